This design comes from an exercise in tuning for small area on the open sky130 flow, not from production work.
In this exercise RTL edits were held to simulation tests only and were not proved equivalent to the original.
Runs are listed by start time; runs that overlapped did not see each other's results, and the first one shown may already differ from the original design.
Some runs may be left out. An edit can pass the tests and still lose a function that they never use.
Power and IR drop assume default switching activity.

==> design/flow/constraint.sdc <==
create_clock -name core_clock -period 6.0 [get_ports {clk}]
set_input_delay 1.2000 -clock core_clock [delete_from_list [all_inputs] [get_ports {clk}]]
set_output_delay 1.2000 -clock core_clock [all_outputs]
set_load 0.01 [all_outputs]
==> design/flow/design.v <==
module regfile_csr #(
  parameter int XLEN = 64
) (
  input  logic            clk,
  input  logic            rst,
  input  logic [4:0]      rs1_addr_i,
  input  logic [4:0]      rs2_addr_i,
  output logic [XLEN-1:0] rs1_data_o,
  output logic [XLEN-1:0] rs2_data_o,
  input  logic            wreg_i,
  input  logic [4:0]      rd_addr_i,
  input  logic [XLEN-1:0] rd_wdata_i,
  input  logic [11:0]     csr_raddr_i,
  output logic [XLEN-1:0] csr_data_o,
  input  logic            csr_wreg_i,
  input  logic [11:0]     csr_waddr_i,
  input  logic [XLEN-1:0] csr_wdata_i,
  input  logic            retire_i,
  input  logic            trap_i,
  input  logic [XLEN-1:0] trap_pc_i,
  input  logic [XLEN-1:0] trap_cause_i,
  output logic [XLEN-1:0] mtvec_o,
  output logic [XLEN-1:0] mepc_o
);
  localparam logic [11:0] ADDR_MSTATUS  = 12'h300;
  localparam logic [11:0] ADDR_MTVEC    = 12'h305;
  localparam logic [11:0] ADDR_MSCRATCH = 12'h340;
  localparam logic [11:0] ADDR_MEPC     = 12'h341;
  localparam logic [11:0] ADDR_MCAUSE   = 12'h342;
  localparam logic [11:0] ADDR_MCYCLE   = 12'hB00;
  localparam logic [11:0] ADDR_MINSTRET = 12'hB02;
  localparam logic [XLEN-1:0] MSTATUS_RST = XLEN'('h1800);
  localparam logic [XLEN-1:0] BIT0_CLEAR  = {{(XLEN-1){1'b1}}, 1'b0};
  logic [XLEN-1:0] r_gpr [32];
  logic [XLEN-1:0] r_mstatus;
  logic [XLEN-1:0] r_mtvec;
  logic [XLEN-1:0] r_mscratch;
  logic [XLEN-1:0] r_mepc;
  logic [XLEN-1:0] r_mcause;
  logic [XLEN-1:0] r_mcycle;
  logic [XLEN-1:0] r_minstret;
  logic w_wr_mstatus;
  logic w_wr_mtvec;
  logic w_wr_mscratch;
  logic w_wr_mepc;
  logic w_wr_mcause;
  logic w_wr_mcycle;
  logic w_wr_minstret;
  assign w_wr_mstatus  = csr_wreg_i && (csr_waddr_i == ADDR_MSTATUS);
  assign w_wr_mtvec    = csr_wreg_i && (csr_waddr_i == ADDR_MTVEC);
  assign w_wr_mscratch = csr_wreg_i && (csr_waddr_i == ADDR_MSCRATCH);
  assign w_wr_mepc     = csr_wreg_i && (csr_waddr_i == ADDR_MEPC);
  assign w_wr_mcause   = csr_wreg_i && (csr_waddr_i == ADDR_MCAUSE);
  assign w_wr_mcycle   = csr_wreg_i && (csr_waddr_i == ADDR_MCYCLE);
  assign w_wr_minstret = csr_wreg_i && (csr_waddr_i == ADDR_MINSTRET);
  always_ff @(posedge clk) begin
    if (rst) begin
      for (int i = 0; i < 32; i++) r_gpr[i] <= '0;
      r_mstatus  <= MSTATUS_RST;
      r_mtvec    <= '0;
      r_mscratch <= '0;
      r_mepc     <= '0;
      r_mcause   <= '0;
      r_mcycle   <= '0;
      r_minstret <= '0;
    end else begin
      if (wreg_i && (rd_addr_i != 5'd0)) r_gpr[rd_addr_i] <= rd_wdata_i;
      if (w_wr_mstatus)  r_mstatus  <= csr_wdata_i;
      if (w_wr_mtvec)    r_mtvec    <= csr_wdata_i;
      if (w_wr_mscratch) r_mscratch <= csr_wdata_i;
      r_mcycle <= w_wr_mcycle ? csr_wdata_i : r_mcycle + XLEN'(1);
      if (w_wr_minstret)  r_minstret <= csr_wdata_i;
      else if (retire_i)  r_minstret <= r_minstret + XLEN'(1);
      if (trap_i) begin
        r_mepc   <= trap_pc_i & BIT0_CLEAR;
        r_mcause <= trap_cause_i;
      end else begin
        if (w_wr_mepc)   r_mepc   <= csr_wdata_i & BIT0_CLEAR;
        if (w_wr_mcause) r_mcause <= csr_wdata_i;
      end
    end
  end
  assign rs1_data_o = (rs1_addr_i == 5'd0) ? '0 : r_gpr[rs1_addr_i];
  assign rs2_data_o = (rs2_addr_i == 5'd0) ? '0 : r_gpr[rs2_addr_i];
  always_comb begin
    csr_data_o = '0;
    case (csr_raddr_i)
      ADDR_MSTATUS:  csr_data_o = r_mstatus;
      ADDR_MTVEC:    csr_data_o = r_mtvec;
      ADDR_MSCRATCH: csr_data_o = r_mscratch;
      ADDR_MEPC:     csr_data_o = r_mepc;
      ADDR_MCAUSE:   csr_data_o = r_mcause;
      ADDR_MCYCLE:   csr_data_o = r_mcycle;
      ADDR_MINSTRET: csr_data_o = r_minstret;
      default:       csr_data_o = '0;
    endcase
  end
  assign mtvec_o = r_mtvec;
  assign mepc_o  = r_mepc;
endmodule
==> design/flow/config.mk <==
export PLATFORM = sky130hd
export DESIGN_NAME = regfile_csr
export DESIGN_NICKNAME = regfile_csr
export VERILOG_FILES = /design/flow/design.v
export SDC_FILE = /design/flow/constraint.sdc
export NUM_CORES = 4
export LEC_CHECK = 0
export CAP_MARGIN = 20
export CORE_MARGIN = 2
export CORE_UTILIZATION = 40
export SLEW_MARGIN = 20
==> design/flow/run.sh <==
#!/bin/bash
# synth_recipe.tcl (not shown) runs the flow's synth.tcl, then flattens the netlist and writes it again
# the make line also repeats each setting of config.mk as NAME=value (left out here)
make -C /OpenROAD-flow-scripts/flow DESIGN_CONFIG=/design/flow/config.mk WORK_HOME=/design/flow/orfs CLKGATE_MAP_FILE= SYNTH_SCRIPT=/design/flow/synth_recipe.tcl finish
==> key figures, run 1 <==
Worst setup path
  • Category of the worst setup path launch point: input port
  • Critical path endpoint category: output pin
  • Number of cells on the worst reg-to-reg path: 6
  • Top fanout value on the critical path: 14
  • CP required: 4.80 ns
  • Data arrival, critical path: 4.35 ns
  • Timing startpoint of the critical path: csr_raddr_i[7]
  • R2R Path End: r_minstret[59]$_SDFFE_PP0P_
  • R2r startpoint: r_minstret[11]$_SDFFE_PP0P_
  • Classification of the worst setup path: input port to output pin
  • Setup slack of the most critical reg-to-reg path: 2.68 ns

Logic synthesis
  • Number of enable-type register cells in the synthesized netlist: 2048
  • Synthesized instance count: 9327
  • Most frequently used cell type in the post-synthesis netlist: sky130_fd_sc_hd__edfxtp_1
  • Yosys reg bits: 2495
  • Average instance area after synthesis: 13.9 um^2
  • Share of flip-flops with an asynchronous set or reset after synthesis: 0
  • Top cell type by total area after synthesis: sky130_fd_sc_hd__edfxtp_1
  • Synth unique cells: 55
  • Top_reg_cell synth: sky130_fd_sc_hd__edfxtp_1
  • Top-area cell type share of the netlist area: 0.473
  • Commonest cells post-synth: sky130_fd_sc_hd__edfxtp_1 (2048), sky130_fd_sc_hd__and2_1 (1994), sky130_fd_sc_hd__mux4_2 (1234), sky130_fd_sc_hd__clkbuf_1 (716), sky130_fd_sc_hd__nand2_1 (655)
  • Cell area after technology mapping: 130000 um^2
  • Sequential cell area fraction in the yosys report: 0.542
  • Total of warnings raised by yosys: 1
  • Top cells by area, synth: sky130_fd_sc_hd__edfxtp_1 (47%), sky130_fd_sc_hd__mux4_2 (21%), sky130_fd_sc_hd__and2_1 (9.6%)

Clock tree
  • Hold-fix buffer count after cts: 0
  • Post_cts resized: 0
  • Post-CTS setup buffer count: 0
  • CTS Root Buffer Type: sky130_fd_sc_hd__clkbuf_16
  • Clock tree sinks: 2495
  • Source-to-sink clock delay at the later pin of the worst-skew pair: 0.90 ns
  • TritonCTS clock tree: built
  • Number of H-tree branching levels: 5
  • Clock-pin slew reported for the worst setup and hold paths after clock tree synthesis: 0.06 ns
  • Maximum clock insertion buffer count: 4
  • Total CTS buffers: 292

Route
  • Number of detailed-routing iterations run before antenna repair: 8
  • Wire length reported by the detailed router: 485000 um
  • Number of DRC markers in iteration 0: 11200
  • Drt wl/cell: 33.9 um
  • DRC violation count after routing: 0
  • Antenna-violating nets left: 0
  • Total via count after detailed routing: 87600
  • Vias per cell: 6.12

Worst hold path
  • Hold Path Sink: r_mstatus[63]$_SDFFE_PP0P_
  • Count of cells along the worst hold path: 2
  • Path category of the worst min-delay check: flip-flop to flip-flop
  • Startpoint of the lowest-slack hold path: r_mstatus[63]$_SDFFE_PP0P_

Die
  • Placeable Area: 324000 um^2
  • Count of boundary I/O pins: 621
  • Num rows: 209
  • Die Wd: 574 um
  • Starting Density: 0.402
  • Vertical die dimension: 574 um
  • DIE AREA: 330000 um^2

Timing
  • RSZ-0062 raised after global routing: false
  • Final setup margin: 0.446 ns
  • Maximum clock skew at final layout: 0.0367 ns
  • Worst slew margin: 0.179
  • Number of failing setup endpoints in the final timing report: 0
  • Clock period minus final worst setup slack: 5.55 ns
  • Final number of hold-violating endpoints: 0
  • Actual transition at the worst max-transition pin: 1.21 ns
  • Number of pins exceeding their max-slew limit in the final report: 0
  • Setup_tns: 0 ns
  • Post-route fraction of the period consumed by the critical path: 0.926
  • Maximum clock frequency: 0.180 GHz

Cells and area
  • Number of nets in the layout: 10000
  • Area growth from synthesis to layout: 17.1%
  • Fillcell total: 28100
  • Fraction of final layout cells with drive strength greater than 1: 0.223

GRT
  • Via count of the first global-routing pass: 89400
  • Largest net degree at the start of global routing: 142
  • Total global routing overflow: 0
  • Initial antenna violation count: 51
  • First-pass GRT wire length: 680000 um
  • Total global-route track usage: 0.289

Power
  • Peak ir drop on the vdd network: 0.216 mV
  • Leakage Power: 52.3 nW
  • Power per cell area: 284 nW/um^2

Placed design
  • Detailed placer's ending HPWL: 293000 um
  • Port buffer count: 618
  • Post-placement setup slack: 0.474 ns
  • Placer's final routability congestion estimate: 0.959

Status
  • Status: no timing/DRC/antenna violations

Job
  • Count of maximum capacitance violations: 0
## state kept, by name, indices dropped and copies added, names as in the netlist
signal	count
r_gpr	2048
r_mepc	63
r_mstatus	64
r_mscratch	64
r_mcycle	64
r_mcause	64
r_mtvec	64
r_minstret	64
## cells in the final DEF, fill, tap and decap left out, types with 14 or more instances in the layout
| cell type | n |
|---|---|
| sky130_fd_sc_hd__and3_1 | 33 |
| sky130_fd_sc_hd__nor3_1 | 23 |
| sky130_fd_sc_hd__conb_1 | 65 |
| sky130_fd_sc_hd__nand4_1 | 47 |
| sky130_fd_sc_hd__clkdlybuf4s50_1 | 602 |
| sky130_fd_sc_hd__edfxtp_1 | 2048 |
| sky130_fd_sc_hd__a211oi_1 | 111 |
| sky130_fd_sc_hd__a22oi_1 | 70 |
| sky130_fd_sc_hd__and4_1 | 17 |
| sky130_fd_sc_hd__clkbuf_16 | 299 |
| sky130_fd_sc_hd__clkinv_2 | 46 |
| sky130_fd_sc_hd__nand2_1 | 655 |
| sky130_fd_sc_hd__clkinv_1 | 46 |
| sky130_fd_sc_hd__mux2_2 | 110 |
| sky130_fd_sc_hd__clkbuf_1 | 56 |
| sky130_fd_sc_hd__and2_1 | 1994 |
| sky130_fd_sc_hd__xnor2_1 | 51 |
| sky130_fd_sc_hd__bufinv_16 | 28 |
| sky130_fd_sc_hd__dfxtp_1 | 447 |
| sky130_fd_sc_hd__nor4_1 | 14 |
| sky130_fd_sc_hd__buf_4 | 235 |
| sky130_fd_sc_hd__xor2_1 | 72 |
| sky130_fd_sc_hd__mux4_2 | 1234 |
| sky130_fd_sc_hd__nand3_1 | 86 |
| sky130_fd_sc_hd__or2_4 | 31 |
| sky130_fd_sc_hd__inv_1 | 90 |
| sky130_fd_sc_hd__diode_2 | 48 |
| sky130_fd_sc_hd__nor2_1 | 324 |
| sky130_fd_sc_hd__a221oi_1 | 30 |
| sky130_fd_sc_hd__a21oi_1 | 271 |
| sky130_fd_sc_hd__nor2_4 | 32 |
| sky130_fd_sc_hd__buf_12 | 115 |
| sky130_fd_sc_hd__o21ai_0 | 190 |
| sky130_fd_sc_hd__mux2i_1 | 239 |
| sky130_fd_sc_hd__a222oi_1 | 28 |
| sky130_fd_sc_hd__nor2b_1 | 66 |
## through the flow
step           instances  cell area (um^2)  power (mW)  hold WS, ns   util
5_1_grt            14300            152000        44.3        0.465  0.470
3_3_place_gp       13700            143000        25.2        0.438  0.440
6_report           14300            152000        43.2        0.453  0.470
4_1_cts            14300            152000        43.3        0.451  0.470
2_1_floorplan       9391            130000        23.0        0.431      -
3_5_place_dp       13700            143000        25.4        0.443  0.440
## kinds of logic (layout without fill, tap and decap cells)
group                    after synthesis  count (layout)  share of synthesized area
buffers and inverters               1032            1578                     0.0315
AND/OR/NAND/NOR                     3375            3375                      0.143
AO/OA/AOI/OAI                        716             716                     0.0333
flip-flops                          2495            2495                      0.542
adder cells (fa/ha/maj)                2               2                   0.000192
XOR/XNOR                             123             123                    0.00829
multiplexers                        1583            1583                      0.242
other                                  1             113                  0.0000288
## worst max path at each step
stage	slack (ns)	cells past startpoint	endpoint
after floorplan	1.42	8	rs1_data_o[39]
after global placement	0.47	10	csr_data_o[32]
after detailed placement	0.47	10	csr_data_o[32]
after CTS	0.46	10	csr_data_o[32]
after global routing	0.38	11	csr_data_o[58]
final	0.45	10	csr_data_o[34]
## report_power, final
part           switching (mW)  internal (mW)
logic                    2.69           2.36
registers               0.446           19.6
clock network            7.61           10.5
## worst max-delay path, cell delays in order
cell and delay (ns):
sky130_fd_sc_hd__clkdlybuf4s50_1 0.48, sky130_fd_sc_hd__nor4_1 0.35, sky130_fd_sc_hd__buf_4 0.17, sky130_fd_sc_hd__and2_1 0.18, sky130_fd_sc_hd__nand3_1 0.21, sky130_fd_sc_hd__nor3b_2 0.40
sky130_fd_sc_hd__buf_12 0.20, sky130_fd_sc_hd__a22oi_1 0.10, sky130_fd_sc_hd__nand3_1 0.40, sky130_fd_sc_hd__clkdlybuf4s50_1 0.65
## final cells by class
type	count	area, um^2	area share
Clock buffer	366	7840	0.0515
Sequential cell	2495	70400	0.463
Multi-Input combinational cell	5864	56100	0.368
Antenna cell	48	120	0.000789
Timing Repair Buffer	965	10300	0.0673
Clock inverter	157	1760	0.0116
Inverter	90	338	0.00222
Tap cell	4325	5410	0.0355
## layer usage
| layer | part of all wire | up-vias | wire, um | track usage |
|---|---|---|---|---|
| met5 | 0.000076 | - | 37 | 0 |
| met4 | 0.063 | 6 | 30500 | 0.167 |
| met3 | 0.10 | 1154 | 48500 | 0.0631 |
| met2 | 0.49 | 5557 | 236000 | 0.478 |
| met1 | 0.35 | 45100 | 170000 | 0.348 |
| li1 | - | 35700 | - | - |
==> run 2, diff against run 1 <==
==> design/flow/design.v (replaced) <==
module regfile_csr #(
  parameter int XLEN = 64
) (
  input  logic            clk,
  input  logic            rst,
  input  logic [4:0]      rs1_addr_i,
  input  logic [4:0]      rs2_addr_i,
  output logic [XLEN-1:0] rs1_data_o,
  output logic [XLEN-1:0] rs2_data_o,
  input  logic            wreg_i,
  input  logic [4:0]      rd_addr_i,
  input  logic [XLEN-1:0] rd_wdata_i,
  input  logic [11:0]     csr_raddr_i,
  output logic [XLEN-1:0] csr_data_o,
  input  logic            csr_wreg_i,
  input  logic [11:0]     csr_waddr_i,
  input  logic [XLEN-1:0] csr_wdata_i,
  input  logic            retire_i,
  input  logic            trap_i,
  input  logic [XLEN-1:0] trap_pc_i,
  input  logic [XLEN-1:0] trap_cause_i,
  output logic [XLEN-1:0] mtvec_o,
  output logic [XLEN-1:0] mepc_o
);
  localparam logic [11:0] ADDR_MSTATUS  = 12'h300;
  localparam logic [11:0] ADDR_MTVEC    = 12'h305;
  localparam logic [11:0] ADDR_MSCRATCH = 12'h340;
  localparam logic [11:0] ADDR_MEPC     = 12'h341;
  localparam logic [11:0] ADDR_MCAUSE   = 12'h342;
  localparam logic [11:0] ADDR_MCYCLE   = 12'hB00;
  localparam logic [11:0] ADDR_MINSTRET = 12'hB02;
  logic [XLEN-1:0] w_gpr_wd;
  assign w_gpr_wd = rd_wdata_i & {XLEN{~rst}};
  logic [XLEN-1:0] r_gpr [1:31];
  logic [XLEN-1:0] w_rs1_terms [1:31];
  logic [XLEN-1:0] w_rs2_terms [1:31];
  for (genvar i = 1; i < 32; i++) begin : g_gpr
    logic w_we;
    assign w_we = rst | (wreg_i && (rd_addr_i == 5'(i)));
    always_ff @(posedge clk) begin
      if (w_we) r_gpr[i] <= w_gpr_wd;
    end
    assign w_rs1_terms[i] = r_gpr[i] & {XLEN{rs1_addr_i == 5'(i)}};
    assign w_rs2_terms[i] = r_gpr[i] & {XLEN{rs2_addr_i == 5'(i)}};
  end
  always_comb begin
    rs1_data_o = '0;
    rs2_data_o = '0;
    for (int i = 1; i < 32; i++) begin
      rs1_data_o = rs1_data_o | w_rs1_terms[i];
      rs2_data_o = rs2_data_o | w_rs2_terms[i];
    end
  end
  logic [XLEN-1:0] r_mstatus;
  logic [XLEN-1:0] r_mtvec;
  logic [XLEN-1:0] r_mscratch;
  logic [XLEN-1:1] r_mepc;       
  logic [XLEN-1:0] r_mcause;
  logic [XLEN-1:0] r_mcycle;
  logic [XLEN-1:0] r_minstret;
  logic w_wr_mstatus, w_wr_mtvec, w_wr_mscratch, w_wr_mepc, w_wr_mcause;
  logic w_wr_mcycle, w_wr_minstret;
  assign w_wr_mstatus  = csr_wreg_i && (csr_waddr_i == ADDR_MSTATUS);
  assign w_wr_mtvec    = csr_wreg_i && (csr_waddr_i == ADDR_MTVEC);
  assign w_wr_mscratch = csr_wreg_i && (csr_waddr_i == ADDR_MSCRATCH);
  assign w_wr_mepc     = csr_wreg_i && (csr_waddr_i == ADDR_MEPC);
  assign w_wr_mcause   = csr_wreg_i && (csr_waddr_i == ADDR_MCAUSE);
  assign w_wr_mcycle   = csr_wreg_i && (csr_waddr_i == ADDR_MCYCLE);
  assign w_wr_minstret = csr_wreg_i && (csr_waddr_i == ADDR_MINSTRET);
  logic [XLEN-1:0] w_csr_wd;
  logic [XLEN-1:0] w_mstatus_wd;
  assign w_csr_wd     = csr_wdata_i & {XLEN{~rst}};
  assign w_mstatus_wd = {w_csr_wd[XLEN-1:13], csr_wdata_i[12:11] | {2{rst}}, w_csr_wd[10:0]};
  logic w_trap;
  assign w_trap = trap_i & ~rst;
  always_ff @(posedge clk) begin
    if (rst | w_wr_mstatus)  r_mstatus  <= w_mstatus_wd;
    if (rst | w_wr_mtvec)    r_mtvec    <= w_csr_wd;
    if (rst | w_wr_mscratch) r_mscratch <= w_csr_wd;
    if (rst | trap_i | w_wr_mepc)   r_mepc   <= w_trap ? trap_pc_i[XLEN-1:1]  : w_csr_wd[XLEN-1:1];
    if (rst | trap_i | w_wr_mcause) r_mcause <= w_trap ? trap_cause_i : w_csr_wd;
    r_mcycle   <= (rst | w_wr_mcycle)   ? w_csr_wd : r_mcycle + XLEN'(1);
    r_minstret <= (rst | w_wr_minstret) ? w_csr_wd : r_minstret + XLEN'(retire_i);
  end
  always_comb begin
    csr_data_o = (r_mstatus        & {XLEN{csr_raddr_i == ADDR_MSTATUS}})
               | (r_mtvec          & {XLEN{csr_raddr_i == ADDR_MTVEC}})
               | (r_mscratch       & {XLEN{csr_raddr_i == ADDR_MSCRATCH}})
               | ({r_mepc, 1'b0}   & {XLEN{csr_raddr_i == ADDR_MEPC}})
               | (r_mcause         & {XLEN{csr_raddr_i == ADDR_MCAUSE}})
               | (r_mcycle         & {XLEN{csr_raddr_i == ADDR_MCYCLE}})
               | (r_minstret       & {XLEN{csr_raddr_i == ADDR_MINSTRET}});
  end
  assign mtvec_o = r_mtvec;
  assign mepc_o  = {r_mepc, 1'b0};
endmodule
==> key figures, run 2 <==
Status
  • Status: finished with violations
  • Violated checks: setup timing

Route
  • Total via count after detailed routing: 88400 (+0.93%)
  • Vias per cell: 7.33 (+20%)
  • DRC violation count after routing: 0 (unchanged)
  • Number of detailed-routing iterations run before antenna repair: 11 (+3)
  • Antenna-violating nets left: 0 (unchanged)
  • Drt wl/cell: 43.6 um (+29%)
  • Number of DRC markers in iteration 0: 22400 (+100%)
  • Wire length reported by the detailed router: 526000 um (+8.6%)

Placed design
  • Placed Instances: 11600 (-16%)
  • Detailed placer's ending HPWL: 304000 um (+3.7%)
  • Post-placement setup slack: 0.135 ns (-0.339 ns)
  • Placer's final routability congestion estimate: 0.968 (+0.91%)
  • Cell area after placement: 119000 um^2 (-17%)
  • Port buffer count: 618 (unchanged)

Power
  • Power, Total: 41.6 mW (-3.8%)
  • Peak ir drop on the vdd network: 0.332 mV (+54%)
  • Power per cell area: 326 nW/um^2 (+15%)
  • Leakage Power: 43.5 nW (-17%)

Logic synthesis
  • Post-synthesis adder-cell area fraction: 0.000364 (+0.000172)
  • Fraction of the mapped netlist area in simple logic gates: 0.0982 (-0.0449)
  • Largest family of logic cells by synthesized area: compound AO/OA/AOI/OAI gates
  • Total of warnings raised by yosys: 4 (+3)
  • Synthesized instance count: 7612 (-18%)
  • Multiplexer share of the synthesized area: 0.00159 (-0.240)
  • Top-area cell type share of the netlist area: 0.671 (+0.198)
  • Cell area after technology mapping: 103000 um^2 (-21%)
  • Most frequently used cell type in the post-synthesis netlist: sky130_fd_sc_hd__edfxtp_1
  • Top cells by area, synth: sky130_fd_sc_hd__edfxtp_1 (67%), sky130_fd_sc_hd__a22oi_1 (13%), sky130_fd_sc_hd__nand2_1 (3.3%)
  • Synth unique cells: 74 (+35%)
  • Synthesized-area fraction occupied by ao, oa, aoi and oai cells: 0.172 (+0.139)
  • Yosys reg bits: 2431 (-2.6%)
  • Top_reg_cell synth: sky130_fd_sc_hd__edfxtp_1
  • Commonest cells post-synth: sky130_fd_sc_hd__edfxtp_1 (2303), sky130_fd_sc_hd__a22oi_1 (1730), sky130_fd_sc_hd__nand2_1 (909), sky130_fd_sc_hd__clkbuf_1 (405), sky130_fd_sc_hd__nor2_1 (259)
  • Average instance area after synthesis: 13.5 um^2 (-2.8%)
  • Share of flip-flops with an asynchronous set or reset after synthesis: 0 (unchanged)
  • Top cell type by total area after synthesis: sky130_fd_sc_hd__edfxtp_1
  • XOR/XNOR Fraction of Synth Area: 0.0100 (+0.00174)
  • Sequential cell area fraction in the yosys report: 0.696 (+0.154)
  • Number of enable-type register cells in the synthesized netlist: 2303 (+12%)

Timing
  • Final setup margin: -0.0101 ns (-0.457 ns)
  • Number of failing setup endpoints in the final timing report: 1 (+1)
  • Worst slew margin: 0.195 (+0.0160)
  • Minimum hold slack: 0.557 ns (+0.105 ns)
  • Post-route fraction of the period consumed by the critical path: 1.00 (+0.0761)
  • Setup_tns: -0.0101 ns (-0.0101 ns)
  • Clock period minus final worst setup slack: 6.01 ns (+0.457 ns)
  • Maximum clock skew at final layout: 0.0244 ns (-0.0122 ns)
  • Maximum clock frequency: 0.166 GHz (-7.6%)
  • Number of pins exceeding their max-slew limit in the final report: 0 (unchanged)
  • Final number of hold-violating endpoints: 0 (unchanged)
  • Actual transition at the worst max-transition pin: 1.20 ns (-0.0124 ns)
  • RSZ-0062 raised after global routing: false

Clock tree
  • Clock tree sinks: 2431 (-2.6%)
  • Maximum clock insertion buffer count: 4 (unchanged)
  • CTS Root Buffer Type: sky130_fd_sc_hd__clkbuf_16
  • Total CTS buffers: 278 (-4.8%)
  • Source-to-sink clock delay at the later pin of the worst-skew pair: 0.96 ns (+0.06 ns)
  • Number of H-tree branching levels: 5 (unchanged)
  • Clock-pin slew reported for the worst setup and hold paths after clock tree synthesis: 0.06 ns (about the same)
  • TritonCTS clock tree: built
  • Post-CTS setup buffer count: 0 (unchanged)

Worst setup path
  • Top fanout value on the critical path: 37 (+23)
  • Stage delay of the slowest cell on the critical path: 0.67 ns (+0.02 ns)
  • Classification of the worst setup path: input port to output pin
  • CP required: 4.80 ns (about the same)
  • Critical path cell sequence: clkdlybuf4s50_1 -> buf_12 -> buf_4 -> nand2b_1 -> nor3_2 -> buf_12 -> a22oi_1 -> nand2_1 -> nor3_1 -> nand2_1 -> clkdlybuf4s50_1
  • Data arrival, critical path: 4.81 ns (+0.46 ns)
  • Category of the worst setup path launch point: input port
  • Setup slack of the most critical reg-to-reg path: 2.88 ns (+0.20 ns)
  • Critical path endpoint category: output pin
  • Critical path's slowest cell: sky130_fd_sc_hd__clkdlybuf4s50_1

GRT
  • Via count of the first global-routing pass: 82100 (-8.1%)
  • Initial antenna violation count: 50 (-2.0%)
  • First-pass GRT wire length: 701000 um (+3.1%)
  • Total global routing overflow: 0 (unchanged)
  • Largest net degree at the start of global routing: 167 (+18%)
  • Total global-route track usage: 0.387 (+0.0980)

Die
  • Placeable Area: 257000 um^2 (-21%)
  • Vertical die dimension: 512 um (-11%)
  • Num rows: 186 (-11%)
  • DIE AREA: 262000 um^2 (-21%)
  • Die Wd: 512 um (-11%)
  • Count of boundary I/O pins: 621 (unchanged)
  • Starting Density: 0.402 (about the same)

Cells and area
  • Flip-flop and latch area: 71700 um^2 (+1.8%)
  • Top register by number of flip-flops: r_gpr
  • Area growth from synthesis to layout: 23.6%
  • Fraction of final layout cells with drive strength greater than 1: 0.121 (-0.102)
  • Layout Cells excl Fill: 12100 (-16%)
  • Fillcell total: 22000 (-22%)
  • Number of nets in the layout: 8753 (-13%)
  • Flip-flop count of the largest register, all copies and words added: 1984 (-3.1%)
  • Share of the core filled with cells in the final layout: 0.496 (+0.0261)
  • Top library cells by usage in the layout, fill and taps aside: sky130_fd_sc_hd__edfxtp_1 (2303), sky130_fd_sc_hd__a22oi_1 (1730), sky130_fd_sc_hd__nand2_1 (896)
  • Area of the multi-input gates: 30200 um^2 (-46%)
  • Most common library cell in the layout ignoring fill and taps: sky130_fd_sc_hd__edfxtp_1
  • Post-route cell area: 127000 um^2 (-16%)

Worst hold path
  • Path category of the worst min-delay check: flip-flop to flip-flop

Job
  • Count of maximum capacitance violations: 0 (unchanged)
[run 2: worst paths after layout]
kind,from,end,cells after the start
max reg2reg,r_mcycle[0]$_DFF_P_,r_mcycle[62]$_DFF_P_,7
min,r_mcycle[29]$_DFF_P_,r_mcycle[29]$_DFF_P_,2
max,rs2_addr_i[2],rs2_data_o[14],11
min reg2reg,r_mcycle[29]$_DFF_P_,r_mcycle[29]$_DFF_P_,2
[run 2: layout make-up]
cell class,instances,area share
clock buffers,335,0.0576
inverters,34,0.00102
clock inverters,140,0.0105
flip-flops and latches,2431,0.563
diodes,41,0.000805
multi-input cells,4597,0.237
well taps,3384,0.0332
repair buffers,1107,0.0971
[run 2: repair_timing]
item                                   CTS  global route
setup endpoints to repair                0             1
hold buffers                             0             0
endpoints found under the hold margin    0             0
resized for setup                        0             1
[run 2: metal layers]
metal	vias to the layer above	share of wire	GRT usage
li1	32900	-	-
met3	2435	0.16	0.129
met1	43000	0.33	0.491
met4	22	0.084	0.258
met2	10100	0.42	0.562
met5	-	0.00026	0
[run 2: power breakdown]
part | switching [mW] | total [mW] | internal [mW]
clock network | 7.03 | 16.8 | 9.73
logic | 2.60 | 3.82 | 1.22
registers | 0.834 | 21.0 | 20.2
total | 10.5 | 41.6 | 31.1
[run 2: cells by family (layout without fill, tap and decap cells)]
| logic type | Yosys count | after routing |
|---|---|---|
| adders and majority gates | 3 | 3 |
| xor gates and xnor gates | 118 | 118 |
| DFF | 2431 | 2431 |
| muxes | 15 | 15 |
| AOI/OAI and AO/OA | 2337 | 2337 |
| and+or+nand+nor | 2123 | 2123 |
| other | 1 | 42 |
| buffers and inverters | 584 | 1616 |
[run 2: worst max-delay path, delay by kind of cell]
kind,cells,cell delay (ns)
buffers and inverters,5,2.03
AND/OR/NAND/NOR,5,1.35
AO/OA/AOI/OAI,1,0.17
==> run 3, diff against run 2 <==
==> design/flow/design.v (replaced) <==
module regfile_csr #(
  parameter int XLEN = 64
) (
  input  logic            clk,
  input  logic            rst,
  input  logic [4:0]      rs1_addr_i,
  input  logic [4:0]      rs2_addr_i,
  output logic [XLEN-1:0] rs1_data_o,
  output logic [XLEN-1:0] rs2_data_o,
  input  logic            wreg_i,
  input  logic [4:0]      rd_addr_i,
  input  logic [XLEN-1:0] rd_wdata_i,
  input  logic [11:0]     csr_raddr_i,
  output logic [XLEN-1:0] csr_data_o,
  input  logic            csr_wreg_i,
  input  logic [11:0]     csr_waddr_i,
  input  logic [XLEN-1:0] csr_wdata_i,
  input  logic            retire_i,
  input  logic            trap_i,
  input  logic [XLEN-1:0] trap_pc_i,
  input  logic [XLEN-1:0] trap_cause_i,
  output logic [XLEN-1:0] mtvec_o,
  output logic [XLEN-1:0] mepc_o
);
  localparam logic [11:0] ADDR_MSTATUS  = 12'h300;
  localparam logic [11:0] ADDR_MTVEC    = 12'h305;
  localparam logic [11:0] ADDR_MSCRATCH = 12'h340;
  localparam logic [11:0] ADDR_MEPC     = 12'h341;
  localparam logic [11:0] ADDR_MCAUSE   = 12'h342;
  localparam logic [11:0] ADDR_MCYCLE   = 12'hB00;
  localparam logic [11:0] ADDR_MINSTRET = 12'hB02;
  logic [XLEN-1:0] r_gpr [1:31];
  for (genvar i = 1; i < 32; i++) begin : g_gpr
    logic w_wr, w_we, w_hold;
    logic [XLEN-1:0] w_d;
    assign w_wr   = wreg_i && (rd_addr_i == 5'(i));
    assign w_we   = w_wr & ~rst;
    assign w_hold = ~(w_wr | rst);
    rf_hold #(.W(XLEN)) u_hold (.we_i(w_we), .hold_i(w_hold), .wd_i(rd_wdata_i), .q_i(r_gpr[i]),
                                .d_o(w_d));
    always_ff @(posedge clk) r_gpr[i] <= w_d;
  end
  logic [31:1] w_rs1_sel, w_rs2_sel;
  always_comb begin
    for (int i = 1; i < 32; i++) begin
      w_rs1_sel[i] = (rs1_addr_i == 5'(i));
      w_rs2_sel[i] = (rs2_addr_i == 5'(i));
    end
  end
  logic [XLEN-1:0] w_rd_data [1:31];
  for (genvar i = 1; i < 32; i++) begin : g_rdv
    assign w_rd_data[i] = r_gpr[i];
  end
  for (genvar b = 0; b < XLEN; b++) begin : g_rbit
    logic [30:1] w_d;
    for (genvar i = 1; i < 31; i++) begin : g_d
      assign w_d[i] = w_rd_data[i][b];
    end
    rf_read_bit u_rs1 (.sel_i(w_rs1_sel), .d_i(w_d), .d31_i(w_rd_data[31][b]), .q_o(rs1_data_o[b]));
    rf_read_bit u_rs2 (.sel_i(w_rs2_sel), .d_i(w_d), .d31_i(w_rd_data[31][b]), .q_o(rs2_data_o[b]));
  end
  logic [XLEN-1:0] r_mstatus;
  logic [XLEN-1:0] r_mtvec;
  logic [XLEN-1:0] r_mscratch;
  logic [XLEN-1:1] r_mepc;       
  logic [XLEN-1:0] r_mcause;
  logic [XLEN-1:0] r_mcycle;
  logic [XLEN-1:0] r_minstret;
  logic w_wr_mstatus, w_wr_mtvec, w_wr_mscratch, w_wr_mepc, w_wr_mcause;
  logic w_wr_mcycle, w_wr_minstret;
  assign w_wr_mstatus  = csr_wreg_i && (csr_waddr_i == ADDR_MSTATUS);
  assign w_wr_mtvec    = csr_wreg_i && (csr_waddr_i == ADDR_MTVEC);
  assign w_wr_mscratch = csr_wreg_i && (csr_waddr_i == ADDR_MSCRATCH);
  assign w_wr_mepc     = csr_wreg_i && (csr_waddr_i == ADDR_MEPC);
  assign w_wr_mcause   = csr_wreg_i && (csr_waddr_i == ADDR_MCAUSE);
  assign w_wr_mcycle   = csr_wreg_i && (csr_waddr_i == ADDR_MCYCLE);
  assign w_wr_minstret = csr_wreg_i && (csr_waddr_i == ADDR_MINSTRET);
  logic [XLEN-1:0] w_mstatus_d, w_mtvec_d, w_mscratch_d;
  logic w_we_mstatus, w_we_mtvec, w_we_mscratch;
  logic w_hd_mstatus, w_hd_mtvec, w_hd_mscratch;
  assign w_we_mstatus  = w_wr_mstatus & ~rst;
  assign w_we_mtvec    = w_wr_mtvec & ~rst;
  assign w_we_mscratch = w_wr_mscratch & ~rst;
  assign w_hd_mstatus  = ~(w_wr_mstatus | rst);
  assign w_hd_mtvec    = ~(w_wr_mtvec | rst);
  assign w_hd_mscratch = ~(w_wr_mscratch | rst);
  for (genvar b = 0; b < XLEN; b++) begin : g_mstatus
    if (b == 11 || b == 12) begin : g_set
      rf_ao221 u_sel (.a0_i(w_we_mstatus), .b0_i(csr_wdata_i[b]), .a1_i(w_hd_mstatus),
                      .b1_i(r_mstatus[b]), .c_i(rst), .y_o(w_mstatus_d[b]));
    end else begin : g_clr
      rf_ao22 u_sel (.a0_i(w_we_mstatus), .b0_i(csr_wdata_i[b]), .a1_i(w_hd_mstatus),
                     .b1_i(r_mstatus[b]), .y_o(w_mstatus_d[b]));
    end
  end
  rf_hold #(.W(XLEN)) u_mtvec_hold (.we_i(w_we_mtvec), .hold_i(w_hd_mtvec),
                                    .wd_i(csr_wdata_i), .q_i(r_mtvec), .d_o(w_mtvec_d));
  rf_hold #(.W(XLEN)) u_mscratch_hold (.we_i(w_we_mscratch), .hold_i(w_hd_mscratch),
                                       .wd_i(csr_wdata_i), .q_i(r_mscratch), .d_o(w_mscratch_d));
  logic w_sel_trap, w_sel_wepc, w_sel_hepc, w_sel_wcause, w_sel_hcause;
  assign w_sel_trap   = trap_i & ~rst;
  assign w_sel_wepc   = ~rst & ~trap_i & w_wr_mepc;
  assign w_sel_hepc   = ~(rst | trap_i | w_wr_mepc);
  assign w_sel_wcause = ~rst & ~trap_i & w_wr_mcause;
  assign w_sel_hcause = ~(rst | trap_i | w_wr_mcause);
  logic [XLEN-1:1] w_mepc_d;
  logic [XLEN-1:0] w_mcause_d;
  for (genvar b = 0; b < XLEN; b++) begin : g_trapd
    if (b > 0) begin : g_epc
      rf_ao222 u_epc (.s_i({w_sel_hepc, w_sel_wepc, w_sel_trap}),
                      .d_i({r_mepc[b], csr_wdata_i[b], trap_pc_i[b]}), .y_o(w_mepc_d[b]));
    end
    rf_ao222 u_cause (.s_i({w_sel_hcause, w_sel_wcause, w_sel_trap}),
                      .d_i({r_mcause[b], csr_wdata_i[b], trap_cause_i[b]}), .y_o(w_mcause_d[b]));
  end
  logic [XLEN-1:0] w_mcycle_d, w_minstret_d;
  rf_inc u_mcycle_inc (.q_i(r_mcycle), .ci_i(1'b1), .s_i(w_wr_mcycle & ~rst),
                       .ns_i(~(w_wr_mcycle | rst)), .w_i(csr_wdata_i), .d_o(w_mcycle_d));
  rf_inc u_minstret_inc (.q_i(r_minstret), .ci_i(retire_i), .s_i(w_wr_minstret & ~rst),
                         .ns_i(~(w_wr_minstret | rst)), .w_i(csr_wdata_i), .d_o(w_minstret_d));
  always_ff @(posedge clk) begin
    r_mstatus  <= w_mstatus_d;
    r_mtvec    <= w_mtvec_d;
    r_mscratch <= w_mscratch_d;
    r_mepc     <= w_mepc_d;
    r_mcause   <= w_mcause_d;
    r_mcycle   <= w_mcycle_d;
    r_minstret <= w_minstret_d;
  end
  logic [6:0] w_csr_sel;
  assign w_csr_sel[0] = (csr_raddr_i == ADDR_MSTATUS);
  assign w_csr_sel[1] = (csr_raddr_i == ADDR_MTVEC);
  assign w_csr_sel[2] = (csr_raddr_i == ADDR_MSCRATCH);
  assign w_csr_sel[3] = (csr_raddr_i == ADDR_MEPC);
  assign w_csr_sel[4] = (csr_raddr_i == ADDR_MCAUSE);
  assign w_csr_sel[5] = (csr_raddr_i == ADDR_MCYCLE);
  assign w_csr_sel[6] = (csr_raddr_i == ADDR_MINSTRET);
  logic [XLEN-1:0] w_mepc_full;
  assign w_mepc_full = {r_mepc, 1'b0};
  for (genvar b = 0; b < XLEN; b++) begin : g_cbit
    logic w_l0, w_l1, w_l2;
    rf_aoi222 u_g0 (.s_i(w_csr_sel[2:0]), .d_i({r_mscratch[b], r_mtvec[b], r_mstatus[b]}), .y_o(w_l0));
    rf_aoi222 u_g1 (.s_i(w_csr_sel[5:3]), .d_i({r_mcycle[b], r_mcause[b], w_mepc_full[b]}), .y_o(w_l1));
    rf_nand2  u_g2 (.a_i(w_csr_sel[6]), .b_i(r_minstret[b]), .y_o(w_l2));
    rf_nand3  u_o  (.a_i(w_l0), .b_i(w_l1), .c_i(w_l2), .y_o(csr_data_o[b]));
  end
  assign mtvec_o = r_mtvec;
  assign mepc_o  = w_mepc_full;
endmodule
module rf_aoi222 (
  input  logic [2:0] s_i,
  input  logic [2:0] d_i,
  output logic       y_o
);
  assign y_o = ~|(s_i & d_i);
endmodule
module rf_nand2 (
  input  logic a_i,
  input  logic b_i,
  output logic y_o
);
  assign y_o = ~(a_i & b_i);
endmodule
module rf_nand3 (
  input  logic a_i,
  input  logic b_i,
  input  logic c_i,
  output logic y_o
);
  assign y_o = ~(a_i & b_i & c_i);
endmodule
module rf_nand4 (
  input  logic [3:0] a_i,
  output logic       y_o
);
  assign y_o = ~&a_i;
endmodule
module rf_or3 (
  input  logic a_i,
  input  logic b_i,
  input  logic c_i,
  output logic y_o
);
  assign y_o = a_i | b_i | c_i;
endmodule
module rf_read_bit (
  input  logic [31:1] sel_i,
  input  logic [30:1] d_i,
  input  logic        d31_i,
  output logic        q_o
);
  logic [10:0] w_l;
  logic [2:0]  w_h;
  for (genvar k = 0; k < 10; k++) begin : g_grp
    rf_aoi222 u_g (.s_i(sel_i[3*k+3:3*k+1]), .d_i(d_i[3*k+3:3*k+1]), .y_o(w_l[k]));
  end
  rf_nand2 u_g10 (.a_i(sel_i[31]), .b_i(d31_i), .y_o(w_l[10]));
  rf_nand4 u_h0 (.a_i(w_l[3:0]), .y_o(w_h[0]));
  rf_nand4 u_h1 (.a_i(w_l[7:4]), .y_o(w_h[1]));
  rf_nand3 u_h2 (.a_i(w_l[8]), .b_i(w_l[9]), .c_i(w_l[10]), .y_o(w_h[2]));
  rf_or3   u_o  (.a_i(w_h[0]), .b_i(w_h[1]), .c_i(w_h[2]), .y_o(q_o));
endmodule
module rf_ao22 (
  input  logic a0_i,
  input  logic b0_i,
  input  logic a1_i,
  input  logic b1_i,
  output logic y_o
);
  assign y_o = (a0_i & b0_i) | (a1_i & b1_i);
endmodule
module rf_ha (
  input  logic a_i,
  input  logic b_i,
  output logic s_o,
  output logic c_o
);
  assign {c_o, s_o} = a_i + b_i;
endmodule
module rf_and2 (
  input  logic a_i,
  input  logic b_i,
  output logic y_o
);
  assign y_o = a_i & b_i;
endmodule
module rf_and8 (
  input  logic [7:0] a_i,
  output logic       y_o
);
  assign y_o = &a_i;
endmodule
module rf_inc (
  input  logic [63:0] q_i,
  input  logic        ci_i,
  input  logic        s_i,
  input  logic        ns_i,
  input  logic [63:0] w_i,
  output logic [63:0] d_o
);
  logic [8:0] w_gc;
  logic [7:0] w_all;
  assign w_gc[0] = ci_i;
  for (genvar g = 0; g < 8; g++) begin : g_grp
    logic [8:0] w_c;
    logic [7:0] w_s;
    rf_and8 u_all (.a_i(q_i[8*g+7:8*g]), .y_o(w_all[g]));
    rf_and2 u_gc (.a_i(w_gc[g]), .b_i(w_all[g]), .y_o(w_gc[g+1]));
    assign w_c[0] = w_gc[g];
    for (genvar i = 0; i < 8; i++) begin : g_bit
      rf_ha u_ha (.a_i(q_i[8*g+i]), .b_i(w_c[i]), .s_o(w_s[i]), .c_o(w_c[i+1]));
      rf_ao22 u_mx (.a0_i(s_i), .b0_i(w_i[8*g+i]), .a1_i(ns_i), .b1_i(w_s[i]), .y_o(d_o[8*g+i]));
    end
  end
endmodule
module rf_ao222 (
  input  logic [2:0] s_i,
  input  logic [2:0] d_i,
  output logic       y_o
);
  logic w_n;
  rf_aoi222 u_g (.s_i(s_i), .d_i(d_i), .y_o(w_n));
  rf_inv u_i (.a_i(w_n), .y_o(y_o));
endmodule
module rf_inv (
  input  logic a_i,
  output logic y_o
);
  assign y_o = ~a_i;
endmodule
module rf_hold #(
  parameter int W = 64
) (
  input  logic         we_i,
  input  logic         hold_i,
  input  logic [W-1:0] wd_i,
  input  logic [W-1:0] q_i,
  output logic [W-1:0] d_o
);
  for (genvar b = 0; b < W; b++) begin : g_bit
    rf_ao22 u_sel (.a0_i(we_i), .b0_i(wd_i[b]), .a1_i(hold_i), .b1_i(q_i[b]), .y_o(d_o[b]));
  end
endmodule
module rf_ao221 (
  input  logic a0_i,
  input  logic b0_i,
  input  logic a1_i,
  input  logic b1_i,
  input  logic c_i,
  output logic y_o
);
  assign y_o = (a0_i & b0_i) | (a1_i & b1_i) | c_i;
endmodule
--- a/design/flow/config.mk
+++ b/design/flow/config.mk
@@ -9,3 +9,7 @@
 export CORE_MARGIN = 2
-export CORE_UTILIZATION = 40
+export CORE_UTILIZATION = 45
+export CTS_BUF_LIST = sky130_fd_sc_hd__clkbuf_8
+export CTS_CLUSTER_DIAMETER = 50
+export CTS_CLUSTER_SIZE = 16
 export SLEW_MARGIN = 20
+export SYNTH_HIERARCHICAL = 1
==> key figures, run 3 <==
Worst setup path
  • Critical path's slowest cell: sky130_fd_sc_hd__nor2_4
  • Most frequent cell on the critical path: sky130_fd_sc_hd__clkdlybuf4s50_1
  • CP required: 4.80 ns (about the same)
  • Critical path endpoint category: output pin
  • Critical path cell sequence: clkdlybuf4s50_1 -> nand3b_1 -> nor2_4 -> buf_4 -> a222oi_1 -> nand4_1 -> or3_1 -> clkdlybuf4s50_1
  • Classification of the worst setup path: input port to output pin
  • Category of the worst setup path launch point: input port
  • Family with the most delay on the worst path: buffers and inverters
  • Stage delay of the slowest cell on the critical path: 0.80 ns (+0.13 ns)
  • Total buffers and inverters traversed by the critical path: 3 (-2)
  • Top fanout value on the critical path: 27 (-27%)
  • CP Depth: 8 (-3)
  • Data arrival, critical path: 4.96 ns (+0.15 ns)
  • Number of cells on the worst reg-to-reg path: 18 (+11)

Logic synthesis
  • Average instance area after synthesis: 12.1 um^2 (-11%)
  • Number of enable-type register cells in the synthesized netlist: 0 (-100%)
  • Cell area after technology mapping: 92100 um^2 (-11%)
  • Top cell type by total area after synthesis: sky130_fd_sc_hd__dfxtp_1
  • Total of warnings raised by yosys: 11 (+7)
  • Synth unique cells: 36 (-51%)
  • Share of flip-flops with an asynchronous set or reset after synthesis: 0 (unchanged)
  • Top_reg_cell synth: sky130_fd_sc_hd__dfxtp_1
  • Yosys reg bits: 2431 (unchanged)
  • Synthesized instance count: 7622 (+0.13%)
  • Commonest cells post-synth: sky130_fd_sc_hd__dfxtp_1 (2431), sky130_fd_sc_hd__a22o_1 (2302), sky130_fd_sc_hd__a222oi_1 (1535), sky130_fd_sc_hd__nand4_1 (286), sky130_fd_sc_hd__nand2_1 (212)
  • Top-area cell type share of the netlist area: 0.529 (-0.142)
  • Top cells by area, synth: sky130_fd_sc_hd__dfxtp_1 (53%), sky130_fd_sc_hd__a22o_1 (22%), sky130_fd_sc_hd__a222oi_1 (17%)
  • Sequential cell area fraction in the yosys report: 0.529 (-0.167)
  • Most frequently used cell type in the post-synthesis netlist: sky130_fd_sc_hd__dfxtp_1

Timing
  • RSZ-0062 raised after global routing: true
  • Maximum clock skew at final layout: 0.0457 ns (+0.0213 ns)
  • Worst slew margin: 0.114 (-0.0815)
  • Final setup margin: -0.161 ns (-0.151 ns)
  • Number of pins exceeding their max-slew limit in the final report: 0 (unchanged)
  • Clock period minus final worst setup slack: 6.16 ns (+0.151 ns)
  • Maximum clock frequency: 0.162 GHz (-2.5%)
  • Actual transition at the worst max-transition pin: 1.33 ns (+0.124 ns)
  • Post-route fraction of the period consumed by the critical path: 1.03 (+0.0252)
  • Final number of hold-violating endpoints: 0 (unchanged)
  • Number of failing setup endpoints in the final timing report: 47 (+46)

Cells and area
  • Post-route cell area: 113000 um^2 (-11%)
  • Area growth from synthesis to layout: 22.8%
  • Flip-flop count of the largest register, all copies and words added: 1984 (unchanged)
  • Number of nets in the layout: 9302 (+6.3%)
  • Top register by number of flip-flops: r_gpr
  • Fraction of final layout cells with drive strength greater than 1: 0.115 (-0.00578)
  • Top library cells by usage in the layout, fill and taps aside: sky130_fd_sc_hd__dfxtp_1 (2431), sky130_fd_sc_hd__a22o_1 (2302), sky130_fd_sc_hd__a222oi_1 (1535)
  • Most common library cell in the layout ignoring fill and taps: sky130_fd_sc_hd__dfxtp_1
  • Fillcell total: 17300 (-21%)

GRT
  • First-pass GRT wire length: 661000 um (-5.7%)
  • Total global routing overflow: 0 (unchanged)
  • Largest net degree at the start of global routing: 66 (-60%)
  • Via count of the first global-routing pass: 90400 (+10%)
  • Initial antenna violation count: 55 (+10%)
  • Total global-route track usage: 0.425 (+0.0384)

Route
  • Number of DRC markers in iteration 0: 21900 (-2.2%)
  • Number of detailed-routing iterations run before antenna repair: 14 (+3)
  • Vias per cell: 8.09 (+10%)
  • Wire length reported by the detailed router: 472000 um (-10%)
  • DRC violation count after routing: 0 (unchanged)
  • Antenna-violating nets left: 0 (unchanged)
  • Total via count after detailed routing: 95500 (+8.0%)
  • Drt wl/cell: 40.0 um (-8.3%)

Clock tree
  • Maximum clock insertion buffer count: 3 (-1)
  • Number of H-tree branching levels: 4 (-1)
  • Total CTS buffers: 236 (-15%)
  • TritonCTS clock tree: built
  • CTS Root Buffer Type: sky130_fd_sc_hd__clkbuf_8
  • Hold-fix buffer count after cts: 0 (unchanged)
  • Clock tree sinks: 2431 (unchanged)
  • Source-to-sink clock delay at the later pin of the worst-skew pair: 1.10 ns (+0.14 ns)
  • Clock-pin slew reported for the worst setup and hold paths after clock tree synthesis: 0.08 ns (+0.02 ns)

Placed design
  • Detailed placer's ending HPWL: 284000 um (-6.8%)
  • Port buffer count: 618 (unchanged)
  • Placer's final routability congestion estimate: 0.926 (-4.4%)
  • Cell area after placement: 107000 um^2 (-9.6%)

Power
  • Power, Total: 30.4 mW (-27%)
  • Leakage Power: 42.5 nW (-2.4%)
  • Peak ir drop on the vdd network: 0.254 mV (-24%)
  • Power per cell area: 269 nW/um^2 (-18%)

Die
  • Placeable Area: 204000 um^2 (-21%)
  • DIE AREA: 208000 um^2 (-20%)
  • Num rows: 166 (-11%)
  • Starting Density: 0.451 (+0.0497)
  • Vertical die dimension: 456 um (-11%)
  • Count of boundary I/O pins: 621 (unchanged)
  • Die Wd: 456 um (-11%)

Worst hold path
  • Count of cells along the worst hold path: 1 (-1)
  • Path category of the worst min-delay check: flip-flop to flip-flop

Status
  • Violated checks: setup timing
  • Status: finished with violations

Job
  • Count of maximum capacitance violations: 0 (unchanged)
-- run 3: path summary, 6_finish.rpt --
| kind | endpoint | slack (ns) | from |
|---|---|---|---|
| worst max-delay path | rs1_data_o[39] | -0.16 | rs1_addr_i[1] |
| worst min-delay path | r_mstatus[50]$_DFF_P_ | 0.48 | r_mstatus[50]$_DFF_P_ |
| worst max register to register | r_mcycle[63]$_DFF_P_ | 2.05 | r_mcycle[6]$_DFF_P_ |
| worst min register to register | r_mstatus[50]$_DFF_P_ | 0.48 | r_mstatus[50]$_DFF_P_ |
-- run 3: layout make-up --
cell class | instances | area (um^2) | share of cell area
clock buffer | 262 | 3610 | 0.0319
timing repair buffer | 1033 | 10700 | 0.0949
multi-input combinational | 5042 | 44200 | 0.391
sequential | 2431 | 48700 | 0.431
clock inverter | 172 | 1910 | 0.0169
inverter | 129 | 484 | 0.00428
tap | 2688 | 3360 | 0.0298
antenna | 44 | 110 | 0.000974
-- run 3: repair_timing --
item / CTS / global route
setup buffers: 9 / 15
cloned: 0 / 2
pin swaps: 1 / 6
gates resized for setup: 2 / 3
setup endpoints to repair: 14 / 14
-- run 3: where the power goes --
| group | internal (mW) | switching, mW | total (mW) |
|---|---|---|---|
| combinational | 0.516 | 1.45 | 1.96 |
| sequential | 16.3 | 0.124 | 16.4 |
| clock | 5.27 | 6.72 | 12.0 |
| total | 22.1 | 8.29 | 30.4 |
-- run 3: cells by family after synthesis --
kind of cell	Yosys count	share of synthesized area
buffers and inverters	153	0.00641
and+or+nand+nor	1031	0.0592
DFF	2431	0.529
other	2	0.0000816
adders and majority gates	128	0.0174
AOI/OAI and AO/OA	3877	0.388
-- run 3: metal layers --
metal  wire (um)  up-vias  GRT usage
met5         364        -    0.00643
met3       69000     2278      0.147
met4       37700       36      0.298
li1            -    37600          -
met1      167000    46600      0.521
met2      198000     8967      0.624
-- run 3: per-stage QoR --
stage          setup WS [ns]  hold slack [ns]  TNS [ns]  instances   util
3_5_place_dp          -0.199            0.451    -0.604      11300  0.525
2_1_floorplan          0.386            0.438         0       7624      -
3_3_place_gp          -0.149            0.451     -1.96      11300  0.525
4_1_cts              0.00143            0.480         0      11700  0.553
5_1_grt              -0.0115            0.492   -0.0115      11800  0.554
6_report              -0.161            0.482     -2.09      11800  0.554
-- run 3: Yosys stat by module, one instance, submodules excluded, excerpt --
module / cells / cell area (um^2)
rf_and8: 3 / 16.3
rf_ao221: 1 / 10.0
rf_nand3: 1 / 5.00
rf_nand4: 1 / 6.26
rf_inv: 1 / 3.75
rf_and2: 1 / 6.26
rf_or3: 1 / 6.26
regfile_csr: 2704 / 50000
rf_ha: 1 / 12.5
rf_aoi222: 1 / 10.0
rf_nand2: 1 / 3.75
rf_ao22: 1 / 8.76
==> run 4, diff against run 3 <==
==> design/flow/flow/run.sh (new file) <==
#!/bin/bash
# Standard ORFS layout, with two changes: the port buffers are plain buf_2 cells instead of the
# delay-cell buffers buffer_ports picks by default, and CTS uses clkbuf_8 leaf buffers for
# clusters of up to 18 flip-flops under a clkbuf_16 tree, with no dummy loads.
set -euo pipefail
export BUFFER_PORTS_ARGS="-buffer_cell sky130_fd_sc_hd__buf_2"
export CTS_ARGS="-sink_clustering_enable -repair_clock_nets -dont_use_dummy_load -sink_clustering_size 18 -sink_clustering_max_diameter 55 -buf_list {sky130_fd_sc_hd__clkbuf_8 sky130_fd_sc_hd__clkbuf_16} -root_buf sky130_fd_sc_hd__clkbuf_16 -tree_buf sky130_fd_sc_hd__clkbuf_16 -sink_clustering_buffer sky130_fd_sc_hd__clkbuf_8"
bash standard.sh > standard.log 2>&1
==> design/flow/standard.sh (new file) <==
#!/bin/bash
# synth_recipe.tcl (not shown) runs the flow's synth.tcl, then flattens the netlist and writes it again
# the make line also repeats each setting of config.mk as NAME=value (left out here)
make -C /OpenROAD-flow-scripts/flow DESIGN_CONFIG=/design/flow/config.mk WORK_HOME=/design/flow/orfs CLKGATE_MAP_FILE= SYNTH_SCRIPT=/design/flow/synth_recipe.tcl "${@:-finish}"
==> design/flow/config.mk (replaced) <==
export PLATFORM = sky130hd
export DESIGN_NAME = regfile_csr
export DESIGN_NICKNAME = regfile_csr
export VERILOG_FILES = /design/flow/design.v
export SDC_FILE = /design/flow/constraint.sdc
export NUM_CORES = 4
export LEC_CHECK = 0
export CAP_MARGIN = 10
export CORE_MARGIN = 2
export CORE_UTILIZATION = 50
export SLEW_MARGIN = 10
export SYNTH_HIERARCHICAL = 1
removed: design/flow/run.sh
==> key figures, run 4 <==
Die
  • Count of boundary I/O pins: 621 (unchanged)
  • Vertical die dimension: 433 um (-5.1%)
  • Die Wd: 433 um (-5.1%)
  • Placeable Area: 183000 um^2 (-10%)
  • DIE AREA: 188000 um^2 (-9.9%)
  • Num rows: 157 (-5.4%)
  • Starting Density: 0.503 (+0.0515)

Worst setup path
  • Total buffers and inverters traversed by the critical path: 3 (unchanged)
  • Family with the most delay on the worst path: simple AND/OR/NAND/NOR gates
  • Data arrival, critical path: 4.42 ns (-0.54 ns)
  • Critical path endpoint category: output pin
  • Classification of the worst setup path: input port to output pin
  • Category of the worst setup path launch point: input port
  • Critical path's slowest cell: sky130_fd_sc_hd__nor2_4
  • Critical path cell sequence: buf_2 -> or3_1 -> nor2_4 -> buf_12 -> a222oi_1 -> nand4_1 -> or3_1 -> buf_2
  • Stage delay of the slowest cell on the critical path: 0.93 ns (+0.13 ns)
  • CP required: 4.80 ns (about the same)
  • Top fanout value on the critical path: 39 (+44%)

Clock tree
  • Maximum clock insertion buffer count: 3 (unchanged)
  • Clock tree sinks: 2431 (unchanged)
  • CTS Root Buffer Type: sky130_fd_sc_hd__clkbuf_16
  • Post-CTS setup buffer count: 0 (-9)
  • Hold-fix buffer count after cts: 0 (unchanged)
  • Post_cts resized: 0 (-2)
  • Clock-pin slew reported for the worst setup and hold paths after clock tree synthesis: 0.07 ns (about the same)
  • Source-to-sink clock delay at the later pin of the worst-skew pair: 0.86 ns (-0.24 ns)
  • TritonCTS clock tree: built
  • Number of H-tree branching levels: 4 (unchanged)
  • Total CTS buffers: 192 (-19%)

Route
  • Vias per cell: 8.41 (+4.0%)
  • Number of detailed-routing iterations run before antenna repair: 14 (unchanged)
  • DRC violation count after routing: 0 (unchanged)
  • Number of DRC markers in iteration 0: 21400 (-2.1%)
  • Wire length reported by the detailed router: 468000 um (-0.92%)
  • Total via count after detailed routing: 94300 (-1.2%)
  • Drt wl/cell: 41.7 um (+4.3%)
  • Antenna-violating nets left: 0 (unchanged)

GRT
  • First-pass GRT wire length: 652000 um (-1.3%)
  • Largest net degree at the start of global routing: 128 (+94%)
  • Total global-route track usage: 0.474 (+0.0484)
  • Via count of the first global-routing pass: 89700 (-0.75%)
  • Total global routing overflow: 0 (unchanged)
  • Initial antenna violation count: 44 (-20%)

Cells and area
  • Top register by number of flip-flops: r_gpr
  • Flip-flop count of the largest register, all copies and words added: 1984 (unchanged)
  • Post-route cell area: 106000 um^2 (-6.5%)
  • Most common library cell in the layout ignoring fill and taps: sky130_fd_sc_hd__dfxtp_1
  • Number of nets in the layout: 9140 (-1.7%)
  • Fraction of final layout cells with drive strength greater than 1: 0.145 (+0.0300)
  • Top library cells by usage in the layout, fill and taps aside: sky130_fd_sc_hd__dfxtp_1 (2431), sky130_fd_sc_hd__a22o_1 (2302), sky130_fd_sc_hd__a222oi_1 (1535)
  • Area growth from synthesis to layout: 14.9%

Power
  • Power per cell area: 253 nW/um^2 (-5.7%)
  • Clk network pwr share: 0.320 (-0.075)
  • Peak ir drop on the vdd network: 0.255 mV (+0.68%)
  • Power, Total: 26.8 mW (-12%)
  • Internal Dissipation: 19.8 mW (-10%)
  • Total net switching power: 7.02 mW (-15%)
  • Leakage Power: 41.1 nW (-3.3%)
  • Switching fraction of total power: 0.262 (-0.0111)
  • Power share of the sequential group: 0.612 (+0.072)
  • Power share of the combinational group: 0.068 (+0.003)

Logic synthesis
  • Share of flip-flops with an asynchronous set or reset after synthesis: 0 (unchanged)
  • Cell area after technology mapping: 92100 um^2 (unchanged)
  • Multiplexer share of the synthesized area: 0 (unchanged)
  • Number of enable-type register cells in the synthesized netlist: 0 (unchanged)
  • Top-area cell type share of the netlist area: 0.529 (unchanged)
  • Total of warnings raised by yosys: 11 (unchanged)
  • Most frequently used cell type in the post-synthesis netlist: sky130_fd_sc_hd__dfxtp_1
  • Commonest cells post-synth: sky130_fd_sc_hd__dfxtp_1 (2431), sky130_fd_sc_hd__a22o_1 (2302), sky130_fd_sc_hd__a222oi_1 (1535), sky130_fd_sc_hd__nand4_1 (286), sky130_fd_sc_hd__nand2_1 (212)
  • Yosys reg bits: 2431 (unchanged)
  • Top_reg_cell synth: sky130_fd_sc_hd__dfxtp_1
  • Sequential cell area fraction in the yosys report: 0.529 (unchanged)
  • Top cells by area, synth: sky130_fd_sc_hd__dfxtp_1 (53%), sky130_fd_sc_hd__a22o_1 (22%), sky130_fd_sc_hd__a222oi_1 (17%)
  • Top cell type by total area after synthesis: sky130_fd_sc_hd__dfxtp_1
  • Synthesized instance count: 7622 (unchanged)
  • Fraction of the mapped netlist area in simple logic gates: 0.0592 (unchanged)
  • Synthesized-area fraction occupied by ao, oa, aoi and oai cells: 0.388 (unchanged)
  • Synth unique cells: 36 (unchanged)
  • Average instance area after synthesis: 12.1 um^2 (unchanged)
  • XOR/XNOR Fraction of Synth Area: 0 (unchanged)
  • Post-synthesis adder-cell area fraction: 0.0174 (unchanged)
  • Largest family of logic cells by synthesized area: compound AO/OA/AOI/OAI gates

Timing
  • Maximum clock skew at final layout: 0.0532 ns (+0.00749 ns)
  • Worst slew margin: 0.0409 (-0.0728)
  • Number of pins exceeding their max-slew limit in the final report: 0 (unchanged)
  • Maximum clock frequency: 0.178 GHz (+9.6%)
  • Setup_tns: 0 ns (+2.09 ns)
  • Final number of hold-violating endpoints: 0 (unchanged)
  • Number of failing setup endpoints in the final timing report: 0 (-100%)
  • Actual transition at the worst max-transition pin: 1.44 ns (+0.109 ns)
  • Clock period minus final worst setup slack: 5.62 ns (-0.541 ns)
  • Post-route fraction of the period consumed by the critical path: 0.937 (-0.0902)
  • RSZ-0062 raised after global routing: false

Placed design
  • Cell area after placement: 103000 um^2 (-4.1%)
  • Placer's final routability congestion estimate: 0.922 (-0.36%)
  • Detailed placer's ending HPWL: 270000 um (-4.7%)
  • Port buffer count: 618 (unchanged)

Status
  • Status: no timing/DRC/antenna violations

Worst hold path
  • Path category of the worst min-delay check: flip-flop to flip-flop

Job
  • Count of maximum capacitance violations: 0 (unchanged)
==> run 4: cell counts after synthesis <==
Identical to the previous run, type by type.
==> run 4: cell families (layout without fill, tap and decap cells) <==
group | Yosys count | in the layout
AOI/OAI and AO/OA | 3877 | 3877
DFF | 2431 | 2431
and+or+nand+nor | 1031 | 1031
buffers and inverters | 153 | 1238
adders and majority gates | 128 | 128
other | 2 | 41
==> run 4: layout make-up <==
class,instances,area (um^2)
Clock buffer,192,2830
Inverter,129,484
Sequential cell,2431,48700
Antenna cell,37,92.6
Multi-Input combinational cell,5040,44200
Timing Repair Buffer,917,6420
Tap cell,2464,3080
Fill cell,15400,77300
==> run 4: metrics by stage <==
step	setup slack (ns)	instances	hold WS (ns)	util
after CTS	0.668	11200	0.475	0.577
after floorplan	0.386	7624	0.438	-
after global placement	0.737	11000	0.450	0.561
after global routing	0.531	11200	0.486	0.577
final	0.380	11200	0.477	0.578
after detailed placement	0.673	11000	0.451	0.561
==> run 4: layer usage <==
layer	part of all wire	global-route usage	vias up
met5	0.00048	0.00182	-
met4	0.092	0.368	26
met3	0.15	0.166	2509
met2	0.41	0.684	9251
met1	0.35	0.574	45500
li1	-	-	37000
==> run 4: worst paths after layout <==
kind | startpoint | end | slack [ns] | depth (start not counted)
worst min register to register | r_mscratch[6]$_DFF_P_ | r_mscratch[6]$_DFF_P_ | 0.48 | 1
worst max register to register | r_minstret[3]$_DFF_P_ | r_minstret[63]$_DFF_P_ | 2.03 | 18
worst max-delay path | rs2_addr_i[0] | rs2_data_o[20] | 0.38 | 8
worst min-delay path | r_mscratch[6]$_DFF_P_ | r_mscratch[6]$_DFF_P_ | 0.48 | 1
==> run 4: power by group through the flow <==
stage	Combinational, mW	Sequential, mW	Clock [mW]
detailed placement	1.69	16.8	0
finish	1.81	16.4	8.57
floorplan	0.528	16.7	0
global route	1.79	16.4	9.13
global placement	1.67	16.8	0
CTS	1.69	16.4	8.52
==> run 4: modules after synthesis, one instance, submodules excluded, excerpt <==
module       cell area (um^2)  flip-flops and latches  times used
regfile_csr             50000                    2431           1
rf_and8                  16.3                       0          14
rf_ha                    12.5                       0         128
rf_aoi222                10.0                       0        1535
rf_ao22                  8.76                       0        2302
rf_and2                  6.26                       0          14
rf_or3                   6.26                       0         128
rf_nand4                 6.26                       0         256
rf_nand3                 5.00                       0         192
rf_nand2                 3.75                       0         192
==> run 5, diff against run 4 <==
--- a/design/flow/design.v
+++ b/design/flow/design.v
@@ -244,3 +244,3 @@
   for (genvar g = 0; g < 8; g++) begin : g_grp
-    logic [8:0] w_c;
+    logic [7:0] w_c;
     logic [7:0] w_s;
@@ -250,3 +250,7 @@
     for (genvar i = 0; i < 8; i++) begin : g_bit
-      rf_ha u_ha (.a_i(q_i[8*g+i]), .b_i(w_c[i]), .s_o(w_s[i]), .c_o(w_c[i+1]));
+      if (i < 7) begin : g_ha
+        rf_ha u_ha (.a_i(q_i[8*g+i]), .b_i(w_c[i]), .s_o(w_s[i]), .c_o(w_c[i+1]));
+      end else begin : g_x
+        rf_xor2 u_x (.a_i(q_i[8*g+i]), .b_i(w_c[i]), .y_o(w_s[i]));
+      end
       rf_ao22 u_mx (.a0_i(s_i), .b0_i(w_i[8*g+i]), .a1_i(ns_i), .b1_i(w_s[i]), .y_o(d_o[8*g+i]));
@@ -293 +297,8 @@
 endmodule
+module rf_xor2 (
+  input  logic a_i,
+  input  logic b_i,
+  output logic y_o
+);
+  assign y_o = a_i ^ b_i;
+endmodule
==> design/flow/flow/run.sh (replaced) <==
#!/bin/bash
# Standard ORFS layout, with two changes: the port buffers are plain buf_1 cells instead of the
# delay-cell buffers buffer_ports picks by default; CTS uses clkbuf_8 leaf buffers for clusters
# of up to 18 flip-flops under a clkbuf_16 tree, with no dummy loads.
set -euo pipefail
export BUFFER_PORTS_ARGS="-buffer_cell sky130_fd_sc_hd__buf_1"
export CTS_ARGS="-sink_clustering_enable -repair_clock_nets -dont_use_dummy_load -sink_clustering_size 18 -sink_clustering_max_diameter 55 -buf_list {sky130_fd_sc_hd__clkbuf_8 sky130_fd_sc_hd__clkbuf_16} -root_buf sky130_fd_sc_hd__clkbuf_16 -tree_buf sky130_fd_sc_hd__clkbuf_16 -sink_clustering_buffer sky130_fd_sc_hd__clkbuf_8"
bash standard.sh > standard.log 2>&1
==> key figures, run 5 <==
Timing
  • Maximum clock skew at final layout: 0.0611 ns (+0.00791 ns)
  • Final number of hold-violating endpoints: 0 (unchanged)
  • Post-route fraction of the period consumed by the critical path: 0.954 (+0.0174)
  • Worst slew margin: 0.0897 (+0.0489)
  • Number of failing setup endpoints in the final timing report: 0 (unchanged)
  • Clock period minus final worst setup slack: 5.72 ns (+0.104 ns)
  • Maximum clock frequency: 0.175 GHz (-1.8%)
  • Setup_tns: 0 ns (unchanged)
  • Number of pins exceeding their max-slew limit in the final report: 0 (unchanged)
  • RSZ-0062 raised after global routing: false
  • Actual transition at the worst max-transition pin: 1.37 ns (-0.0699 ns)

Route
  • Number of detailed-routing iterations run before antenna repair: 14 (unchanged)
  • DRC violation count after routing: 0 (unchanged)
  • Total via count after detailed routing: 94900 (+0.64%)
  • Vias per cell: 8.41 (about the same)
  • Antenna-violating nets left: 0 (unchanged)
  • Drt wl/cell: 41.8 um (+0.21%)
  • Wire length reported by the detailed router: 472000 um (+0.91%)
  • Number of DRC markers in iteration 0: 22200 (+3.7%)

GRT
  • Met3 Track Usage GR: 0.171 (+0.00511)
  • First-pass GRT wire length: 655000 um (+0.43%)
  • Initial antenna violation count: 41 (-6.8%)
  • Grt peak-use layer: met2
  • Total global routing overflow: 0 (unchanged)
  • Total global-route track usage: 0.477 (+0.00293)
  • Global routing usage on met1: 0.579 (+0.00454)
  • Via count of the first global-routing pass: 89900 (+0.19%)
  • Met2 track demand over resource: 0.693 (+0.00894)
  • Largest net degree at the start of global routing: 86 (-33%)

Clock tree
  • Source-to-sink clock delay at the later pin of the worst-skew pair: 0.85 ns (about the same)
  • Number of H-tree branching levels: 4 (unchanged)
  • CTS Root Buffer Type: sky130_fd_sc_hd__clkbuf_16
  • Clock tree sinks: 2431 (unchanged)
  • TritonCTS clock tree: built
  • Maximum clock insertion buffer count: 3 (unchanged)
  • Total CTS buffers: 192 (unchanged)
  • Post-CTS setup buffer count: 0 (unchanged)
  • Hold-fix buffer count after cts: 0 (unchanged)
  • Clock-pin slew reported for the worst setup and hold paths after clock tree synthesis: 0.08 ns (about the same)
  • Post_cts resized: 0 (unchanged)

Logic synthesis
  • Synth unique cells: 37 (+2.8%)
  • Total of warnings raised by yosys: 11 (unchanged)
  • XOR/XNOR Fraction of Synth Area: 0.00152 (+0.00152)
  • Largest family of logic cells by synthesized area: compound AO/OA/AOI/OAI gates
  • Yosys reg bits: 2431 (unchanged)
  • Sequential cell area fraction in the yosys report: 0.529 (about the same)
  • Multiplexer share of the synthesized area: 0 (unchanged)
  • Post-synthesis adder-cell area fraction: 0.0152 (-0.00216)
  • Top cell type by total area after synthesis: sky130_fd_sc_hd__dfxtp_1
  • Synthesized instance count: 7622 (unchanged)
  • Cell area after technology mapping: 92000 um^2 (about the same)
  • Synthesized-area fraction occupied by ao, oa, aoi and oai cells: 0.389 (about the same)
  • Share of flip-flops with an asynchronous set or reset after synthesis: 0 (unchanged)
  • Fraction of the mapped netlist area in simple logic gates: 0.0592 (about the same)
  • Top cells by area, synth: sky130_fd_sc_hd__dfxtp_1 (53%), sky130_fd_sc_hd__a22o_1 (22%), sky130_fd_sc_hd__a222oi_1 (17%)
  • Top-area cell type share of the netlist area: 0.529 (about the same)
  • Top_reg_cell synth: sky130_fd_sc_hd__dfxtp_1
  • Commonest cells post-synth: sky130_fd_sc_hd__dfxtp_1 (2431), sky130_fd_sc_hd__a22o_1 (2302), sky130_fd_sc_hd__a222oi_1 (1535), sky130_fd_sc_hd__nand4_1 (286), sky130_fd_sc_hd__nand2_1 (212)
  • Average instance area after synthesis: 12.1 um^2 (about the same)
  • Number of enable-type register cells in the synthesized netlist: 0 (unchanged)
  • Most frequently used cell type in the post-synthesis netlist: sky130_fd_sc_hd__dfxtp_1

Cells and area
  • Top register by number of flip-flops: r_gpr
  • Post-route cell area: 105000 um^2 (-0.40%)
  • Most common library cell in the layout ignoring fill and taps: sky130_fd_sc_hd__dfxtp_1
  • Area growth from synthesis to layout: 14.5%
  • Top library cells by usage in the layout, fill and taps aside: sky130_fd_sc_hd__dfxtp_1 (2431), sky130_fd_sc_hd__a22o_1 (2302), sky130_fd_sc_hd__a222oi_1 (1535)
  • Fillcell total: 15500 (+0.71%)
  • Flip-flop count of the largest register, all copies and words added: 1984 (unchanged)
  • Layout Cells excl Fill: 11300 (+0.70%)
  • Number of nets in the layout: 9211 (+0.78%)
  • Share of the core filled with cells in the final layout: 0.576 (-0.00171)
  • Fraction of final layout cells with drive strength greater than 1: 0.0839 (-0.0612)

Worst setup path
  • CP required: 4.80 ns (about the same)
  • Critical path's slowest cell: sky130_fd_sc_hd__nor2_4
  • Most frequent cell on the critical path: sky130_fd_sc_hd__buf_1
  • Critical path cell sequence: buf_1 -> nand3b_1 -> nor2_4 -> buf_4 -> a222oi_1 -> nand4_1 -> or3_1 -> buf_1
  • Classification of the worst setup path: input port to output pin
  • Critical path endpoint category: output pin
  • Data arrival, critical path: 4.52 ns (+0.10 ns)
  • Stage delay of the slowest cell on the critical path: 0.90 ns (-0.03 ns)
  • Category of the worst setup path launch point: input port
  • Top fanout value on the critical path: 27 (-31%)

Placed design
  • Detailed placer's ending HPWL: 273000 um (+1.1%)
  • Port buffer count: 618 (unchanged)
  • Placed Instances: 11100 (+0.79%)
  • Placer's final routability congestion estimate: 0.917 (-0.64%)
  • Cell area after placement: 102000 um^2 (-0.40%)

Worst hold path
  • Path category of the worst min-delay check: flip-flop to flip-flop

Power
  • Peak ir drop on the vdd network: 0.196 mV (-23%)
  • Power per cell area: 254 nW/um^2 (+0.38%)
  • Leakage Power: 39.2 nW (-4.5%)
  • Power, Total: 26.8 mW (about the same)

Die
  • Placeable Area: 183000 um^2 (-0.11%)
  • Starting Density: 0.503 (about the same)
  • Die Wd: 433 um (about the same)
  • DIE AREA: 187000 um^2 (about the same)
  • Count of boundary I/O pins: 621 (unchanged)
  • Num rows: 157 (unchanged)
  • Vertical die dimension: 433 um (about the same)

Job
  • Count of maximum capacitance violations: 0 (unchanged)

Status
  • Status: no timing/DRC/antenna violations
-- run 5: per-layer routing --
| metal | part of all wire | vias to the layer above |
|---|---|---|
| li1 | - | 37200 |
| met1 | 0.34 | 46000 |
| met2 | 0.41 | 9215 |
| met3 | 0.16 | 2461 |
| met4 | 0.087 | 36 |
| met5 | 0.00070 | - |
-- run 5: modules after synthesis (local to each module, per instance), excerpt --
module,cells inside,flops+latches,copies in the design
regfile_csr,2704,2431,1
rf_aoi222,1,0,1535
rf_ao22,1,0,2302
rf_and8,3,0,14
rf_xor2,1,0,16
rf_nand4,1,0,256
rf_ao221,1,0,2
rf_nand3,1,0,192
rf_inv,1,0,127
rf_and2,1,0,14
rf_or3,1,0,128
rf_ha,1,0,112
rf_nand2,1,0,192
-- run 5: worst paths after layout --
path | start | endpoint | slack, ns | cells after the start
hold / removal | r_mstatus[62]$_DFF_P_ | r_mstatus[62]$_DFF_P_ | 0.48 | 1
setup reg to reg | r_mcycle[6]$_DFF_P_ | r_mcycle[63]$_DFF_P_ | 2.04 | 18
hold reg to reg | r_mstatus[62]$_DFF_P_ | r_mstatus[62]$_DFF_P_ | 0.48 | 1
setup / recovery | rs2_addr_i[1] | rs2_data_o[11] | 0.28 | 8
-- run 5: metrics by stage --
step | worst slack (ns) | hold slack, ns
final | 0.275 | 0.475
after floorplan | 0.386 | 0.438
after detailed placement | 0.501 | 0.453
after global placement | 0.555 | 0.451
after CTS | 0.459 | 0.474
after global routing | 0.366 | 0.487
-- run 5: worst max-delay path, delay by kind of cell --
family | cells | cell delay, ns
AO/OA/AOI/OAI | 1 | 0.22
AND/OR/NAND/NOR | 4 | 1.64
buffers and inverters | 3 | 1.43
-- run 5: final cells by class --
cell class              count  area (um^2)  share of cell area
diodes                     28         70.1            0.000665
clock buffers             192         2830              0.0269
inverters                 129          484             0.00460
multi-input cells        5040        44100               0.419
flip-flops and latches   2431        48700               0.462
well taps                2464         3080              0.0293
repair buffers           1004         6080              0.0577
-- run 5: report_power, final --
part / switching (mW) / internal (mW) / total (mW)
clock network: 5.42 / 3.13 / 8.56
logic: 1.47 / 0.348 / 1.82
registers: 0.122 / 16.3 / 16.4
-- run 5: kinds of logic (layout without fill, tap and decap cells) --
logic type      after synthesis  after routing
xor+xnor                     16             16
buf+inv                     153           1325
compound gates             3877           3877
fa+ha+maj                   112            112
simple gates               1031           1031
other cells                   2             32
flops                      2431           2431

==> port drivers added, routing unchanged <==
How much do the figures lean on ideal ports? The routed layouts below were timed once more, with nothing changed but the port constraints. Step 1 (the two cells are an assumption about what drives the block):
set clk [get_ports {clk}]
set_driving_cell -lib_cell sky130_fd_sc_hd__clkbuf_16 $clk
set_driving_cell -lib_cell sky130_fd_sc_hd__buf_2 [delete_from_list [all_inputs] $clk]
Step 2 moves the port delays by t, midway between the first and last clock arrival at a register: inputs arrive t later, outputs are due t later. That takes back most of the time a late clock gives input paths. Three values: ideal ports, drivers, drivers and shift; two values: the first two.
| run | t (ns) | setup slack, ns | worst register clock-pin slew, ns |
|---|---|---|---|
| run 1 | 1.004 | 0.446 / 0.426 / 0.426 | 0.07 / 0.07 |
| run 2 | 1.030 | -0.010 / -0.133 / -0.133 | 0.07 / 0.07 |
| run 3 | 1.179 | -0.161 / -0.286 / -0.286 | 0.11 / 0.11 |
| run 4 | 0.937 | 0.380 / 0.307 / 0.307 | 0.12 / 0.12 |
| run 5 | 0.920 | 0.275 / 0.189 / 0.189 | 0.12 / 0.12 |
The setup slack of run 3, which loses most, moves by -0.125 ns with the drivers and by -0.125 ns with both steps.
